Background: an optimization exercise with open tools, aiming at small area, a short achievable clock period and few clock cycles per item. Do not read the settings as production practice.
Only simulation tests tie the RTL to the original design; equivalence was not proved.
Order is by start time. A run may have started before the one above it ended, and the first run may already hold edits.
The series may have gaps, and a smaller design here may also do less where the tests do not look.

File: design/flow/config.mk
export PLATFORM = sky130hd
export DESIGN_NAME = breakpoint_table_interpolator_unit
export DESIGN_NICKNAME = breakpoint_table_interpolator_unit
export VERILOG_FILES = /design/flow/design.v
export SDC_FILE = /design/flow/constraint.sdc
export NUM_CORES = 4
export LEC_CHECK = 0
export CAP_MARGIN = 20
export CORE_MARGIN = 2
export CORE_UTILIZATION = 25
export PLACE_DENSITY = 0.45
export SLEW_MARGIN = 20
export SYNTH_MEMORY_MAX_BITS = 8192
File: design/flow/constraint.sdc
create_clock -name core_clock -period 11.0 [get_ports {clk}]
set_input_delay 2.2000 -clock core_clock [delete_from_list [all_inputs] [get_ports {clk}]]
set_output_delay 2.2000 -clock core_clock [all_outputs]
set_load 0.01 [all_outputs]
File: design/flow/design.v
package bti_pkg;
	localparam int TABLE_DEPTH = 64;
	localparam int IDX_W       = $clog2(TABLE_DEPTH);
	localparam int DATA_W      = 32;
	localparam int ENTRY_IDX_W = 6;
	localparam int ENTRIES_W   = 7;
	localparam int CFG_IDX_W   = 1;
	localparam int CFG_DATA_W  = 7;
	localparam int CLAMP_W     = (IDX_W + 1 > ENTRIES_W) ? IDX_W + 1 : ENTRIES_W;
	localparam int PROD_W      = 2 * DATA_W;
	localparam int STEP_W      = $clog2(DATA_W);
	localparam logic [CFG_IDX_W-1:0] CFG_INTERP_MODE    = CFG_IDX_W'(0);
	localparam logic [CFG_IDX_W-1:0] CFG_ENTRIES_IN_USE = CFG_IDX_W'(1);
	localparam logic FUNC_LOAD   = 1'b0;
	localparam logic FUNC_LOOKUP = 1'b1;
	localparam logic MODE_STAIR  = 1'b0;
	localparam logic MODE_LINEAR = 1'b1;
	typedef struct packed {
		logic [DATA_W-1:0] x;
		logic [DATA_W-1:0] y;
	} bp_entry_t;
	typedef struct packed {
		logic              start;
		logic [DATA_W-1:0] xd;
		logic [DATA_W-1:0] mag;
		logic [DATA_W-1:0] dx;
	} div_req_t;
	typedef struct packed {
		logic              done;
		logic [DATA_W-1:0] quot;
	} div_rsp_t;
	typedef enum logic [2:0] {
		ST_IDLE,
		ST_FIRST,
		ST_LAST,
		ST_SCAN,
		ST_DIV,
		ST_DONE
	} lut_state_t;
	typedef enum logic [1:0] {
		DV_IDLE,
		DV_MUL,
		DV_RUN
	} div_state_t;
endpackage
module bti_table_ram #(
	parameter int DEPTH = 64,
	parameter int WIDTH = 64
) (
	input  logic                     clk,
	input  logic                     we,
	input  logic [$clog2(DEPTH)-1:0] waddr,
	input  logic [WIDTH-1:0]         wdata,
	input  logic                     re,
	input  logic [$clog2(DEPTH)-1:0] raddr,
	output logic [WIDTH-1:0]         rdata
);
	logic [WIDTH-1:0] mem [DEPTH];
	always_ff @(posedge clk) begin
		if (we) begin
			mem[waddr] <= wdata;
		end
	end
	always_ff @(posedge clk) begin
		if (re) begin
			rdata <= mem[raddr];
		end
	end
endmodule
import bti_pkg::*;
module bti_mul_div (
	input  logic     clk,
	input  logic     arst_n,
	input  bti_pkg::div_req_t req,
	output bti_pkg::div_rsp_t rsp
);
	bti_pkg::div_state_t        state_q, state_d;
	logic [DATA_W-1:0] a_q, b_q, dx_q, rem_q, quo_q;
	logic [STEP_W-1:0] step_q;
	logic              done_q;
	logic [PROD_W-1:0] prod;
	logic [DATA_W:0]   trial;
	logic [DATA_W:0]   diff;
	logic              fits;
	logic              last_step;
	assign prod      = PROD_W'(a_q) * PROD_W'(b_q);
	assign trial     = {rem_q, quo_q[DATA_W-1]};
	assign diff      = trial - {1'b0, dx_q};
	assign fits      = trial >= {1'b0, dx_q};
	assign last_step = step_q == STEP_W'(DATA_W - 1);
	always_comb begin
		state_d = state_q;
		unique case (state_q)
			DV_IDLE: if (req.start) state_d = DV_MUL;
			DV_MUL:  state_d = DV_RUN;
			DV_RUN:  if (last_step) state_d = DV_IDLE;
			default: state_d = DV_IDLE;
		endcase
	end
	always_ff @(posedge clk or negedge arst_n) begin
		if (!arst_n) begin
			state_q <= DV_IDLE;
			step_q  <= '0;
			done_q  <= 1'b0;
		end else begin
			state_q <= state_d;
			done_q  <= (state_q == DV_RUN) && last_step;
			if (state_q == DV_MUL) begin
				step_q <= '0;
			end else if (state_q == DV_RUN) begin
				step_q <= step_q + STEP_W'(1);
			end
		end
	end
	always_ff @(posedge clk) begin
		case (state_q)
			DV_IDLE: begin
				if (req.start) begin
					a_q  <= req.xd;
					b_q  <= req.mag;
					dx_q <= req.dx;
				end
			end
			DV_MUL: begin
				rem_q <= prod[PROD_W-1:DATA_W];
				quo_q <= prod[DATA_W-1:0];
			end
			DV_RUN: begin
				rem_q <= fits ? diff[DATA_W-1:0] : trial[DATA_W-1:0];
				quo_q <= {quo_q[DATA_W-2:0], fits};
			end
			default: ;
		endcase
	end
	assign rsp.done = done_q;
	assign rsp.quot = quo_q;
endmodule
import bti_pkg::*;
module breakpoint_table_interpolator_unit (
	input  logic                   clk,
	input  logic                   arst_n,
	input  logic                   item_valid,
	output logic                   item_ready,
	input  logic                   item_func,
	input  logic [ENTRY_IDX_W-1:0] item_entry_index,
	input  logic [DATA_W-1:0]      item_x_value,
	input  logic [DATA_W-1:0]      item_y_value,
	output logic                   result_valid,
	input  logic                   result_ready,
	output logic [DATA_W-1:0]      result_y_result,
	input  logic                   cfg_we,
	input  logic [CFG_IDX_W-1:0]   cfg_index,
	input  logic [CFG_DATA_W-1:0]  cfg_wdata
);
	bti_pkg::lut_state_t               state_q, state_d;
	logic                     mode_q;
	logic [ENTRIES_W-1:0]     entries_q;
	logic [CLAMP_W-1:0]       ent;
	logic [IDX_W-1:0]         last_idx;
	logic [IDX_W-1:0]         scan_idx_q;
	logic [IDX_W-1:0]         rd_addr;
	logic                     rd_en;
	logic                     wr_en;
	logic                     item_acc;
	logic                     out_free;
	bti_pkg::bp_entry_t                rdata;
	bti_pkg::bp_entry_t                wdata;
	logic signed [DATA_W-1:0] x_q, prev_x_q, prev_y_q, last_y_q, res_q, y_out_q;
	logic signed [DATA_W-1:0] cur_x, cur_y;
	logic [DATA_W:0]          dy;
	logic                     neg_q;
	logic                     seg_hit;
	logic                     out_valid_q;
	bti_pkg::div_req_t                 div_req;
	bti_pkg::div_rsp_t                 div_rsp;
	assign item_acc    = item_valid && item_ready;
	assign item_ready  = state_q == ST_IDLE;
	assign out_free    = !out_valid_q || result_ready;
	assign result_valid    = out_valid_q;
	assign result_y_result = y_out_q;
	always_ff @(posedge clk or negedge arst_n) begin
		if (!arst_n) begin
			mode_q    <= MODE_LINEAR;
			entries_q <= ENTRIES_W'(1);
		end else if (cfg_we) begin
			unique case (cfg_index)
				CFG_INTERP_MODE:    mode_q    <= cfg_wdata[0];
				CFG_ENTRIES_IN_USE: entries_q <= cfg_wdata[ENTRIES_W-1:0];
				default: ;
			endcase
		end
	end
	always_comb begin
		ent = CLAMP_W'(entries_q);
		if (ent == '0) begin
			last_idx = '0;
		end else if (ent > CLAMP_W'(TABLE_DEPTH)) begin
			last_idx = IDX_W'(TABLE_DEPTH - 1);
		end else begin
			last_idx = IDX_W'(ent - CLAMP_W'(1));
		end
	end
	assign wr_en   = item_acc && (item_func == FUNC_LOAD) &&
		(32'(item_entry_index) < TABLE_DEPTH);
	assign wdata.x = item_x_value;
	assign wdata.y = item_y_value;
	bti_table_ram #(
		.DEPTH(TABLE_DEPTH),
		.WIDTH(2 * DATA_W)
	) u_table (
		.clk  (clk),
		.we   (wr_en),
		.waddr(IDX_W'(item_entry_index)),
		.wdata(wdata),
		.re   (rd_en),
		.raddr(rd_addr),
		.rdata(rdata)
	);
	assign cur_x   = signed'(rdata.x);
	assign cur_y   = signed'(rdata.y);
	assign seg_hit = (x_q >= prev_x_q) && (x_q < cur_x);
	assign dy      = {cur_y[DATA_W-1], cur_y} - {prev_y_q[DATA_W-1], prev_y_q};
	assign div_req.start = (state_q == ST_SCAN) && seg_hit && (mode_q == MODE_LINEAR);
	assign div_req.xd    = DATA_W'(x_q - prev_x_q);
	assign div_req.dx    = DATA_W'(cur_x - prev_x_q);
	assign div_req.mag   = dy[DATA_W] ? DATA_W'(-dy) : dy[DATA_W-1:0];
	bti_mul_div u_mul_div (
		.clk   (clk),
		.arst_n(arst_n),
		.req   (div_req),
		.rsp   (div_rsp)
	);
	always_comb begin
		state_d = state_q;
		rd_en   = 1'b0;
		rd_addr = '0;
		unique case (state_q)
			ST_IDLE: begin
				if (item_acc && (item_func == FUNC_LOOKUP)) begin
					rd_en   = 1'b1;
					state_d = ST_FIRST;
				end
			end
			ST_FIRST: begin
				if (x_q <= cur_x) begin
					state_d = ST_DONE;
				end else begin
					rd_en   = 1'b1;
					rd_addr = last_idx;
					state_d = ST_LAST;
				end
			end
			ST_LAST: begin
				if (x_q >= cur_x) begin
					state_d = ST_DONE;
				end else begin
					rd_en   = 1'b1;
					rd_addr = IDX_W'(1);
					state_d = ST_SCAN;
				end
			end
			ST_SCAN: begin
				rd_en   = 1'b1;
				rd_addr = scan_idx_q + IDX_W'(1);
				if (seg_hit) begin
					state_d = (mode_q == MODE_LINEAR) ? ST_DIV : ST_DONE;
				end else if (scan_idx_q == last_idx) begin
					state_d = ST_DONE;
				end
			end
			ST_DIV: begin
				if (div_rsp.done) state_d = ST_DONE;
			end
			ST_DONE: begin
				if (out_free) state_d = ST_IDLE;
			end
			default: state_d = ST_IDLE;
		endcase
	end
	always_ff @(posedge clk or negedge arst_n) begin
		if (!arst_n) begin
			state_q <= ST_IDLE;
		end else begin
			state_q <= state_d;
		end
	end
	always_ff @(posedge clk) begin
		case (state_q)
			ST_IDLE: begin
				if (item_acc) x_q <= signed'(item_x_value);
			end
			ST_FIRST: begin
				prev_x_q <= cur_x;
				prev_y_q <= cur_y;
				res_q    <= cur_y;
			end
			ST_LAST: begin
				last_y_q   <= cur_y;
				res_q      <= cur_y;
				scan_idx_q <= IDX_W'(1);
			end
			ST_SCAN: begin
				if (seg_hit) begin
					res_q <= prev_y_q;
					neg_q <= dy[DATA_W];
				end else begin
					prev_x_q   <= cur_x;
					prev_y_q   <= cur_y;
					res_q      <= last_y_q;
					scan_idx_q <= scan_idx_q + IDX_W'(1);
				end
			end
			ST_DIV: begin
				if (div_rsp.done) begin
					res_q <= neg_q ? prev_y_q - signed'(div_rsp.quot)
						: prev_y_q + signed'(div_rsp.quot);
				end
			end
			default: ;
		endcase
	end
	always_ff @(posedge clk or negedge arst_n) begin
		if (!arst_n) begin
			out_valid_q <= 1'b0;
		end else if ((state_q == ST_DONE) && out_free) begin
			out_valid_q <= 1'b1;
		end else if (result_ready) begin
			out_valid_q <= 1'b0;
		end
	end
	always_ff @(posedge clk) begin
		if ((state_q == ST_DONE) && out_free) begin
			y_out_q <= res_q;
		end
	end
endmodule
File: design/flow/run.sh
#!/bin/bash
# synth_recipe.tcl (not shown) runs the flow's synth.tcl, then flattens the netlist and writes it again
# the make line also repeats each setting of config.mk as NAME=value (left out here)
make -C /OpenROAD-flow-scripts/flow DESIGN_CONFIG=/design/flow/config.mk WORK_HOME=/design/flow/orfs CLKGATE_MAP_FILE= SYNTH_SCRIPT=/design/flow/synth_recipe.tcl finish
==> flow_summary.toml, run 1 <==
[global_route]
grt_pass1_vias = 142000
antenna_found_initial = 108
grt_max_degree = 134
grt-ovfl-total = 0
track_usage = 0.178
grt_pass1_wl_um = 1140000

[floorplanning]
dieArea_sq_mm = 0.887
ios = 118
die_h_um = 942
start_util = 0.251
die_w_um = 942
row_count = 344
coreArea_sq_mm = 0.877

[cts]
cts-root-buf = "clkbuf_16"
h-tree-depth = 6
numCtsBuffers = 528
cts_buffer_depth = 4
cts_setup_buffers = 0
ctsHoldBuffers = 0
cts_resized = 0
path_clk_slew_ns = 0.06
clk_latency_ns = 1.09
cts_sinks = 4539
cts_tree = "done"

[setup_path]
endpoint_kind = "flip-flop"
crit_fanout = 15
r2r_slack_ns = 0.94
cp_top_family = "adder cells"
slowest_delay_ns = 0.95
r2r_cells = 25
cp_slowest_cell = "edfxtp_1"
regToRegStartpoint = "u_mul_div.a_q[10]"
r2r-end = "u_mul_div.rem_q[31]"
arrival_ns = 10.86
critPathLaunchType = "flip-flop"
crit_top_cell = "fa_1"
critPathKind = "flip-flop to flip-flop"
required_ns = 11.80
cp_num_buf_inv = 2

[timing]
fin_skew_ns = 0.0791
setup_viol = 0
whs_ns = 0.415
timing.final.hold_violations = 0
fin_crit_ns = 10.06
maxSlewHeadroom = 0.202
rsz0062_at_grt = "no"
worst_pin_slew_ns = 1.20
max_freq_mhz = 99.4
report.final.slew_viol_count = 0
tns_ns = 0
fin_crit_sh = 0.914

[final_layout]
fillers = 89000
final_core_util = 0.288
design_area_sq_mm = 0.252
mostFrequentLayoutCell = "edfxtp_1"
finalNetCount = 19400
drive_gt1_frac = 0.0768
final_cell_mix = "edfxtp_1 (4,519), nand2_1 (4,249), nand3_1 (1,407)"
synthToLayoutAreaGrowth_pct = 14.8

[flow_run]
max_cap_violations = 0

[yosys]
syn_inst = 17900
ys_seq_area_frac = 0.620
synth_edf_count = 4519
yosys.area.top_type = "edfxtp_1"
synth_seq_cells = 4539
yosys_warnings = 3
synth_nets = 19300
synth_area_leaders = "edfxtp_1 (62%), fa_1 (8.2%), nand2_1 (7.3%)"
yosysTopAreaCellShare = 0.617
synthesis.area_sq_mm = 0.220
synth_async_sr_flop_share = 0.00441
ys_types = 91
synthFlopType = "edfxtp_1"
synth.avg_cell_area_sq_um = 12.3

[placed_design]
hpwlAfterDp_um = 484000
io_buffers = 117
place_area_sq_mm = 0.236
gp_congestion = 0.817

[drt]
wl_per_cell_um = 27.2
drcViolationCount = 0
via_per_inst = 4.85
drt_wl_total_um = 815000
first_pass_iters = 6
vias = 145000
ant_nets = 0
first_iter_violations = 16300

[min_path]
worst_hold_path_type = "flip-flop to flip-flop"
hold_path_end = "y_out_q[13]"
hold_start = "res_q[13]"
hold_depth = 0

[run_status]
status = "complete, no violations"
registers in the layout, summed over array words and instances (netlist names), 3 cells and up:
register	cells
entries_q	7
last_y_q	32
prev_x_q	32
prev_y_q	32
res_q	32
scan_idx_q	6
state_q	3
u_mul_div.a_q	32
u_mul_div.b_q	32
u_mul_div.dx_q	32
u_mul_div.quo_q	32
u_mul_div.rem_q	32
u_mul_div.step_q	5
u_table.mem	4096
u_table.rdata	64
x_q	32
y_out_q	32
worst reg2reg max path: stages (launching register included):
cell	delay [ns]
edfxtp_1	0.95
buf_4	0.35
nand2_1	0.11
fa_1	0.58
fa_1	0.45
fa_1	0.50
fa_1	0.62
fa_1	0.47
fa_1	0.52
fa_1	0.47
fa_1	0.54
inv_1	0.06
ha_1	0.36
a21o_1	0.21
a21o_1	0.17
a21o_1	0.19
a21o_1	0.20
a2111oi_0	0.52
a211oi_1	0.32
o311ai_0	0.79
a211oi_1	0.22
a311o_1	0.45
a221o_1	0.34
a21oi_1	0.18
xnor2_1	0.14
mux2i_1	0.09
per-layer routing:
layer | part of all wire | global-route usage | vias to the layer above
met3 | 0.068 | 0.0277 | 1131
met5 | 0.00034 | 0 | -
li1 | - | - | 63300
met2 | 0.47 | 0.290 | 5348
met4 | 0.032 | 0.0510 | 42
met1 | 0.43 | 0.246 | 75700
metrics by stage:
stage / setup WS, ns / std cells
floorplan: 2.47 / 17900
global placement: 0.766 / 29000
detailed placement: 0.826 / 29000
CTS: 0.761 / 29900
global route: 0.337 / 30000
finish: 0.941 / 30000
cells by family (layout without fill, tap and decap cells):
kind of cell | after synthesis | in the layout | synth area share
other cells | 0 | 68 | 0
flops | 4539 | 4539 | 0.620
mux | 326 | 326 | 0.0164
buf+inv | 2103 | 2565 | 0.0389
simple gates | 7310 | 7310 | 0.148
xor+xnor | 254 | 254 | 0.0101
compound gates | 1956 | 1956 | 0.0587
fa+ha+maj | 1365 | 1365 | 0.108
area by class of cell:
class | count | area [sq um] | area share
clock buffers | 691 | 14200 | 0.0562
repair buffers | 571 | 5310 | 0.0210
inverters | 1087 | 4080 | 0.0162
multi-input cells | 11200 | 76100 | 0.302
well taps | 11600 | 14500 | 0.0575
clock inverters | 216 | 1720 | 0.00682
flip-flops and latches | 4539 | 136000 | 0.540
diodes | 68 | 170 | 0.000675
worst max path at each step:
stage,endpoint,start,depth (start not counted),slack [ns]
global route,u_mul_div.rem_q[31],u_mul_div.a_q[10],25,0.34
floorplan,u_mul_div.rem_q[31],u_mul_div.b_q[8],28,2.47
global placement,u_mul_div.rem_q[31],u_mul_div.b_q[6],29,0.77
finish,u_mul_div.rem_q[31],u_mul_div.a_q[10],25,0.94
CTS,u_mul_div.rem_q[31],u_mul_div.b_q[6],29,0.76
detailed placement,u_mul_div.rem_q[31],u_mul_div.b_q[3],29,0.83
cells in the mapped netlist (72+ instances only):
| cell type | count |
|---|---|
| buf_1 | 114 |
| nor3_1 | 119 |
| a311oi_1 | 175 |
| ha_1 | 463 |
| a21o_1 | 110 |
| o21ai_0 | 333 |
| a21oi_1 | 554 |
| inv_1 | 1087 |
| and2_1 | 594 |
| xnor2_1 | 182 |
| nor2_1 | 325 |
| buf_2 | 345 |
| and3_1 | 278 |
| edfxtp_1 | 4519 |
| nand2_1 | 4260 |
| mux2i_1 | 274 |
| a31oi_1 | 198 |
| nand3_1 | 1410 |
| xor2_1 | 72 |
| clkbuf_1 | 512 |
| fa_1 | 901 |
Testbench counts, summed over its fixed seeds: cycles 77,759, lookups 2,304.
Power of run 1 is not shown: the default activity estimate is doubtful for this run.
==> run 2, diff against run 1 <==
==> design/flow/design.v (replaced) <==
package bti_pkg;
	localparam int TABLE_DEPTH = 64;
	localparam int IDX_W       = $clog2(TABLE_DEPTH);
	localparam int DATA_W      = 32;
	localparam int ENTRY_IDX_W = 6;
	localparam int ENTRIES_W   = 7;
	localparam int CFG_IDX_W   = 1;
	localparam int CFG_DATA_W  = 7;
	localparam int SRT_NSTEPS  = 17;
	localparam int SRT_STEPS   = 2;
	localparam int SRT_STAGES  = (SRT_NSTEPS + SRT_STEPS - 1) / SRT_STEPS;
	localparam int REM_W       = DATA_W + 3;
	localparam int QB_W        = 2 * SRT_NSTEPS;
	localparam logic [CFG_IDX_W-1:0] CFG_INTERP_MODE    = CFG_IDX_W'(0);
	localparam logic [CFG_IDX_W-1:0] CFG_ENTRIES_IN_USE = CFG_IDX_W'(1);
	localparam logic FUNC_LOAD   = 1'b0;
	localparam logic FUNC_LOOKUP = 1'b1;
	localparam logic MODE_STAIR  = 1'b0;
	localparam logic MODE_LINEAR = 1'b1;
endpackage
import bti_pkg::*;
module bti_table_ram (
	input  logic                               clk,
	input  logic                               we,
	input  logic [IDX_W-1:0]                   waddr,
	input  logic [DATA_W-1:0]                  wx,
	input  logic [DATA_W-1:0]                  wy,
	output logic [TABLE_DEPTH-1:0][DATA_W-1:0] x_all,
	output logic [TABLE_DEPTH-1:0][DATA_W-1:0] y_all
);
	always_ff @(posedge clk) begin
		for (int i = 0; i < TABLE_DEPTH; i++) begin
			if (we && (waddr == IDX_W'(i))) begin
				x_all[i] <= wx;
				y_all[i] <= wy;
			end
		end
	end
endmodule
import bti_pkg::*;
module bti_mul_div (
	input  logic              clk,
	input  logic [DATA_W-1:0] num,
	input  logic [DATA_W-1:0] mag,
	input  logic [DATA_W-1:0] den,
	input  logic [DATA_W-1:0] ysel,
	input  logic              neg,
	input  logic              interp,
	output logic [DATA_W-1:0] res
);
	localparam int PAY_W = DATA_W + 2;
	localparam int EST_W = 7;
	function automatic logic [3:0] sel_digit(input logic [EST_W-1:0] est, input logic [2:0] dh);
		logic signed [EST_W-1:0] e, t2, t1, t0, tm1;
		e = est;
		unique case (dh)
			3'd0: begin t2 = 7'sd12; t1 = 7'sd4; t0 = -7'sd5; tm1 = -7'sd13; end
			3'd1: begin t2 = 7'sd14; t1 = 7'sd4; t0 = -7'sd5; tm1 = -7'sd15; end
			3'd2: begin t2 = 7'sd15; t1 = 7'sd5; t0 = -7'sd6; tm1 = -7'sd16; end
			3'd3: begin t2 = 7'sd17; t1 = 7'sd5; t0 = -7'sd6; tm1 = -7'sd18; end
			3'd4: begin t2 = 7'sd18; t1 = 7'sd6; t0 = -7'sd7; tm1 = -7'sd19; end
			3'd5: begin t2 = 7'sd20; t1 = 7'sd6; t0 = -7'sd7; tm1 = -7'sd21; end
			3'd6: begin t2 = 7'sd21; t1 = 7'sd7; t0 = -7'sd8; tm1 = -7'sd22; end
			default: begin t2 = 7'sd23; t1 = 7'sd7; t0 = -7'sd8; tm1 = -7'sd24; end
		endcase
		sel_digit[3] = e >= t2;
		sel_digit[2] = (e >= t1) && !(e >= t2);
		sel_digit[1] = !(e >= t0) && (e >= tm1);
		sel_digit[0] = !(e >= tm1);
	endfunction
	function automatic logic [EST_W-1:0] add_est(input logic [EST_W-1:0] a, input logic [EST_W-1:0] b);
		logic [EST_W-1:0] g, p, gg, pp, g_n, p_n;
		g = a & b;
		p = a ^ b;
		gg = g;
		pp = p;
		for (int w = 1; w < EST_W; w = w * 2) begin
			g_n = gg;
			p_n = pp;
			for (int i = w; i < EST_W; i++) begin
				g_n[i] = gg[i] | (pp[i] & gg[i-w]);
				p_n[i] = pp[i] & pp[i-w];
			end
			gg = g_n;
			pp = p_n;
		end
		add_est = p ^ {gg[EST_W-2:0], 1'b0};
	endfunction
	logic [3:0][39:0]  pp_q;
	logic [DATA_W-1:0] den1_q;
	logic [PAY_W-1:0]  pay1_q;
	always_ff @(posedge clk) begin
		for (int k = 0; k < 4; k++) begin
			pp_q[k] <= 40'(num) * 40'(mag[8*k +: 8]);
		end
		den1_q <= den;
		pay1_q <= {interp, neg, ysel};
	end
	logic [63:0]       prod_q;
	logic [DATA_W-1:0] den2_q;
	logic [PAY_W-1:0]  pay2_q;
	always_ff @(posedge clk) begin
		prod_q <= 64'(pp_q[0]) + {16'd0, pp_q[1], 8'd0} + {8'd0, pp_q[2], 16'd0} +
			{pp_q[3], 24'd0};
		den2_q <= den1_q;
		pay2_q <= pay1_q;
	end
	logic [SRT_STAGES-1:0][REM_W-1:0]  s_q, c_q;
	logic [SRT_STAGES-1:0][QB_W-1:0]   pq_q, nq_q;
	logic [SRT_STAGES-1:0][DATA_W-1:0] den_q;
	logic [SRT_STAGES-1:0][PAY_W-1:0]  pay_q;
	for (genvar g = 0; g < SRT_STAGES; g++) begin : g_div
		localparam int NSTEP = (SRT_NSTEPS - g * SRT_STEPS < SRT_STEPS) ?
			SRT_NSTEPS - g * SRT_STEPS : SRT_STEPS;
		logic [REM_W-1:0]  s_in, c_in, s_c, c_c, s2, c2, addend, maj, d1, d2;
		logic [QB_W-1:0]   pq_in, nq_in, pq_c, nq_c;
		logic [DATA_W-1:0] den_in;
		logic [PAY_W-1:0]  pay_in;
		logic [EST_W-1:0]  est;
		logic [3:0]        dig;
		if (g == 0) begin : g_first
			assign s_in   = {{(REM_W - 30){1'b0}}, prod_q[63:34]};
			assign c_in   = '0;
			assign pq_in  = prod_q[33:0];
			assign nq_in  = '0;
			assign den_in = den2_q;
			assign pay_in = pay2_q;
		end else begin : g_next
			assign s_in   = s_q[g-1];
			assign c_in   = c_q[g-1];
			assign pq_in  = pq_q[g-1];
			assign nq_in  = nq_q[g-1];
			assign den_in = den_q[g-1];
			assign pay_in = pay_q[g-1];
		end
		assign d1 = {{(REM_W - DATA_W){1'b0}}, den_in};
		assign d2 = {{(REM_W - DATA_W - 1){1'b0}}, den_in, 1'b0};
		always_comb begin
			s_c  = s_in;
			c_c  = c_in;
			pq_c = pq_in;
			nq_c = nq_in;
			for (int k = 0; k < NSTEP; k++) begin
				s2  = {s_c[REM_W-3:0], pq_c[QB_W-1:QB_W-2]};
				c2  = {c_c[REM_W-3:0], 2'b00};
				est = add_est(s2[REM_W-1:REM_W-EST_W], c2[REM_W-1:REM_W-EST_W]);
				dig = sel_digit(est, den_in[DATA_W-2:DATA_W-4]);
				addend = dig[3] ? ~d2 : dig[2] ? ~d1 : dig[1] ? d1 : dig[0] ? d2 : '0;
				s_c  = s2 ^ c2 ^ addend;
				maj  = (s2 & c2) | (s2 & addend) | (c2 & addend);
				c_c  = {maj[REM_W-2:0], dig[3] || dig[2]};
				pq_c = {pq_c[QB_W-3:0], dig[3], dig[2]};
				nq_c = {nq_c[QB_W-3:0], dig[0], dig[1]};
			end
		end
		always_ff @(posedge clk) begin
			s_q[g]   <= s_c;
			c_q[g]   <= c_c;
			pq_q[g]  <= pq_c;
			nq_q[g]  <= nq_c;
			den_q[g] <= den_in;
			pay_q[g] <= pay_in;
		end
	end
	logic [REM_W-1:0]  rem;
	logic              rneg, f_int, f_neg;
	logic [DATA_W-1:0] f_y, op_b, op_c, cs_s, cs_c, cs_m, sum0, sum1;
	logic              cin;
	always_comb begin
		rem   = s_q[SRT_STAGES-1] + c_q[SRT_STAGES-1];
		rneg  = rem[REM_W-1];
		f_int = pay_q[SRT_STAGES-1][DATA_W+1];
		f_neg = pay_q[SRT_STAGES-1][DATA_W];
		f_y   = pay_q[SRT_STAGES-1][DATA_W-1:0];
		op_b  = !f_int ? '0 : f_neg ? ~pq_q[SRT_STAGES-1][DATA_W-1:0] : pq_q[SRT_STAGES-1][DATA_W-1:0];
		op_c  = !f_int ? '0 : f_neg ? nq_q[SRT_STAGES-1][DATA_W-1:0] : ~nq_q[SRT_STAGES-1][DATA_W-1:0];
		cs_s  = f_y ^ op_b ^ op_c;
		cs_m  = (f_y & op_b) | (f_y & op_c) | (op_b & op_c);
		cs_c  = {cs_m[DATA_W-2:0], f_int && f_neg};
		cin   = f_int && (f_neg ? rneg : !rneg);
		sum0  = cs_s + cs_c;
		sum1  = cs_s + cs_c + DATA_W'(1);
		res   = cin ? sum1 : sum0;
	end
endmodule
import bti_pkg::*;
module breakpoint_table_interpolator_unit (
	input  logic                   clk,
	input  logic                   arst_n,
	input  logic                   item_valid,
	output logic                   item_ready,
	input  logic                   item_func,
	input  logic [ENTRY_IDX_W-1:0] item_entry_index,
	input  logic [DATA_W-1:0]      item_x_value,
	input  logic [DATA_W-1:0]      item_y_value,
	output logic                   result_valid,
	input  logic                   result_ready,
	output logic [DATA_W-1:0]      result_y_result,
	input  logic                   cfg_we,
	input  logic [CFG_IDX_W-1:0]   cfg_index,
	input  logic [CFG_DATA_W-1:0]  cfg_wdata
);
	localparam int MD_LAT = 2 + SRT_STAGES;
	localparam int FIFO_D = MD_LAT + 6;
	localparam int FPTR_W = $clog2(FIFO_D);
	localparam int CNT_W  = $clog2(FIFO_D + 1);
	logic                 mode_q;
	logic [ENTRIES_W-1:0] entries_q;
	logic [IDX_W-1:0]     last_idx;
	logic                 item_acc, acc_lookup, res_pop;
	logic [TABLE_DEPTH-1:0][DATA_W-1:0] x_all, y_all;
	assign item_acc   = item_valid && item_ready;
	assign acc_lookup = item_acc && (item_func == FUNC_LOOKUP);
	always_ff @(posedge clk or negedge arst_n) begin
		if (!arst_n) begin
			mode_q    <= MODE_LINEAR;
			entries_q <= ENTRIES_W'(1);
		end else if (cfg_we) begin
			unique case (cfg_index)
				CFG_INTERP_MODE:    mode_q    <= cfg_wdata[0];
				CFG_ENTRIES_IN_USE: entries_q <= cfg_wdata[ENTRIES_W-1:0];
				default: ;
			endcase
		end
	end
	always_comb begin
		if (entries_q == '0) begin
			last_idx = '0;
		end else if (entries_q > ENTRIES_W'(TABLE_DEPTH)) begin
			last_idx = IDX_W'(TABLE_DEPTH - 1);
		end else begin
			last_idx = IDX_W'(entries_q - ENTRIES_W'(1));
		end
	end
	logic                   w_v_q;
	logic [IDX_W-1:0]       w_idx_q;
	logic [DATA_W-1:0]      w_x_q, w_y_q;
	always_ff @(posedge clk or negedge arst_n) begin
		if (!arst_n) w_v_q <= 1'b0;
		else w_v_q <= item_acc && (item_func == FUNC_LOAD);
	end
	always_ff @(posedge clk) begin
		w_idx_q <= item_entry_index;
		w_x_q   <= item_x_value;
		w_y_q   <= item_y_value;
	end
	bti_table_ram u_table (
		.clk  (clk),
		.we   (w_v_q),
		.waddr(w_idx_q),
		.wx   (w_x_q),
		.wy   (w_y_q),
		.x_all(x_all),
		.y_all(y_all)
	);
	logic              v_q;
	logic [DATA_W-1:0] q_q;
	always_ff @(posedge clk or negedge arst_n) begin
		if (!arst_n) v_q <= 1'b0;
		else v_q <= acc_lookup;
	end
	always_ff @(posedge clk) begin
		q_q <= item_x_value;
	end
	function automatic logic sge(input logic [DATA_W-1:0] a, input logic [DATA_W-1:0] b);
		logic [DATA_W-1:0] g, p, au, bu;
		au = {!a[DATA_W-1], a[DATA_W-2:0]};
		bu = {!b[DATA_W-1], b[DATA_W-2:0]};
		for (int i = 0; i < DATA_W; i++) begin
			g[i] = au[i] & !bu[i];
			p[i] = au[i] | !bu[i];
		end
		for (int w = 1; w < DATA_W; w = w * 2) begin
			for (int i = 0; i < DATA_W; i = i + 2 * w) begin
				g[i] = g[i + w] | (p[i + w] & g[i]);
				p[i] = p[i + w] & p[i];
			end
		end
		sge = g[0] | p[0];
	endfunction
	logic [TABLE_DEPTH-1:0] ge;
	logic                   le0, ge_last, any_hit, case_lo, case_hi;
	logic [TABLE_DEPTH-1:0] last_hot, hit, below, first_hot, end_hot, s_hot;
	always_comb begin
		for (int j = 0; j < TABLE_DEPTH; j++) begin
			ge[j]       = sge(q_q, x_all[j]);
			last_hot[j] = last_idx == IDX_W'(j);
		end
		le0     = sge(x_all[0], q_q);
		ge_last = |(ge & last_hot);
		hit[0]  = 1'b0;
		for (int i = 1; i < TABLE_DEPTH; i++) begin
			hit[i] = ge[i-1] && !ge[i] && (IDX_W'(i) <= last_idx);
		end
		below = hit << 1;
		for (int d = 1; d < TABLE_DEPTH; d = d * 2) begin
			below = below | (below << d);
		end
		first_hot = hit & ~below;
		any_hit   = |hit;
		case_lo = le0 || (last_idx == '0);
		case_hi = !case_lo && (ge_last || !any_hit);
		end_hot    = '0;
		end_hot[1] = 1'b1;
		s_hot = case_lo ? end_hot : case_hi ? last_hot : first_hot;
	end
	logic                   v_s;
	logic [DATA_W-1:0]      q_s;
	logic [TABLE_DEPTH-1:0] s_hot_s;
	logic                   pick_hi_s, interp_s;
	always_ff @(posedge clk or negedge arst_n) begin
		if (!arst_n) v_s <= 1'b0;
		else v_s <= v_q;
	end
	always_ff @(posedge clk) begin
		q_s       <= q_q;
		s_hot_s   <= s_hot;
		pick_hi_s <= case_hi;
		interp_s  <= !case_lo && !case_hi && (mode_q == MODE_LINEAR);
	end
	logic [TABLE_DEPTH/2-1:0] esel, osel;
	logic                     s_odd;
	logic [DATA_W-1:0]        xe, xo, ye, yo, x_lo, x_hi, y_lo, y_hi;
	logic [DATA_W-1:0]        num, den, mag, ysel;
	logic                     neg;
	always_comb begin
		s_odd = 1'b0;
		xe = '0;
		xo = '0;
		ye = '0;
		yo = '0;
		for (int k = 0; k < TABLE_DEPTH / 2; k++) begin
			esel[k] = s_hot_s[2*k] || s_hot_s[2*k+1];
			osel[k] = s_hot_s[2*k+1] || ((2*k+2 < TABLE_DEPTH) ? s_hot_s[(2*k+2) % TABLE_DEPTH] : 1'b0);
			s_odd   = s_odd || s_hot_s[2*k+1];
			xe = xe | ({DATA_W{esel[k]}} & x_all[2*k]);
			ye = ye | ({DATA_W{esel[k]}} & y_all[2*k]);
			xo = xo | ({DATA_W{osel[k]}} & x_all[2*k+1]);
			yo = yo | ({DATA_W{osel[k]}} & y_all[2*k+1]);
		end
		x_lo = s_odd ? xe : xo;
		x_hi = s_odd ? xo : xe;
		y_lo = s_odd ? ye : yo;
		y_hi = s_odd ? yo : ye;
		num  = q_s - x_lo;
		den  = x_hi - x_lo;
		neg  = !sge(y_hi, y_lo);
		mag  = neg ? (y_lo - y_hi) : (y_hi - y_lo);
		ysel = pick_hi_s ? y_hi : y_lo;
	end
	logic              v_r, neg_r, interp_r;
	logic [DATA_W-1:0] num_r, den_r, mag_r, ysel_r;
	always_ff @(posedge clk or negedge arst_n) begin
		if (!arst_n) v_r <= 1'b0;
		else v_r <= v_s;
	end
	always_ff @(posedge clk) begin
		num_r    <= num;
		den_r    <= den;
		mag_r    <= mag;
		neg_r    <= neg;
		ysel_r   <= ysel;
		interp_r <= interp_s;
	end
	logic [DATA_W-1:0] num_sh, den_sh;
	always_comb begin
		num_sh = num_r;
		den_sh = den_r;
		if (den_sh[31:16] == '0) begin
			den_sh = den_sh << 16;
			num_sh = num_sh << 16;
		end
		if (den_sh[31:24] == '0) begin
			den_sh = den_sh << 8;
			num_sh = num_sh << 8;
		end
		if (den_sh[31:28] == '0) begin
			den_sh = den_sh << 4;
			num_sh = num_sh << 4;
		end
		if (den_sh[31:30] == '0) begin
			den_sh = den_sh << 2;
			num_sh = num_sh << 2;
		end
		if (!den_sh[31]) begin
			den_sh = den_sh << 1;
			num_sh = num_sh << 1;
		end
	end
	logic              v_n, neg_n, interp_n;
	logic [DATA_W-1:0] num_n, den_n, mag_n, ysel_n;
	always_ff @(posedge clk or negedge arst_n) begin
		if (!arst_n) v_n <= 1'b0;
		else v_n <= v_r;
	end
	always_ff @(posedge clk) begin
		num_n    <= num_sh;
		den_n    <= den_sh;
		mag_n    <= mag_r;
		neg_n    <= neg_r;
		ysel_n   <= ysel_r;
		interp_n <= interp_r;
	end
	logic [DATA_W-1:0] res;
	logic [MD_LAT-1:0] v_md;
	bti_mul_div u_mul_div (
		.clk   (clk),
		.num   (num_n),
		.mag   (mag_n),
		.den   (den_n),
		.ysel  (ysel_n),
		.neg   (neg_n),
		.interp(interp_n),
		.res   (res)
	);
	always_ff @(posedge clk or negedge arst_n) begin
		if (!arst_n) v_md <= '0;
		else v_md <= {v_md[MD_LAT-2:0], v_n};
	end
	logic [FIFO_D-1:0][DATA_W-1:0] fifo_q;
	logic [FPTR_W-1:0]             wptr_q, rptr_q;
	logic [CNT_W-1:0]              fcnt_q, lcnt_q, lcnt_d;
	logic                          push, rdy_q;
	assign push            = v_md[MD_LAT-1];
	assign res_pop         = result_valid && result_ready;
	assign result_valid    = fcnt_q != '0;
	assign result_y_result = fifo_q[rptr_q];
	assign item_ready      = rdy_q;
	assign lcnt_d          = lcnt_q + CNT_W'(acc_lookup) - CNT_W'(res_pop);
	always_ff @(posedge clk) begin
		for (int i = 0; i < FIFO_D; i++) begin
			if (push && (wptr_q == FPTR_W'(i))) fifo_q[i] <= res;
		end
	end
	always_ff @(posedge clk or negedge arst_n) begin
		if (!arst_n) begin
			wptr_q <= '0;
			rptr_q <= '0;
			fcnt_q <= '0;
			lcnt_q <= '0;
			rdy_q  <= 1'b1;
		end else begin
			if (push) wptr_q <= (wptr_q == FPTR_W'(FIFO_D - 1)) ? '0 : wptr_q + FPTR_W'(1);
			if (res_pop) rptr_q <= (rptr_q == FPTR_W'(FIFO_D - 1)) ? '0 : rptr_q + FPTR_W'(1);
			fcnt_q <= fcnt_q + CNT_W'(push) - CNT_W'(res_pop);
			lcnt_q <= lcnt_d;
			rdy_q  <= lcnt_d < CNT_W'(FIFO_D);
		end
	end
endmodule
==> run 2 against run 1 <==
Net effect: the layout now fails its checks (slew limit); synthesized cell count grew 56%; first-iteration DRC count grew 99%; final cell count grew 55%; hold slack lost 0.20 ns; sequential share of layout area shrank 5.8 points.
==> flow_summary.toml, run 2 <==
[cts]
cts_sinks = 7077
h-tree-depth = 6
ctsHoldBuffers = 0
cts_tree = "done"
cts_buffer_depth = 5
cts_setup_buffers = 0
cts-root-buf = "clkbuf_16"
path_clk_slew_ns = 0.06
clk_latency_ns = 1.27
cts_resized = 0
numCtsBuffers = 810

[run_status]
so_faults = "slew limit"
status = "complete, but fails checks"

[placed_design]
hpwlAfterDp_um = 1100000
post-place-ws_ns = 2.61
place_inst = 45000
io_buffers = 117
gp_congestion = 1.01

[drt]
wl_per_cell_um = 33.6
ant_nets = 0
vias = 250000
first_pass_iters = 7
drt_wl_total_um = 1560000
first_iter_violations = 32500
drcViolationCount = 0
via_per_inst = 5.36

[setup_path]
r2r_cells = 20
r2r-end = "mag_r[29]"
required_ns = 11.93
endpoint_kind = "flip-flop"
critPathKind = "flip-flop to flip-flop"
regToRegStartpoint = "s_hot_s[52]"
arrival_ns = 9.33
critPathLaunchType = "flip-flop"
r2r_slack_ns = 2.60
crit_fanout = 43

[final_layout]
synthToLayoutAreaGrowth_pct = 15.6
fillers = 137000
drive_gt1_frac = 0.0984
finalNetCount = 30100
fin_cells = 46600
reg.largest.list = "u_table.x_all (2048), u_table.y_all (2048), fifo_q (544)"
final_cell_mix = "edfxtp_1 (4,640), dfxtp_1 (2,323), a21oi_1 (1,717)"
mostFrequentLayoutCell = "edfxtp_1"

[yosys]
synth_area_leaders = "edfxtp_1 (41%), dfxtp_1 (14%), fa_1 (7.6%)"
synth.avg_cell_area_sq_um = 12.1
yosys-top-cells-count = "edfxtp_1 (4,640), dfxtp_1 (2,392), a21oi_1 (1,728)"
syn_inst = 27800
synthesis.area_sq_mm = 0.338
synth_seq_cells = 7077
synth_nets = 30100
yosysMostFrequentCell = "edfxtp_1"
yosys_warnings = 3
ys_types = 114
synth_edf_count = 4640
yosysTopAreaCellShare = 0.412
ys_seq_area_frac = 0.557
synth_async_sr_flop_share = 0.00636
yosys.area.top_type = "edfxtp_1"
synthFlopType = "edfxtp_1"

[global_route]
grt_pass1_vias = 241000
grt_max_degree = 107
grt_pass1_wl_um = 2100000
track_usage = 0.220
grt-ovfl-total = 0
antenna_found_initial = 131

[floorplanning]
die_w_um = 1170
die_h_um = 1170
row_count = 427
start_util = 0.250
dieArea_sq_mm = 1.36
ios = 118
coreArea_sq_mm = 1.35

[timing]
rsz0062_at_grt = "no"
tns_ns = 0
fin_ws_ns = 2.60
whs_ns = 0.219
worst_pin_slew_ns = 1.52
fin_crit_sh = 0.764
fin_skew_ns = 0.215
report.final.slew_viol_count = 1
timing.final.hold_violations = 0
maxSlewHeadroom = -0.0119
max_freq_mhz = 119
setup_viol = 0
fin_crit_ns = 8.40

[flow_run]
max_cap_violations = 0

[min_path]
hold_path_end = "u_mul_div.nq_q[217]"
worst_hold_path_type = "flip-flop to flip-flop"
hold_start = "u_mul_div.nq_q[179]"
hold_depth = 0
run 2: stage by stage:
step            util  area, sq um
2_1_floorplan      -       338000
3_3_place_gp   0.269       363000
3_5_place_dp   0.269       363000
4_1_cts        0.289       391000
5_1_grt        0.289       391000
6_report       0.290       391000
run 2: kinds of logic after synthesis:
| family | share of synthesized area |
|---|---|
| other cells | 0.0000111 |
| buf+inv | 0.0403 |
| flops | 0.557 |
| mux | 0.0180 |
| simple gates | 0.0922 |
| xor+xnor | 0.0146 |
| compound gates | 0.159 |
| fa+ha+maj | 0.119 |
run 2: worst max-delay path by stage:
stage,from,endpoint,cells after the start
finish,s_hot_s[52],mag_r[29],20
floorplan,u_mul_div.s_q[166],u_mul_div.s_q[180],29
detailed placement,u_mul_div.den_q[158],u_mul_div.s_q[191],31
CTS,u_mul_div.den_q[158],u_mul_div.s_q[187],31
global route,u_mul_div.den_q[158],u_mul_div.s_q[187],31
global placement,u_mul_div.den_q[158],u_mul_div.s_q[183],31
run 2: final cells by class:
type,instances,area (sq um),share of cell area
diodes,118,295,0.000755
clock buffers,1052,22400,0.0572
clock inverters,433,4960,0.0127
inverters,1637,6170,0.0158
multi-input cells,17300,138000,0.352
flip-flops and latches,7077,189000,0.482
well taps,18000,22500,0.0577
repair buffers,976,8290,0.0212
run 2: critical path: stages, from the launching register on:
cell	delay, ns
dfxtp_1	0.35
or2_4	0.47
buf_4	0.41
a22o_1	0.33
a221oi_1	0.28
nand3_1	0.17
or4_1	0.96
mux2i_1	1.13
inv_1	0.12
ha_1	0.34
or4_1	0.51
nor2_1	0.22
nand3_1	0.10
nor2_1	0.11
a221o_1	0.14
buf_4	0.48
nor2_1	0.14
o41ai_1	0.86
a21oi_1	0.23
o41a_1	0.47
xnor2_1	0.14
run 2: metal layers:
metal,vias to the layer above,GRT usage,share of wire
met3,3277,0.0410,0.078
li1,104000,-,-
met5,-,0,0.00021
met2,13300,0.352,0.45
met1,129000,0.275,0.39
met4,48,0.136,0.076
Testbench counts for the RTL of run 2, summed over its fixed seeds: cycles 4,054, lookups 2,304.
Power of run 2 is not shown: default switching activity piles up to over one toggle a cycle in this logic, so the estimate is an artifact.
==> run 3, diff against run 2 <==
--- a/design/flow/design.v
+++ b/design/flow/design.v
@@ -9,4 +9,5 @@
 	localparam int SRT_NSTEPS  = 17;
+	localparam int SRT_FIRST   = 1;
 	localparam int SRT_STEPS   = 2;
-	localparam int SRT_STAGES  = (SRT_NSTEPS + SRT_STEPS - 1) / SRT_STEPS;
+	localparam int SRT_STAGES  = 1 + (SRT_NSTEPS - SRT_FIRST) / SRT_STEPS;
 	localparam int REM_W       = DATA_W + 3;
@@ -88,9 +89,17 @@
 	endfunction
-	logic [3:0][39:0]  pp_q;
+	logic [63:0]       ps, pc, ps_q, pc_q;
 	logic [DATA_W-1:0] den1_q;
 	logic [PAY_W-1:0]  pay1_q;
+	logic [63:0]       prod;
+	bti_mul_cs #(
+		.W(DATA_W)
+	) u_mul (
+		.a (num),
+		.b (mag),
+		.ps(ps),
+		.pc(pc)
+	);
 	always_ff @(posedge clk) begin
-		for (int k = 0; k < 4; k++) begin
-			pp_q[k] <= 40'(num) * 40'(mag[8*k +: 8]);
-		end
+		ps_q   <= ps;
+		pc_q   <= pc;
 		den1_q <= den;
@@ -98,11 +107,3 @@
 	end
-	logic [63:0]       prod_q;
-	logic [DATA_W-1:0] den2_q;
-	logic [PAY_W-1:0]  pay2_q;
-	always_ff @(posedge clk) begin
-		prod_q <= 64'(pp_q[0]) + {16'd0, pp_q[1], 8'd0} + {8'd0, pp_q[2], 16'd0} +
-			{pp_q[3], 24'd0};
-		den2_q <= den1_q;
-		pay2_q <= pay1_q;
-	end
+	assign prod = ps_q + pc_q;
 	logic [SRT_STAGES-1:0][REM_W-1:0]  s_q, c_q;
@@ -112,4 +113,3 @@
 	for (genvar g = 0; g < SRT_STAGES; g++) begin : g_div
-		localparam int NSTEP = (SRT_NSTEPS - g * SRT_STEPS < SRT_STEPS) ?
-			SRT_NSTEPS - g * SRT_STEPS : SRT_STEPS;
+		localparam int NSTEP = (g == 0) ? SRT_FIRST : SRT_STEPS;
 		logic [REM_W-1:0]  s_in, c_in, s_c, c_c, s2, c2, addend, maj, d1, d2;
@@ -121,8 +121,8 @@
 		if (g == 0) begin : g_first
-			assign s_in   = {{(REM_W - 30){1'b0}}, prod_q[63:34]};
+			assign s_in   = {{(REM_W - 30){1'b0}}, prod[63:34]};
 			assign c_in   = '0;
-			assign pq_in  = prod_q[33:0];
+			assign pq_in  = prod[33:0];
 			assign nq_in  = '0;
-			assign den_in = den2_q;
-			assign pay_in = pay2_q;
+			assign den_in = den1_q;
+			assign pay_in = pay1_q;
 		end else begin : g_next
@@ -185,2 +185,167 @@
 endmodule
+module bti_mul_cs #(
+	parameter int W = 32
+) (
+	input  logic [W-1:0]   a,
+	input  logic [W-1:0]   b,
+	output logic [2*W-1:0] ps,
+	output logic [2*W-1:0] pc
+);
+	logic [2*W-1:0] r0_0;
+	logic [2*W-1:0] r0_1;
+	logic [2*W-1:0] r0_2;
+	logic [2*W-1:0] r0_3;
+	logic [2*W-1:0] r0_4;
+	logic [2*W-1:0] r0_5;
+	logic [2*W-1:0] r0_6;
+	logic [2*W-1:0] r0_7;
+	logic [2*W-1:0] r0_8;
+	logic [2*W-1:0] r0_9;
+	logic [2*W-1:0] r0_10;
+	logic [2*W-1:0] r0_11;
+	logic [2*W-1:0] r0_12;
+	logic [2*W-1:0] r0_13;
+	logic [2*W-1:0] r0_14;
+	logic [2*W-1:0] r0_15;
+	logic [2*W-1:0] r0_16;
+	logic [2*W-1:0] r0_17;
+	logic [2*W-1:0] r0_18;
+	logic [2*W-1:0] r0_19;
+	logic [2*W-1:0] r0_20;
+	logic [2*W-1:0] r0_21;
+	logic [2*W-1:0] r0_22;
+	logic [2*W-1:0] r0_23;
+	logic [2*W-1:0] r0_24;
+	logic [2*W-1:0] r0_25;
+	logic [2*W-1:0] r0_26;
+	logic [2*W-1:0] r0_27;
+	logic [2*W-1:0] r0_28;
+	logic [2*W-1:0] r0_29;
+	logic [2*W-1:0] r0_30;
+	logic [2*W-1:0] r0_31;
+	logic [2*W-1:0] r1_0, r1_1;
+	logic [2*W-1:0] r1_2, r1_3;
+	logic [2*W-1:0] r1_4, r1_5;
+	logic [2*W-1:0] r1_6, r1_7;
+	logic [2*W-1:0] r1_8, r1_9;
+	logic [2*W-1:0] r1_10, r1_11;
+	logic [2*W-1:0] r1_12, r1_13;
+	logic [2*W-1:0] r1_14, r1_15;
+	logic [2*W-1:0] r1_16, r1_17;
+	logic [2*W-1:0] r1_18, r1_19;
+	logic [2*W-1:0] r2_0, r2_1;
+	logic [2*W-1:0] r2_2, r2_3;
+	logic [2*W-1:0] r2_4, r2_5;
+	logic [2*W-1:0] r2_6, r2_7;
+	logic [2*W-1:0] r2_8, r2_9;
+	logic [2*W-1:0] r2_10, r2_11;
+	logic [2*W-1:0] r2_12, r2_13;
+	logic [2*W-1:0] r3_0, r3_1;
+	logic [2*W-1:0] r3_2, r3_3;
+	logic [2*W-1:0] r3_4, r3_5;
+	logic [2*W-1:0] r3_6, r3_7;
+	logic [2*W-1:0] r3_8, r3_9;
+	logic [2*W-1:0] r4_0, r4_1;
+	logic [2*W-1:0] r4_2, r4_3;
+	logic [2*W-1:0] r4_4, r4_5;
+	logic [2*W-1:0] r5_0, r5_1;
+	logic [2*W-1:0] r5_2, r5_3;
+	logic [2*W-1:0] r6_0, r6_1;
+	logic [2*W-1:0] r7_0, r7_1;
+	logic [2*W-1:0] r8_0, r8_1;
+	assign r0_0 = b[0] ? ((2*W)'(a) << 0) : '0;
+	assign r0_1 = b[1] ? ((2*W)'(a) << 1) : '0;
+	assign r0_2 = b[2] ? ((2*W)'(a) << 2) : '0;
+	assign r0_3 = b[3] ? ((2*W)'(a) << 3) : '0;
+	assign r0_4 = b[4] ? ((2*W)'(a) << 4) : '0;
+	assign r0_5 = b[5] ? ((2*W)'(a) << 5) : '0;
+	assign r0_6 = b[6] ? ((2*W)'(a) << 6) : '0;
+	assign r0_7 = b[7] ? ((2*W)'(a) << 7) : '0;
+	assign r0_8 = b[8] ? ((2*W)'(a) << 8) : '0;
+	assign r0_9 = b[9] ? ((2*W)'(a) << 9) : '0;
+	assign r0_10 = b[10] ? ((2*W)'(a) << 10) : '0;
+	assign r0_11 = b[11] ? ((2*W)'(a) << 11) : '0;
+	assign r0_12 = b[12] ? ((2*W)'(a) << 12) : '0;
+	assign r0_13 = b[13] ? ((2*W)'(a) << 13) : '0;
+	assign r0_14 = b[14] ? ((2*W)'(a) << 14) : '0;
+	assign r0_15 = b[15] ? ((2*W)'(a) << 15) : '0;
+	assign r0_16 = b[16] ? ((2*W)'(a) << 16) : '0;
+	assign r0_17 = b[17] ? ((2*W)'(a) << 17) : '0;
+	assign r0_18 = b[18] ? ((2*W)'(a) << 18) : '0;
+	assign r0_19 = b[19] ? ((2*W)'(a) << 19) : '0;
+	assign r0_20 = b[20] ? ((2*W)'(a) << 20) : '0;
+	assign r0_21 = b[21] ? ((2*W)'(a) << 21) : '0;
+	assign r0_22 = b[22] ? ((2*W)'(a) << 22) : '0;
+	assign r0_23 = b[23] ? ((2*W)'(a) << 23) : '0;
+	assign r0_24 = b[24] ? ((2*W)'(a) << 24) : '0;
+	assign r0_25 = b[25] ? ((2*W)'(a) << 25) : '0;
+	assign r0_26 = b[26] ? ((2*W)'(a) << 26) : '0;
+	assign r0_27 = b[27] ? ((2*W)'(a) << 27) : '0;
+	assign r0_28 = b[28] ? ((2*W)'(a) << 28) : '0;
+	assign r0_29 = b[29] ? ((2*W)'(a) << 29) : '0;
+	assign r0_30 = b[30] ? ((2*W)'(a) << 30) : '0;
+	assign r0_31 = b[31] ? ((2*W)'(a) << 31) : '0;
+	assign r1_0 = r0_0 ^ r0_1 ^ r0_2;
+	assign r1_1 = ((r0_0 & r0_1) | (r0_0 & r0_2) | (r0_1 & r0_2)) << 1;
+	assign r1_2 = r0_3 ^ r0_4 ^ r0_5;
+	assign r1_3 = ((r0_3 & r0_4) | (r0_3 & r0_5) | (r0_4 & r0_5)) << 1;
+	assign r1_4 = r0_6 ^ r0_7 ^ r0_8;
+	assign r1_5 = ((r0_6 & r0_7) | (r0_6 & r0_8) | (r0_7 & r0_8)) << 1;
+	assign r1_6 = r0_9 ^ r0_10 ^ r0_11;
+	assign r1_7 = ((r0_9 & r0_10) | (r0_9 & r0_11) | (r0_10 & r0_11)) << 1;
+	assign r1_8 = r0_12 ^ r0_13 ^ r0_14;
+	assign r1_9 = ((r0_12 & r0_13) | (r0_12 & r0_14) | (r0_13 & r0_14)) << 1;
+	assign r1_10 = r0_15 ^ r0_16 ^ r0_17;
+	assign r1_11 = ((r0_15 & r0_16) | (r0_15 & r0_17) | (r0_16 & r0_17)) << 1;
+	assign r1_12 = r0_18 ^ r0_19 ^ r0_20;
+	assign r1_13 = ((r0_18 & r0_19) | (r0_18 & r0_20) | (r0_19 & r0_20)) << 1;
+	assign r1_14 = r0_21 ^ r0_22 ^ r0_23;
+	assign r1_15 = ((r0_21 & r0_22) | (r0_21 & r0_23) | (r0_22 & r0_23)) << 1;
+	assign r1_16 = r0_24 ^ r0_25 ^ r0_26;
+	assign r1_17 = ((r0_24 & r0_25) | (r0_24 & r0_26) | (r0_25 & r0_26)) << 1;
+	assign r1_18 = r0_27 ^ r0_28 ^ r0_29;
+	assign r1_19 = ((r0_27 & r0_28) | (r0_27 & r0_29) | (r0_28 & r0_29)) << 1;
+	assign r2_0 = r1_0 ^ r1_1 ^ r1_2;
+	assign r2_1 = ((r1_0 & r1_1) | (r1_0 & r1_2) | (r1_1 & r1_2)) << 1;
+	assign r2_2 = r1_3 ^ r1_4 ^ r1_5;
+	assign r2_3 = ((r1_3 & r1_4) | (r1_3 & r1_5) | (r1_4 & r1_5)) << 1;
+	assign r2_4 = r1_6 ^ r1_7 ^ r1_8;
+	assign r2_5 = ((r1_6 & r1_7) | (r1_6 & r1_8) | (r1_7 & r1_8)) << 1;
+	assign r2_6 = r1_9 ^ r1_10 ^ r1_11;
+	assign r2_7 = ((r1_9 & r1_10) | (r1_9 & r1_11) | (r1_10 & r1_11)) << 1;
+	assign r2_8 = r1_12 ^ r1_13 ^ r1_14;
+	assign r2_9 = ((r1_12 & r1_13) | (r1_12 & r1_14) | (r1_13 & r1_14)) << 1;
+	assign r2_10 = r1_15 ^ r1_16 ^ r1_17;
+	assign r2_11 = ((r1_15 & r1_16) | (r1_15 & r1_17) | (r1_16 & r1_17)) << 1;
+	assign r2_12 = r1_18 ^ r1_19 ^ r0_30;
+	assign r2_13 = ((r1_18 & r1_19) | (r1_18 & r0_30) | (r1_19 & r0_30)) << 1;
+	assign r3_0 = r2_0 ^ r2_1 ^ r2_2;
+	assign r3_1 = ((r2_0 & r2_1) | (r2_0 & r2_2) | (r2_1 & r2_2)) << 1;
+	assign r3_2 = r2_3 ^ r2_4 ^ r2_5;
+	assign r3_3 = ((r2_3 & r2_4) | (r2_3 & r2_5) | (r2_4 & r2_5)) << 1;
+	assign r3_4 = r2_6 ^ r2_7 ^ r2_8;
+	assign r3_5 = ((r2_6 & r2_7) | (r2_6 & r2_8) | (r2_7 & r2_8)) << 1;
+	assign r3_6 = r2_9 ^ r2_10 ^ r2_11;
+	assign r3_7 = ((r2_9 & r2_10) | (r2_9 & r2_11) | (r2_10 & r2_11)) << 1;
+	assign r3_8 = r2_12 ^ r2_13 ^ r0_31;
+	assign r3_9 = ((r2_12 & r2_13) | (r2_12 & r0_31) | (r2_13 & r0_31)) << 1;
+	assign r4_0 = r3_0 ^ r3_1 ^ r3_2;
+	assign r4_1 = ((r3_0 & r3_1) | (r3_0 & r3_2) | (r3_1 & r3_2)) << 1;
+	assign r4_2 = r3_3 ^ r3_4 ^ r3_5;
+	assign r4_3 = ((r3_3 & r3_4) | (r3_3 & r3_5) | (r3_4 & r3_5)) << 1;
+	assign r4_4 = r3_6 ^ r3_7 ^ r3_8;
+	assign r4_5 = ((r3_6 & r3_7) | (r3_6 & r3_8) | (r3_7 & r3_8)) << 1;
+	assign r5_0 = r4_0 ^ r4_1 ^ r4_2;
+	assign r5_1 = ((r4_0 & r4_1) | (r4_0 & r4_2) | (r4_1 & r4_2)) << 1;
+	assign r5_2 = r4_3 ^ r4_4 ^ r4_5;
+	assign r5_3 = ((r4_3 & r4_4) | (r4_3 & r4_5) | (r4_4 & r4_5)) << 1;
+	assign r6_0 = r5_0 ^ r5_1 ^ r5_2;
+	assign r6_1 = ((r5_0 & r5_1) | (r5_0 & r5_2) | (r5_1 & r5_2)) << 1;
+	assign r7_0 = r6_0 ^ r6_1 ^ r5_3;
+	assign r7_1 = ((r6_0 & r6_1) | (r6_0 & r5_3) | (r6_1 & r5_3)) << 1;
+	assign r8_0 = r7_0 ^ r7_1 ^ r3_9;
+	assign r8_1 = ((r7_0 & r7_1) | (r7_0 & r3_9) | (r7_1 & r3_9)) << 1;
+	assign ps = r8_0;
+	assign pc = r8_1;
+endmodule
 import bti_pkg::*;
@@ -202,3 +367,3 @@
 );
-	localparam int MD_LAT = 2 + SRT_STAGES;
+	localparam int MD_LAT = 1 + SRT_STAGES;
 	localparam int FIFO_D = MD_LAT + 6;
@@ -391,5 +556,8 @@
 	logic [DATA_W-1:0] num_n, den_n, mag_n, ysel_n;
+	logic              bypass;
+	logic [MD_LAT-1:0] v_md;
+	assign bypass = v_r && !interp_r && !v_n && (v_md == '0);
 	always_ff @(posedge clk or negedge arst_n) begin
 		if (!arst_n) v_n <= 1'b0;
-		else v_n <= v_r;
+		else v_n <= v_r && !bypass;
 	end
@@ -404,3 +572,2 @@
 	logic [DATA_W-1:0] res;
-	logic [MD_LAT-1:0] v_md;
 	bti_mul_div u_mul_div (
@@ -423,3 +590,5 @@
 	logic                          push, rdy_q;
-	assign push            = v_md[MD_LAT-1];
+	logic [DATA_W-1:0]             push_data;
+	assign push            = v_md[MD_LAT-1] || bypass;
+	assign push_data       = v_md[MD_LAT-1] ? res : ysel_r;
 	assign res_pop         = result_valid && result_ready;
@@ -431,3 +600,3 @@
 		for (int i = 0; i < FIFO_D; i++) begin
-			if (push && (wptr_q == FPTR_W'(i))) fifo_q[i] <= res;
+			if (push && (wptr_q == FPTR_W'(i))) fifo_q[i] <= push_data;
 		end
--- a/design/flow/config.mk
+++ b/design/flow/config.mk
@@ -7,3 +7,3 @@
 export LEC_CHECK = 0
-export CAP_MARGIN = 20
+export CAP_MARGIN = 30
 export CORE_MARGIN = 2
@@ -11,3 +11,4 @@
 export PLACE_DENSITY = 0.45
-export SLEW_MARGIN = 20
+export SETUP_SLACK_MARGIN = 4
+export SLEW_MARGIN = 40
 export SYNTH_MEMORY_MAX_BITS = 8192
==> run 3 against run 2 <==
Net effect: the run now finishes clean; maximum frequency up 17%; via count fell by 2.2%; critical path depth shrank 2; non-clock buffer count up 279; global-route usage is 0.63 points lower; synthesized area shrank 2.2%; synthesized cell count decreased by 4.2%; die area fell by 2.2%; final cell count down 2.7%; register-to-register slack better by 1.2 ns; clock skew is 0.027 ns lower.
==> flow_summary.toml, run 3 <==
[setup_path]
crit_fanout = 57
cp_slowest_cell = "a222oi_1"
critPathLaunchType = "flip-flop"
endpoint_kind = "flip-flop"
timing.critical_path.cells = "inv_2 > buf_4 > buf_4 > a222oi_1 > o21ai_0 > nand3_1 > a31oi_1 > nor3_1 > or3_1 > o211ai_1 > nor4_1 > and3_1 > nand3_1 > nor3_2 > a21oi_4 > buf_12 > or3_1 > a21oi_4"
regToRegStartpoint = "w_x_q[14]"
r2r_slack_ns = 3.83
arrival_ns = 8.22
cp-endpoint = "s_hot_s[32]"
critPathKind = "flip-flop to flip-flop"
r2r-end = "s_hot_s[32]"
slowest_delay_ns = 0.91
r2r_cells = 18
required_ns = 12.05
cp-startpoint = "w_x_q[14]"

[cts]
h-tree-depth = 6
cts_buffer_depth = 5
cts_tree = "done"
path_clk_slew_ns = 0.06
ctsHoldBuffers = 0
numCtsBuffers = 771
cts-root-buf = "clkbuf_16"
cts_sinks = 6854
clk_latency_ns = 1.26

[drt]
drt_wl_total_um = 1500000
wl_per_cell_um = 33.1
drcViolationCount = 0
first_pass_iters = 10
via_per_inst = 5.39
vias = 244000
first_iter_violations = 33100
ant_nets = 0

[timing]
setup_viol = 0
worst_pin_slew_ns = 1.08
fin_crit_sh = 0.651
rsz0062_at_grt = "yes"
report.final.slew_viol_count = 0
max_freq_mhz = 140
timing.final.hold_violations = 0
maxSlewHeadroom = 0.283
fin_skew_ns = 0.188
tns_ns = 0
fin_crit_ns = 7.17

[min_path]
worst_hold_path_type = "flip-flop to flip-flop"

[yosys]
synthesis.area_sq_mm = 0.331
synth.avg_cell_area_sq_um = 12.4
yosysMostFrequentCell = "edfxtp_1"
syn_inst = 26700
synth_area_leaders = "edfxtp_1 (42%), dfxtp_1 (13%), fa_1 (8.7%)"
yosys_warnings = 3
ys_seq_area_frac = 0.555
synth_nets = 29000
synth_async_sr_flop_share = 0.00613
synthFlopType = "edfxtp_1"
yosys.area.top_type = "edfxtp_1"
ys_types = 117
yosysTopAreaCellShare = 0.418
yosys-top-cells-count = "edfxtp_1 (4,608), dfxtp_1 (2,204), inv_1 (1,681)"
synth_edf_count = 4608
synth_seq_cells = 6854

[global_route]
grt_max_degree = 86
grt-ovfl-total = 0
grt_pass1_vias = 237000
grt_pass1_wl_um = 2010000
track_usage = 0.214
antenna_found_initial = 155

[floorplanning]
start_util = 0.251
coreArea_sq_mm = 1.32
row_count = 422
die_w_um = 1150
ios = 118
die_h_um = 1150
dieArea_sq_mm = 1.33

[final_layout]
drive_gt1_frac = 0.142
synthToLayoutAreaGrowth_pct = 18.3
finalNetCount = 29200
final_cell_mix = "edfxtp_1 (4,608), dfxtp_1 (2,074), inv_1 (1,651)"
reg.largest.list = "u_table.x_all (2048), u_table.y_all (2048), fifo_q (512)"
mostFrequentLayoutCell = "edfxtp_1"

[placed_design]
hpwlAfterDp_um = 1010000
io_buffers = 117
gp_congestion = 0.979

[flow_run]
max_cap_violations = 0

[run_status]
status = "complete, no violations"
-- run 3: changes by cell type in the layout (fill, tap and decap cells not counted), sizes merged, moves of 188 or more --
| cell | change |
|---|---|
| maj3 | +207 |
| buf | +222 |
| o21ai | -189 |
| nand2 | -371 |
| and2 | +319 |
| dfxtp | -188 |
-- run 3: repair_timing --
action / in CTS / in global routing
setup buffers: 96 / 158
endpoints found under the setup margin: 677 / 618
cloned: 37 / 57
pin swaps: 126 / 415
resized for setup: 506 / 719
-- run 3: worst min path at each step --
stage / endpoint / slack (ns) / from / cells past startpoint
3_3_place_gp: u_mul_div.pay_q[84] / 0.31 / u_mul_div.pay_q[50] / 0
4_1_cts: u_mul_div.pay_q[34] / 0.26 / u_mul_div.pay_q[0] / 0
2_1_floorplan: interp_r / 0.31 / interp_s / 0
6_report: u_mul_div.pay_q[34] / 0.26 / u_mul_div.pay_q[0] / 0
5_1_grt: u_mul_div.pq_q[212] / 0.28 / u_mul_div.pq_q[174] / 0
3_5_place_dp: u_mul_div.nq_q[276] / 0.31 / u_mul_div.nq_q[238] / 0
-- run 3: layer usage --
| layer | share of wire | track usage | up-vias | routed length (um) |
|---|---|---|---|---|
| met3 | 0.091 | 0.0455 | 2974 | 136000 |
| met2 | 0.44 | 0.331 | 13500 | 662000 |
| met4 | 0.057 | 0.103 | 70 | 86200 |
| met5 | 0.00031 | 0 | - | 471 |
| met1 | 0.41 | 0.283 | 127000 | 615000 |
| li1 | - | - | 100000 | - |
-- run 3: worst max-delay path, delay by kind of cell (launching register included) --
family          cells  cell delay [ns]
simple gates        8             2.94
buf+inv             4             1.26
compound gates      6             2.18
flops               1             0.50
-- run 3: stage by stage --
stage                     instance area, sq um  hold slack, ns  setup slack [ns]  cells  utilization
after floorplan                         331000           0.310              4.03  26700            -
after global placement                  354000           0.310              1.94  43300        0.268
after detailed placement                355000           0.312              2.20  43300        0.269
after CTS                               385000           0.261              3.92  44900        0.291
after global routing                    391000           0.285              3.67  45200        0.297
final                                   391000           0.264              3.83  45300        0.297
-- run 3: logic make-up (layout without fill, tap and decap cells) --
group,Yosys count,after routing,synth area share
XOR/XNOR,409,409,0.0108
AO/OA/AOI/OAI,7016,7033,0.150
multiplexers,451,451,0.0200
adder cells (fa/ha/maj),2743,2743,0.133
other,1,191,0.0000113
flip-flops,6854,6854,0.555
AND/OR/NAND/NOR,5639,5642,0.0890
buffers and inverters,3577,4373,0.0421
-- run 3: cell type report --
class / count / area, sq um
Antenna cell: 190 / 475
Fill cell: 133000 / 928000
Timing Repair inverter: 2 / 10.0
Tap cell: 17600 / 22000
Multi-Input combinational cell: 16300 / 140000
Clock buffer: 1038 / 21300
Clock inverter: 370 / 4240
Timing Repair Buffer: 1255 / 13000
Inverter: 1708 / 6510
Sequential cell: 6854 / 184000
Testbench counts for the RTL of run 3, summed over its fixed seeds: cycles 3,929, lookups 2,304.
Power of run 3 is left out for the same reason.
==> run 4, diff against run 3 <==
--- a/design/flow/design.v
+++ b/design/flow/design.v
@@ -89,2 +89,9 @@
 	endfunction
+	function automatic logic [EST_W-1:0] spec_est(input logic [REM_W-1:0] s2,
+			input logic [REM_W-1:0] c2, input logic [REM_W-1:0] a);
+		logic [REM_W-1:0] x, m;
+		x = s2 ^ c2 ^ a;
+		m = (s2 & c2) | (s2 & a) | (c2 & a);
+		spec_est = add_est(x[REM_W-3:REM_W-2-EST_W], m[REM_W-4:REM_W-3-EST_W]);
+	endfunction
 	logic [63:0]       ps, pc, ps_q, pc_q;
@@ -118,3 +125,3 @@
 		logic [PAY_W-1:0]  pay_in;
-		logic [EST_W-1:0]  est;
+		logic [EST_W-1:0]  est, est_nx, e_p2, e_p1, e_z, e_m1, e_m2;
 		logic [3:0]        dig;
@@ -138,6 +145,7 @@
 		always_comb begin
-			s_c  = s_in;
-			c_c  = c_in;
-			pq_c = pq_in;
-			nq_c = nq_in;
+			s_c    = s_in;
+			c_c    = c_in;
+			pq_c   = pq_in;
+			nq_c   = nq_in;
+			est_nx = '0;
 			for (int k = 0; k < NSTEP; k++) begin
@@ -145,5 +153,17 @@
 				c2  = {c_c[REM_W-3:0], 2'b00};
-				est = add_est(s2[REM_W-1:REM_W-EST_W], c2[REM_W-1:REM_W-EST_W]);
+				if (k == 0) begin
+					est = add_est(s2[REM_W-1:REM_W-EST_W], c2[REM_W-1:REM_W-EST_W]);
+				end else begin
+					est = est_nx;
+				end
 				dig = sel_digit(est, den_in[DATA_W-2:DATA_W-4]);
 				addend = dig[3] ? ~d2 : dig[2] ? ~d1 : dig[1] ? d1 : dig[0] ? d2 : '0;
+				e_p2 = spec_est(s2, c2, ~d2);
+				e_p1 = spec_est(s2, c2, ~d1);
+				e_z  = spec_est(s2, c2, '0);
+				e_m1 = spec_est(s2, c2, d1);
+				e_m2 = spec_est(s2, c2, d2);
+				est_nx = ({EST_W{dig[3]}} & e_p2) | ({EST_W{dig[2]}} & e_p1) |
+					({EST_W{dig[1]}} & e_m1) | ({EST_W{dig[0]}} & e_m2) |
+					({EST_W{dig == 4'd0}} & e_z);
 				s_c  = s2 ^ c2 ^ addend;
@@ -486,6 +506,4 @@
 	logic [TABLE_DEPTH/2-1:0] esel, osel;
-	logic                     s_odd;
-	logic [DATA_W-1:0]        xe, xo, ye, yo, x_lo, x_hi, y_lo, y_hi;
-	logic [DATA_W-1:0]        num, den, mag, ysel;
-	logic                     neg;
+	logic                     s_odd, y_swap;
+	logic [DATA_W-1:0]        xe, xo, ye, yo, x_lo, x_hi, ysel, yoth;
 	always_comb begin
@@ -505,14 +523,10 @@
 		end
+		y_swap = s_odd ^ pick_hi_s;
 		x_lo = s_odd ? xe : xo;
 		x_hi = s_odd ? xo : xe;
-		y_lo = s_odd ? ye : yo;
-		y_hi = s_odd ? yo : ye;
-		num  = q_s - x_lo;
-		den  = x_hi - x_lo;
-		neg  = !sge(y_hi, y_lo);
-		mag  = neg ? (y_lo - y_hi) : (y_hi - y_lo);
-		ysel = pick_hi_s ? y_hi : y_lo;
+		ysel = y_swap ? ye : yo;
+		yoth = y_swap ? yo : ye;
 	end
-	logic              v_r, neg_r, interp_r;
-	logic [DATA_W-1:0] num_r, den_r, mag_r, ysel_r;
+	logic              v_r, interp_r;
+	logic [DATA_W-1:0] q_r, xlo_r, xhi_r, ysel_r, yoth_r;
 	always_ff @(posedge clk or negedge arst_n) begin
@@ -522,13 +536,18 @@
 	always_ff @(posedge clk) begin
-		num_r    <= num;
-		den_r    <= den;
-		mag_r    <= mag;
-		neg_r    <= neg;
+		q_r      <= q_s;
+		xlo_r    <= x_lo;
+		xhi_r    <= x_hi;
 		ysel_r   <= ysel;
+		yoth_r   <= yoth;
 		interp_r <= interp_s;
 	end
-	logic [DATA_W-1:0] num_sh, den_sh;
+	logic [DATA_W-1:0] num, den, mag, num_sh, den_sh;
+	logic              neg;
 	always_comb begin
-		num_sh = num_r;
-		den_sh = den_r;
+		num    = q_r - xlo_r;
+		den    = xhi_r - xlo_r;
+		neg    = !sge(yoth_r, ysel_r);
+		mag    = neg ? (ysel_r - yoth_r) : (yoth_r - ysel_r);
+		num_sh = num;
+		den_sh = den;
 		if (den_sh[31:16] == '0) begin
@@ -566,4 +585,4 @@
 		den_n    <= den_sh;
-		mag_n    <= mag_r;
-		neg_n    <= neg_r;
+		mag_n    <= mag;
+		neg_n    <= neg;
 		ysel_n   <= ysel_r;
--- a/design/flow/config.mk
+++ b/design/flow/config.mk
@@ -11,3 +11,3 @@
 export PLACE_DENSITY = 0.45
-export SETUP_SLACK_MARGIN = 4
+export SETUP_SLACK_MARGIN = 5
 export SLEW_MARGIN = 40
==> run 4 against run 3 <==
Net effect: clock skew is 0.046 ns lower; critical path depth is 2 lower; wire length is 6.9% higher; worst setup slack better by 1.1 ns; non-clock buffer count is 238 higher; final area is 5.8% higher.
==> flow_summary.toml, run 4 <==
[drt]
drcViolationCount = 0
first_iter_violations = 35900
wl_per_cell_um = 33.1
drt_wl_total_um = 1600000
vias = 261000
first_pass_iters = 10
via_per_inst = 5.38
ant_nets = 0

[setup_path]
crit_fanout = 34
arrival_ns = 7.15
critPathKind = "flip-flop to flip-flop"
required_ns = 12.06
endpoint_kind = "flip-flop"
critPathLaunchType = "flip-flop"

[floorplanning]
row_count = 433
die_h_um = 1180
ios = 118
dieArea_sq_mm = 1.40
coreArea_sq_mm = 1.39
die_w_um = 1180
start_util = 0.250

[final_layout]
synthToLayoutAreaGrowth_pct = 19.2
drive_gt1_frac = 0.143
reg.largest.list = "u_table.x_all (2048), u_table.y_all (2048), fifo_q (512)"
multi_input_comb_area_sq_mm = 0.155
final_cell_mix = "edfxtp_1 (4,608), inv_1 (2,135), dfxtp_1 (2,081)"
mostFrequentLayoutCell = "edfxtp_1"
finalNetCount = 32000
fillers = 140000
design_area_sq_mm = 0.414
seq_area_sq_mm = 0.185

[timing]
fin_crit_sh = 0.554
timing.final.hold_violations = 0
tns_ns = 0
rsz0062_at_grt = "yes"
maxSlewHeadroom = 0.259
setup_viol = 0
fin_crit_ns = 6.09
report.final.slew_viol_count = 0
worst_pin_slew_ns = 1.11
fin_skew_ns = 0.142
max_freq_mhz = 164

[placed_design]
gp_congestion = 0.957
hpwlAfterDp_um = 1080000
place_area_sq_mm = 0.373
io_buffers = 117

[cts]
path_clk_slew_ns = 0.06
numCtsBuffers = 786
ctsHoldBuffers = 0
clk_latency_ns = 1.21
cts_tree = "done"
cts_buffer_depth = 5
h-tree-depth = 6
cts-root-buf = "clkbuf_16"
cts_sinks = 6885

[yosys]
synthesis.area_sq_mm = 0.347
yosys.area.top_type = "edfxtp_1"
synthFlopType = "edfxtp_1"
ys_types = 124
synth_async_sr_flop_share = 0.00610
ys_seq_area_frac = 0.530
synth.avg_cell_area_sq_um = 12.0
synth_nets = 31600
yosysTopAreaCellShare = 0.398
yosysMostFrequentCell = "edfxtp_1"
yosys_warnings = 3
yosys-top-cells-count = "edfxtp_1 (4,608), dfxtp_1 (2,235), inv_1 (2,187)"
synth_seq_cells = 6885
synth_area_leaders = "edfxtp_1 (40%), dfxtp_1 (13%), fa_1 (9.6%)"
syn_inst = 28900
synth_edf_count = 4608

[global_route]
grt_pass1_vias = 250000
grt_pass1_wl_um = 2150000
track_usage = 0.217
grt_max_degree = 85
antenna_found_initial = 153
grt-ovfl-total = 0

[min_path]
worst_hold_path_type = "flip-flop to flip-flop"

[run_status]
status = "complete, no violations"

[flow_run]
max_cap_violations = 0
run 4: final timing paths:
check | start | endpoint | slack (ns) | depth (start not counted)
worst min register to register | u_mul_div.pq_q[63] | u_mul_div.pq_q[101] | 0.25 | 0
min in group asynchronous | arst_n | w_v_q | 1.17 | 2
worst max-delay path | w_x_q[28] | s_hot_s[52] | 4.91 | 16
worst min-delay path | u_mul_div.pq_q[63] | u_mul_div.pq_q[101] | 0.25 | 0
max in group asynchronous | arst_n | entries_q[5] | 9.26 | 2
worst max register to register | w_x_q[28] | s_hot_s[52] | 4.91 | 16
run 4: per-layer routing:
layer,routed length [um],global-route usage
met1,675000,0.297
met2,687000,0.325
met3,144000,0.0447
met4,96800,0.106
met5,391,0
run 4: area by class of cell:
type                       instances  area share
timing repair inverter             3   0.0000574
sequential                      6885       0.446
multi-input combinational      17800       0.374
clock buffer                    1017      0.0515
timing repair buffer            1493      0.0396
inverter                        2216      0.0208
clock inverter                   420      0.0120
tap                            18500      0.0559
antenna                          109    0.000659
run 4: cell families (layout without fill, tap and decap cells):
group / count (synthesis) / after routing / synth area share
other: 1 / 110 / 0.0000108
buffers and inverters: 4177 / 5149 / 0.0467
AO/OA/AOI/OAI: 7883 / 7884 / 0.163
AND/OR/NAND/NOR: 5846 / 5865 / 0.0864
adder cells (fa/ha/maj): 2960 / 2960 / 0.141
XOR/XNOR: 596 / 596 / 0.0150
flip-flops: 6885 / 6885 / 0.530
multiplexers: 535 / 535 / 0.0183
run 4: repair_timing:
action	4_1_cts	5_1_grt
pin swaps	171	538
setup buffers	247	186
resized for setup	846	822
gates cloned	50	62
endpoints found under the setup margin	1037	827
run 4: worst max-delay path, stage by stage, from the launching register on:
cell	delay [ns]
dfxtp_4	0.56
buf_8	0.30
inv_4	0.15
buf_12	0.22
a222oi_1	0.76
nand3_2	0.38
or3_1	0.61
o41ai_2	0.75
nor2_2	0.29
nand2_1	0.12
mux2i_1	0.13
or4b_4	0.63
and4b_4	0.40
buf_4	0.17
clkbuf_16	0.20
o211ai_1	0.09
a21oi_1	0.17
run 4: metrics by stage:
stage / hold WS [ns] / util / instances / setup slack, ns
after floorplan: 0.310 / - / 28900 / 5.00
after global placement: 0.310 / 0.268 / 46300 / 1.61
after detailed placement: 0.312 / 0.269 / 46400 / 2.27
after CTS: 0.215 / 0.293 / 48100 / 4.92
after global routing: 0.229 / 0.298 / 48400 / 4.84
final: 0.245 / 0.298 / 48500 / 4.91
Testbench counts for the RTL of run 4, summed over its fixed seeds: cycles 3,929, lookups 2,304.
Power of run 4 is left out for the same reason.

-- separate check: timing with driven ports --
Ports are ideal in the flow. The routed layouts listed here were re-timed in OpenROAD. Step 1 (the two cells are an assumption about what drives the block):
set clk [get_ports {clk}]
set_driving_cell -lib_cell sky130_fd_sc_hd__clkbuf_16 $clk
set_driving_cell -lib_cell sky130_fd_sc_hd__buf_2 [delete_from_list [all_inputs] $clk]
Step 2 also shifts input and output timing later by t, the mid clock arrival at the registers, as if the neighbouring blocks saw the same clock. a / b / c = ideal ports / drivers / drivers and shift; a / b = the first two.
run	t, ns	setup slack, ns	hold WS [ns]	slew at the worst register clock pin (ns)
run 1	1.196	0.941 / 0.941 / 0.941	0.415 / 0.415 / 0.415	0.07 / 0.07
run 2	1.304	2.601 / 2.601 / 2.601	0.219 / 0.219 / 0.219	0.07 / 0.07
run 3	1.305	3.835 / 3.835 / 3.835	0.264 / 0.264 / 0.264	0.08 / 0.08
run 4	1.329	4.908 / 4.904 / 4.908	0.245 / 0.245 / 0.245	0.08 / 0.08
